What follows belongs to an exercise in optimizing a design on an open flow for small area, a short achievable clock period and few clock cycles per item; a production flow would make more cautious choices. RTL that was checked went through simulation tests only; none was proved equivalent to the original. The runs stand in the order in which they began. Some may have run side by side, so a run need not build on the results above it, and the first need not be the original design. Not every run is shown, and edits may drop behaviour that the tests do not exercise. No functional check of the RTL was part of runs 5 and 6. Power and IR drop assume default switching activity.

==> flow/design.v <==
module hdc_multimodal_fuser #(
    parameter int NUM_MODALITIES  = 3,
    parameter int NUM_FOLDS       = 8,
    parameter int NUM_FOLDS_WIDTH = $clog2(NUM_FOLDS),
    parameter int FOLD_WIDTH      = 2000 / NUM_FOLDS
) (
    input  logic                       clk,
    input  logic                       rst,
    input  logic                       clear,
    input  logic                       hvin_valid,
    output logic                       hvin_ready,
    input  logic [FOLD_WIDTH-1:0]      hvin,
    output logic                       hvout_valid,
    input  logic                       hvout_ready,
    output logic [FOLD_WIDTH-1:0]      hvout,
    output logic [NUM_FOLDS_WIDTH-1:0] hvout_fold,
    output logic                       hvout_last
);
    localparam int CNT_WIDTH = $clog2(NUM_MODALITIES + 1);
    localparam logic [CNT_WIDTH-1:0]       LAST_MOD  = CNT_WIDTH'(NUM_MODALITIES - 1);
    localparam logic [CNT_WIDTH-1:0]       HALF      = CNT_WIDTH'(NUM_MODALITIES / 2);
    localparam logic                       M_EVEN    = 1'((NUM_MODALITIES % 2) == 0);
    localparam logic [NUM_FOLDS_WIDTH-1:0] LAST_FOLD = NUM_FOLDS_WIDTH'(NUM_FOLDS - 1);
    localparam logic [0:0] ST_ACCUM  = 1'b0;
    localparam logic [0:0] ST_OUTPUT = 1'b1;
    logic [0:0]                 state_q, state_d;
    logic                       hvin_ready_q, hvin_ready_d;
    logic [CNT_WIDTH-1:0]       mod_cnt_q, mod_cnt_d;
    logic [NUM_FOLDS_WIDTH-1:0] fold_cnt_q, fold_cnt_d;
    logic [FOLD_WIDTH-1:0][CNT_WIDTH-1:0] cnt_q;
    logic [FOLD_WIDTH-1:0][CNT_WIDTH-1:0] cnt_d;
    logic [FOLD_WIDTH-1:0][CNT_WIDTH-1:0] sum_s;
    logic [FOLD_WIDTH-1:0]      tie_s;
    logic [FOLD_WIDTH-1:0]      hvout_q, hvout_d;
    logic [NUM_FOLDS_WIDTH-1:0] hvout_fold_q, hvout_fold_d;
    logic                       hvout_last_q, hvout_last_d;
    logic                       hvout_valid_q, hvout_valid_d;
    logic                       in_hs_s;
    assign tie_s = {FOLD_WIDTH{1'b0}};
    function automatic logic fuse_bit(input logic [CNT_WIDTH-1:0] sum, input logic tie_val);
        if (sum > HALF) begin
            fuse_bit = 1'b1;
        end else if (M_EVEN && (sum == HALF)) begin
            fuse_bit = tie_val;
        end else begin
            fuse_bit = 1'b0;
        end
    endfunction
    assign in_hs_s     = hvin_valid & hvin_ready_q;
    assign hvin_ready  = hvin_ready_q;
    assign hvout_valid = hvout_valid_q;
    assign hvout       = hvout_q;
    assign hvout_fold  = hvout_fold_q;
    assign hvout_last  = hvout_last_q;
    always_comb begin
        for (int b = 0; b < FOLD_WIDTH; b++) begin
            sum_s[b] = cnt_q[b] + CNT_WIDTH'(hvin[b]);
        end
    end
    always_comb begin
        state_d       = state_q;
        mod_cnt_d     = mod_cnt_q;
        fold_cnt_d    = fold_cnt_q;
        cnt_d         = cnt_q;
        hvout_d       = hvout_q;
        hvout_fold_d  = hvout_fold_q;
        hvout_last_d  = hvout_last_q;
        hvout_valid_d = hvout_valid_q;
        if (clear) begin
            state_d       = ST_ACCUM;
            mod_cnt_d     = '0;
            fold_cnt_d    = '0;
            hvout_valid_d = 1'b0;
            for (int b = 0; b < FOLD_WIDTH; b++) begin
                cnt_d[b] = '0;
            end
        end else begin
            case (state_q)
                ST_ACCUM: begin
                    if (in_hs_s) begin
                        if (mod_cnt_q == LAST_MOD) begin
                            for (int b = 0; b < FOLD_WIDTH; b++) begin
                                hvout_d[b] = fuse_bit(sum_s[b], tie_s[b]);
                                cnt_d[b]   = '0;
                            end
                            mod_cnt_d     = '0;
                            hvout_fold_d  = fold_cnt_q;
                            hvout_last_d  = (fold_cnt_q == LAST_FOLD);
                            hvout_valid_d = 1'b1;
                            state_d       = ST_OUTPUT;
                        end else begin
                            cnt_d     = sum_s;
                            mod_cnt_d = mod_cnt_q + CNT_WIDTH'(1);
                        end
                    end else begin
                        state_d = ST_ACCUM;
                    end
                end
                ST_OUTPUT: begin
                    if (hvout_ready) begin
                        hvout_valid_d = 1'b0;
                        fold_cnt_d    = (fold_cnt_q == LAST_FOLD) ? '0
                                      : fold_cnt_q + NUM_FOLDS_WIDTH'(1);
                        state_d       = ST_ACCUM;
                    end else begin
                        state_d = ST_OUTPUT;
                    end
                end
                default: begin
                    state_d = ST_ACCUM;
                end
            endcase
        end
        hvin_ready_d = (state_d == ST_ACCUM);
    end
    always_ff @(posedge clk or negedge rst) begin
        if (!rst) begin
            state_q       <= ST_ACCUM;
            hvin_ready_q  <= 1'b0;
            mod_cnt_q     <= '0;
            fold_cnt_q    <= '0;
            hvout_q       <= '0;
            hvout_fold_q  <= '0;
            hvout_last_q  <= 1'b0;
            hvout_valid_q <= 1'b0;
            for (int b = 0; b < FOLD_WIDTH; b++) begin
                cnt_q[b] <= '0;
            end
        end else begin
            state_q       <= state_d;
            hvin_ready_q  <= hvin_ready_d;
            mod_cnt_q     <= mod_cnt_d;
            fold_cnt_q    <= fold_cnt_d;
            hvout_q       <= hvout_d;
            hvout_fold_q  <= hvout_fold_d;
            hvout_last_q  <= hvout_last_d;
            hvout_valid_q <= hvout_valid_d;
            cnt_q         <= cnt_d;
        end
    end
endmodule
==> flow/config.mk <==
export PLATFORM = sky130hd
export DESIGN_NAME = hdc_multimodal_fuser
export DESIGN_NICKNAME = hdc_multimodal_fuser
export VERILOG_FILES = /design/flow/design.v
export SDC_FILE = /design/flow/constraint.sdc
export NUM_CORES = 4
export LEC_CHECK = 0
export CAP_MARGIN = 20
export CORE_MARGIN = 2
export CORE_UTILIZATION = 40
export SLEW_MARGIN = 20
==> flow/run.sh <==
#!/bin/bash
# synth_recipe.tcl (not shown) runs the flow's synth.tcl, then flattens the netlist and writes it again
# the make line also repeats each setting of config.mk as NAME=value (left out here)
make -C /OpenROAD-flow-scripts/flow DESIGN_CONFIG=/design/flow/config.mk WORK_HOME=/design/flow/orfs CLKGATE_MAP_FILE= SYNTH_SCRIPT=/design/flow/synth_recipe.tcl finish
==> flow/constraint.sdc <==
create_clock -name core_clock -period 3.0 [get_ports {clk}]
set_input_delay 0.6000 -clock core_clock [delete_from_list [all_inputs] [get_ports {clk}]]
set_output_delay 0.6000 -clock core_clock [all_outputs]
set_load 0.01 [all_outputs]
==> impl_metrics.tcl, run 1 <==
set metrics [dict create \
    tritoncts "done" \
    critPathArrivalTime_ns 1.78 \
    die_w_um 313 \
    status "timing/DRC/antenna clean" \
    avgViaCountPerCell 5.51 \
    power_switching_mw 8.65 \
    wire_per_inst_um 21.1 \
    route.antenna.remaining_nets 0 \
    r2r_slack_ns 0.86 \
    fin_skew_ns 0.0284 \
    initial_utilization_pct 40.2 \
    path_clk_slew_ns 0.06 \
    ctsRootBufferMaster "clkbuf_16" \
    yosysTopAreaCell "dfrtp_1" \
    relSlewSlack_pct 56.2 \
    ys_seq_area_share_pct 50.1 \
    grt_antenna_before_repair 36 \
    cts_buffer_depth 3 \
    max_stage_delay_ns 0.62 \
    powerDensity_mw_per_mm2 624 \
    period_minus_slack_ns 2.38 \
    synth.area.top_cells "dfrtp_1 (50%), ha_1 (8.3%), a21oi_1 (4.9%)" \
    h-tree-depth 3 \
    die_area_mm2 0.0977 \
    first_pass_iters 7 \
    synthArstFlopShare_pct 100 \
    p_sw_share_pct 29.0 \
    cts_sinks 762 \
    critPathTopFamily "buffers and inverters" \
    placementRows 113 \
    hold_path_class "input pin to flop" \
    grt_pass1_vias 29600 \
    use_met1_pct 30.9 \
    fmax_ghz 0.421 \
    cap_violations 0 \
    grt_max_degree 155 \
    num_vias 30200 \
    period_share_pct 79.2 \
    synthDominantCellAreaShare_pct 50.1 \
    wirelength_um 116000 \
    syn-num-nets 4263 \
    cts_buffers 88 \
    synth_edf_count 0 \
    netlist_area_mm2 0.0381 \
    yosys_warnings 1 \
    path_cells "clkdlybuf4s50_1" \
    hold-path-endpoint "cnt_q[162]" \
    comb_power_share_pct 21.0 \
    hold_path_depth 2 \
    synth_cells 3756 \
    worst-path-max-fanout 2 \
    yosys_register_bits 762 \
    met3_usage_pct 5.45 \
    cp-end-kind "output pin" \
    fp.dieH_um 313 \
    drc 0 \
    io_pins 511 \
    clk_latency_ns 0.65 \
    portBuffers 510 \
    routabilityCongestion 0.796 \
    syn2layout_area_growth_pct 25.7 \
    nets 4632 \
    p_seq_share_pct 41.9 \
    coreArea_mm2 0.0947 \
    grt_use_total_pct 23.3 \
    critPathSlowestCell "clkdlybuf4s50_1" \
    ys_top_cells_by_count "dfrtp_1 (762), a21oi_1 (371), nand2b_1 (267), a31oi_1 (266), nand2_1 (256)" \
    p_int_mw 21.2 \
    synth_cell_types 31 \
    leakage_nw 21.0 \
    grt_setup_unrepaired "false" \
    cts_setup_buffers 0 \
    critPathRequiredTime_ns 2.40 \
    worst_pin_slew_ns 0.656 \
    start_kind "flop" \
    hpwl_um 76800 \
    first_iter_violations 2057 \
    finalSetupViolCount 0 \
    hold_viol_final 0 \
    critPathBufInv 1 \
    grt-busiest-layer "met2" \
    use_met2_pct 36.8 \
    tns_ns 0 \
    slew_violations 0 \
    critPathKind "flop to output pin" \
    rr_startpoint "state_q" \
    synth_most_common_cell "dfrtp_1" \
    drive_above_1_share_pct 8.65 \
    grt_overflow 0 \
    syn_area_per_cell_um2 10.1 \
    grt_pass1_wl_um 179000 \
    r2r_end "hvout_q[179]" \
    nFillCells 8546 \
    ir_worst_vdd_uv 373 \
    pwr-share-clk_pct 37.1 \
    synthFlopType "dfrtp_1" \
    worstHoldStart "clear" \
    reg2reg_depth 6 \
    fin_total_pwr_mw 29.9 \
]
[cells in the final DEF (no fill, tap or decap), types with 2 or more instances in the layout]
cell	n
a21oi_1	371
a311o_1	133
a31oi_1	266
buf_12	53
buf_4	41
buf_8	2
bufinv_16	4
clkbuf_1	18
clkbuf_16	90
clkbuf_8	28
clkdlybuf4s50_1	508
clkinv_2	17
dfrtp_1	762
diode_2	21
ha_1	252
inv_1	117
inv_16	2
inv_6	2
mux2_1	4
mux2_2	117
nand2_1	256
nand2b_1	266
nand3_1	252
nand3b_1	2
nor2_1	3
nor3_1	133
nor4_1	133
o21ai_0	118
or3_1	118
xor2_1	117
[sequential cells by signal, indices dropped and copies added, names as in the netlist]
signal / flops
cnt_q: 500
hvout_q: 250
fold_cnt_q: 3
hvout_fold_q: 3
mod_cnt_q: 2
hvin_ready_q: 1
hvout_last_q: 1
hvout_valid_q: 1
state_q: 1
[cells by family after synthesis]
family                     after synthesis  share of synthesized area (%)
and+or+nand+nor                       1168                           16.3
AOI/OAI and AO/OA                      891                           14.3
DFF                                    762                           50.1
buffers and inverters                  444                           4.72
adders and majority gates              252                           8.28
muxes                                  122                           3.61
xor gates and xnor gates               117                           2.69
[what timing repair did]
action | in CTS | in global routing
setup endpoints to repair | 0 | 0
hold endpoints to repair | 37 | 0
resized for setup | 0 | 0
hold buffers | 1 | 0
[area by class of cell]
type,instances,area (um2),area share [%]
multi-input combinational,2550,17200,36.0
sequential,762,19100,39.8
clock inverter,26,279,0.583
timing repair buffer,605,6490,13.6
clock buffer,136,2710,5.65
tap,1265,1580,3.31
inverter,118,450,0.941
antenna,21,52.6,0.110
[through the flow]
step | cell area, um2 | setup WS (ns) | utilization, % | std cells | hold WS, ns
after floorplan | 38100 | 1.15 | - | 3756 | 0.304
after global placement | 44800 | 0.278 | 47.3 | 5299 | 0.471
final | 47900 | 0.625 | 50.5 | 5483 | 0.384
after CTS | 47800 | 0.585 | 50.5 | 5462 | 0.343
after global routing | 47900 | 0.586 | 50.5 | 5483 | 0.371
after detailed placement | 44800 | 0.266 | 47.3 | 5299 | 0.478
[routing by layer]
| layer | wire length (um) | vias to the layer above |
|---|---|---|
| li1 | - | 14500 |
| met1 | 50700 | 14900 |
| met2 | 54600 | 672 |
| met3 | 6570 | 198 |
| met4 | 3840 | 22 |
| met5 | 140 | - |
[power groups by stage]
stage                     clock network, mW  logic [mW]  registers [mW]
after global routing                   11.8        6.90            12.6
after floorplan                           0        2.50            12.8
after CTS                              11.3        6.38            12.5
after global placement                    0        6.27            12.7
after detailed placement                  0        6.36            12.7
final                                  11.1        6.28            12.5
[how the worst max path moves through the flow]
stage	from	end	slack [ns]	cells after the start
after global routing	hvout_q[91]	hvout[91]	0.59	1
after detailed placement	hvin_valid	hvout_q[179]	0.27	7
final	hvout_q[59]	hvout[59]	0.62	1
after floorplan	hvin_valid	hvout_q[0]	1.15	6
after global placement	hvin_valid	hvout_q[186]	0.28	7
after CTS	hvout_q[11]	hvout[11]	0.59	1
Testbench counts, summed over its fixed seeds: cycles 3,840, folds 960.
==> run 2: changes to the inputs <==
==> flow/design.v (replaced) <==
module hdc_multimodal_fuser #(
    parameter int NUM_MODALITIES  = 3,
    parameter int NUM_FOLDS       = 8,
    parameter int NUM_FOLDS_WIDTH = $clog2(NUM_FOLDS),
    parameter int FOLD_WIDTH      = 2000 / NUM_FOLDS
) (
    input  logic                       clk,
    input  logic                       rst,
    input  logic                       clear,
    input  logic                       hvin_valid,
    output logic                       hvin_ready,
    input  logic [FOLD_WIDTH-1:0]      hvin,
    output logic                       hvout_valid,
    input  logic                       hvout_ready,
    output logic [FOLD_WIDTH-1:0]      hvout,
    output logic [NUM_FOLDS_WIDTH-1:0] hvout_fold,
    output logic                       hvout_last
);
    localparam logic [NUM_FOLDS_WIDTH-1:0] LAST_FOLD = NUM_FOLDS_WIDTH'(NUM_FOLDS - 1);
    logic [1:0]                 mod_q;
    logic                       pend_q;
    logic [NUM_FOLDS_WIDTH-1:0] fold_q;
    logic [FOLD_WIDTH-1:0]      fold_a, fold_b;
    logic [FOLD_WIDTH-1:0]      maj_s, wr_s;
    logic                       acc_s, third_s, cap_s, dlv_s, en_a_s, en_b_s;
    assign maj_s = (fold_a & fold_b) | (fold_a & hvin) | (fold_b & hvin);
    assign wr_s  = mod_q[1] ? maj_s : hvin;
    assign hvin_ready  = ~pend_q;
    assign hvout_valid = mod_q[1] & (pend_q | hvin_valid);
    assign hvout       = maj_s;
    assign hvout_fold  = fold_q;
    assign hvout_last  = (fold_q == LAST_FOLD);
    assign acc_s   = hvin_valid & ~pend_q & ~clear;
    assign third_s = acc_s & mod_q[1];
    assign cap_s   = third_s & ~hvout_ready;
    assign dlv_s   = ~clear & mod_q[1] & (pend_q | hvin_valid) & hvout_ready;
    assign en_a_s  = (acc_s & (mod_q == 2'd0)) | cap_s;
    assign en_b_s  = (acc_s & (mod_q == 2'd1)) | cap_s;
    always_ff @(posedge clk or negedge rst) begin
        if (!rst) begin
            mod_q  <= 2'd0;
            pend_q <= 1'b0;
            fold_q <= '0;
        end else if (clear) begin
            mod_q  <= 2'd0;
            pend_q <= 1'b0;
            fold_q <= '0;
        end else begin
            if (dlv_s) begin
                mod_q  <= 2'd0;
                pend_q <= 1'b0;
                fold_q <= fold_q + NUM_FOLDS_WIDTH'(1);
            end else if (cap_s) begin
                pend_q <= 1'b1;
            end else if (acc_s) begin
                mod_q <= mod_q + 2'd1;
            end
        end
    end
    always_ff @(posedge clk) begin
        if (en_a_s) fold_a <= wr_s;
        if (en_b_s) fold_b <= wr_s;
    end
endmodule
==> impl_metrics.tcl, run 2 <==
set metrics [dict create \
    yosys_register_bits 506 \
    status "timing/DRC/antenna clean" \
    max_stage_delay_ns 0.71 \
    nFillCells 4080 \
    seqCellArea_mm2 0.0152 \
    synthDominantCellAreaShare_pct 71.9 \
    powerDensity_mw_per_mm2 611 \
    r2r_slack_ns 0.76 \
    syn-num-nets 1326 \
    path_clk_slew_ns 0.06 \
    critPathSlowestCell "dfrtp_4" \
    routabilityCongestion 0.794 \
    layout.cells.non_filler 2355 \
    synthFlopType "edfxtp_1" \
    synth_edf_count 500 \
    grt_pass1_wl_um 73500 \
    fp.dieH_um 233 \
    die_w_um 233 \
    period_minus_slack_ns 2.68 \
    finalSetupViolCount 0 \
    h-tree-depth 2 \
    synthArstFlopShare_pct 1.19 \
    ctsRootBufferMaster "clkbuf_16" \
    fin_skew_ns 0.0180 \
    num_vias 11600 \
    slew_violations 0 \
    worst-path-max-fanout 29 \
    start_kind "flop" \
    dp.cells 2255 \
    wire_per_inst_um 21.3 \
    tns_ns 0 \
    ir_worst_vdd_uv 488 \
    cp-end-kind "output pin" \
    drc 0 \
    initial_utilization_pct 40.6 \
    reg_top3 "fold_a: 250 flops, fold_b: 250 flops, fold_q: 3 flops" \
    yosysTopAreaCell "edfxtp_1" \
    hold_path_class "input pin to async pin" \
    ys_seq_area_share_pct 72.6 \
    syn2layout_area_growth_pct 37.6 \
    die_area_mm2 0.0541 \
    ys_top_cells_by_count "edfxtp_1 (500), maj3_1 (250), mux2_2 (250), buf_4 (22), nor2_1 (8)" \
    final_cell_mix "clkdlybuf4s50_1 (510), edfxtp_1 (500), mux2_2 (250), maj3_1 (250), clkbuf_16 (55)" \
    reg2reg_depth 5 \
    critPathRequiredTime_ns 2.40 \
    clk_latency_ns 0.59 \
    tritoncts "done" \
    cts_setup_buffers 0 \
    design_area_mm2 0.0287 \
    wirelength_um 50100 \
    cap_violations 0 \
    cts_buffer_depth 3 \
    grt_overflow 0 \
    utilization_pct 55.8 \
    fin_total_pwr_mw 17.6 \
    avgViaCountPerCell 4.93 \
    hold_slack_ns 0.292 \
    crit_path_start "mod_q[1]" \
    yosys_warnings 1 \
    cts_resized 0 \
    critPathArrivalTime_ns 2.08 \
    portBuffers 510 \
    grt_max_degree 127 \
    period_share_pct 89.5 \
    netlist_area_mm2 0.0209 \
    placementRows 83 \
    rr_startpoint "mod_q[1]" \
    worst_pin_slew_ns 0.900 \
    grt_pass1_vias 12200 \
    synth_cell_types 23 \
    r2r_end "fold_b[86]" \
    first_pass_iters 4 \
    leakage_nw 9.19 \
    route.antenna.remaining_nets 0 \
    dp_slack_ns 0.301 \
    fmax_ghz 0.373 \
    io_pins 511 \
    endpoint "hvout_valid" \
    syn_area_per_cell_um2 19.6 \
    relSlewSlack_pct 40.0 \
    grt_use_total_pct 18.0 \
    grt_setup_unrepaired "false" \
    first_iter_violations 647 \
    multi_input_area_mm2 0.00555 \
    drive_above_1_share_pct 20.9 \
    fin_ws_ns 0.316 \
    ctsHoldBuffers 0 \
    hold_viol_final 0 \
    synth.area.top_cells "edfxtp_1 (72%), mux2_2 (13%), maj3_1 (12%)" \
    path_cells "inv_4, nor2_1, clkdlybuf4s50_1" \
    synth_cells 1067 \
    nets 1890 \
    grt_antenna_before_repair 13 \
    hpwl_um 35400 \
    coreArea_mm2 0.0515 \
    placed_area_mm2 0.0271 \
    synth_most_common_cell "edfxtp_1" \
    final_common_cell "clkdlybuf4s50_1" \
    cts_buffers 54 \
    cts_sinks 506 \
    critPathKind "flop to output pin" \
]
[run 2: layout make-up]
| type | count | area share [%] |
|---|---|---|
| sequential | 506 | 52.8 |
| antenna | 4 | 0.0348 |
| multi-input combinational | 528 | 19.3 |
| clock buffer | 68 | 4.96 |
| clock inverter | 28 | 0.771 |
| tap | 680 | 2.96 |
| timing repair buffer | 538 | 19.1 |
| inverter | 3 | 0.0479 |
[run 2: critical path: cells and delay by family, from the launching register on]
kind | cells | cell delay, ns
buffers and inverters | 2 | 0.68
flip-flops | 1 | 0.71
AND/OR/NAND/NOR | 1 | 0.11
[run 2: layer usage]
metal / vias to the layer above / routed length [um] / GRT usage [%]
met2: 369 / 23600 / 29.5
li1: 5434 / - / -
met5: - / 82 / 0
met4: 14 / 847 / 3.96
met1: 5715 / 19800 / 21.4
met3: 81 / 5670 / 8.85
[run 2: kinds of logic after synthesis]
logic type	Yosys count	synth area share, %
AO/OA/AOI/OAI	6	0.174
XOR/XNOR	1	0.0419
multiplexers	252	13.6
adder cells (fa/ha/maj)	254	12.2
flip-flops	506	72.6
AND/OR/NAND/NOR	15	0.359
buffers and inverters	33	1.03
[run 2: report_power, final]
group          leakage [nW]  internal [mW]  switching [mW]  total, mW
Clock                 0.802           3.67            2.60       6.27
Combinational          3.73           1.47            1.23       2.71
Sequential             4.66           8.46           0.136       8.59
Total                  9.19           13.6            3.97       17.6
[run 2: worst min path at each step]
stage	startpoint	end	slack, ns	depth (start not counted)
global placement	fold_q[2]	fold_q[2]	0.54	2
global route	rst	fold_q[2]	0.28	1
CTS	rst	fold_q[2]	0.26	1
finish	rst	fold_q[1]	0.29	1
floorplan	rst	fold_q[0]	0.30	0
detailed placement	fold_q[2]	fold_q[2]	0.56	2
Testbench counts for the RTL of run 2, summed over its fixed seeds: cycles 2,880, folds 960.
==> run 3: changes to the inputs <==
==> flow/flow/run.sh (new file) <==
#!/bin/bash
set -euo pipefail
bash standard.sh "BUFFER_PORTS_ARGS=-buffer_cell sky130_fd_sc_hd__buf_2" finish > standard_flow.log 2>&1
==> flow/standard.sh (new file) <==
#!/bin/bash
# synth_recipe.tcl (not shown) runs the flow's synth.tcl, then flattens the netlist and writes it again
# the make line also repeats each setting of config.mk as NAME=value (left out here)
make -C /OpenROAD-flow-scripts/flow DESIGN_CONFIG=/design/flow/config.mk WORK_HOME=/design/flow/orfs CLKGATE_MAP_FILE= SYNTH_SCRIPT=/design/flow/synth_recipe.tcl "${@:-finish}"
removed: flow/run.sh
==> impl_metrics.tcl, run 3 <==
set metrics [dict create \
    max_stage_delay_ns 0.65 \
    tns_ns 0 \
    path_cells "nor2b_1, nor2_2, nor3_4, buf_12, buf_12" \
    coreArea_mm2 0.0515 \
    synthFlopType "edfxtp_1" \
    ctsRootBufferMaster "clkbuf_16" \
    critPathArrivalTime_ns 2.55 \
    r2r_slack_ns 0.72 \
    cts_buffers 54 \
    die_w_um 233 \
    tritoncts "done" \
    synth_cells 1067 \
    grt_setup_unrepaired "false" \
    critPathRequiredTime_ns 3.27 \
    nFillCells 4365 \
    hold_viol_final 0 \
    slew_violations 0 \
    route.antenna.remaining_nets 0 \
    synthArstFlopShare_pct 1.19 \
    path_clk_slew_ns 0.06 \
    portBuffers 510 \
    leakage_nw 9.19 \
    routabilityCongestion 0.770 \
    wirelength_um 47400 \
    rr_startpoint "mod_q[1]" \
    syn2layout_area_growth_pct 25.2 \
    drive_above_1_share_pct 51.9 \
    yosys_register_bits 506 \
    syn-num-nets 1326 \
    nets 1886 \
    first_pass_iters 4 \
    fin_skew_ns 0.0101 \
    placed_area_mm2 0.0245 \
    ys_top_cells_by_count "edfxtp_1 (500), maj3_1 (250), mux2_2 (250), buf_4 (22), nor2_1 (8)" \
    synth_cell_types 23 \
    first_iter_violations 531 \
    yosys_warnings 1 \
    reg_top3 "fold_a: 250 flops, fold_b: 250 flops, fold_q: 3 flops" \
    synthDominantCellAreaShare_pct 71.9 \
    status "timing/DRC/antenna clean" \
    critPathSlowestCell "dfrtp_4" \
    relSlewSlack_pct 41.5 \
    synth_most_common_cell "edfxtp_1" \
    worst_pin_slew_ns 0.877 \
    grt_antenna_before_repair 27 \
    grt_max_degree 123 \
    cts_buffer_depth 3 \
    ir_worst_vdd_uv 688 \
    period_minus_slack_ns 2.28 \
    cts_sinks 506 \
    io_pins 511 \
    cts_setup_buffers 0 \
    finalSetupViolCount 0 \
    r2r_end "fold_a[202]" \
    drc 0 \
    synth_edf_count 500 \
    ctsHoldBuffers 1 \
    yosysTopAreaCell "edfxtp_1" \
    critPathKind "flop to flop" \
    multi_input_area_mm2 0.00555 \
    final_cell_mix "buf_2 (510), edfxtp_1 (500), mux2_2 (250), maj3_1 (250), clkbuf_16 (57)" \
    grt_overflow 0 \
    num_vias 11600 \
    syn_area_per_cell_um2 19.6 \
    hold_path_depth 2 \
    final_common_cell "buf_2" \
    start_kind "flop" \
    fmax_ghz 0.438 \
    fp.dieH_um 233 \
    placementRows 83 \
    grt_pass1_vias 12000 \
    seqCellArea_mm2 0.0152 \
    powerDensity_mw_per_mm2 651 \
    critPathBufInv 2 \
    hold_path_class "input pin to flop" \
    die_area_mm2 0.0541 \
    cap_violations 0 \
    critPathTopFamily "flip-flops" \
    cts_resized 0 \
    reg2reg_depth 5 \
    period_share_pct 76.1 \
    utilization_pct 50.8 \
    h-tree-depth 2 \
    netlist_area_mm2 0.0209 \
    grt_use_total_pct 16.9 \
    synth.area.top_cells "edfxtp_1 (72%), mux2_2 (13%), maj3_1 (12%)" \
    hold-path-endpoint "pend_q" \
    cp-end-kind "flop" \
    grt_pass1_wl_um 69700 \
    worst-path-max-fanout 54 \
    ys_seq_area_share_pct 72.6 \
    wire_per_inst_um 20.1 \
    fin_total_pwr_mw 17.0 \
    initial_utilization_pct 40.6 \
    clk_latency_ns 0.58 \
    hpwl_um 33500 \
    worstHoldStart "hvout_ready" \
    avgViaCountPerCell 4.91 \
    design_area_mm2 0.0261 \
    cpMostUsedCell "buf_12" \
]
==> run 3: area by class of cell <==
cell class / count / share of cell area (%)
Sequential cell: 506 / 58.0
Multi-Input combinational cell: 528 / 21.2
Timing Repair Buffer: 534 / 11.0
Clock buffer: 65 / 5.57
Tap cell: 680 / 3.25
Clock inverter: 34 / 0.766
Antenna cell: 10 / 0.0957
Inverter: 3 / 0.0526
==> run 3: logic make-up after synthesis <==
kind of cell	Yosys count	share of synthesized area [%]
adders and majority gates	254	12.2
buffers and inverters	33	1.03
AOI/OAI and AO/OA	6	0.174
muxes	252	13.6
xor gates and xnor gates	1	0.0419
DFF	506	72.6
and+or+nand+nor	15	0.359
==> run 3: metal layers <==
| metal | vias to the layer above | track usage, % | wire, um |
|---|---|---|---|
| met5 | - | 0 | 220 |
| met4 | 34 | 4.90 | 1050 |
| met3 | 109 | 8.21 | 5000 |
| met2 | 377 | 27.4 | 22300 |
| met1 | 5633 | 19.9 | 18900 |
| li1 | 5436 | - | - |
==> run 3: power breakdown <==
group / total [mW] / switching (mW) / internal (mW)
clock network: 6.20 / 2.66 / 3.53
logic: 2.23 / 1.21 / 1.02
registers: 8.59 / 0.135 / 8.46
==> run 3: how the worst max path moves through the flow <==
stage,start,endpoint,slack [ns],cells after the start
2_1_floorplan,mod_q[1],fold_a[0],-4.34,7
3_3_place_gp,mod_q[1],fold_a[206],0.69,5
3_5_place_dp,hvin_valid,fold_b[136],0.67,5
4_1_cts,mod_q[1],fold_b[145],0.71,5
5_1_grt,mod_q[1],fold_b[145],0.61,5
6_report,mod_q[1],fold_a[202],0.72,5
==> run 3: metrics by stage <==
step	hold WS [ns]	worst slack (ns)	std cells
4_1_cts	0.198	0.712	2350
3_3_place_gp	0.439	0.694	2250
6_report	0.244	0.717	2360
3_5_place_dp	0.438	0.673	2250
2_1_floorplan	0.304	-4.34	1067
5_1_grt	0.227	0.611	2355
==> run 3: worst reg2reg max path, stage by stage, from the launching register on <==
cell and delay [ns]:
dfrtp_4 0.65, nor2b_1 0.29, nor2_2 0.08, nor3_4 0.27
buf_12 0.33, buf_12 0.33
==> run 4: changes to the inputs <==
--- a/flow/design.v
+++ b/flow/design.v
@@ -22,18 +22,17 @@
     logic [NUM_FOLDS_WIDTH-1:0] fold_q;
-    logic [FOLD_WIDTH-1:0]      fold_a, fold_b;
-    logic [FOLD_WIDTH-1:0]      maj_s, wr_s;
-    logic                       acc_s, third_s, cap_s, dlv_s, en_a_s, en_b_s;
-    assign maj_s = (fold_a & fold_b) | (fold_a & hvin) | (fold_b & hvin);
-    assign wr_s  = mod_q[1] ? maj_s : hvin;
+    logic [FOLD_WIDTH-1:0]      vote_two, vote_one;
+    logic [FOLD_WIDTH-1:0]      in_s, res_s;
+    logic                       take_s, first_s, acc_s, cap_s, dlv_s;
+    assign take_s  = hvin_valid & ~pend_q;
+    assign first_s = take_s & (mod_q == 2'd0);
+    assign in_s    = hvin & {FOLD_WIDTH{take_s}};
+    assign res_s   = vote_two | (vote_one & in_s);
     assign hvin_ready  = ~pend_q;
     assign hvout_valid = mod_q[1] & (pend_q | hvin_valid);
-    assign hvout       = maj_s;
+    assign hvout       = res_s;
     assign hvout_fold  = fold_q;
     assign hvout_last  = (fold_q == LAST_FOLD);
-    assign acc_s   = hvin_valid & ~pend_q & ~clear;
-    assign third_s = acc_s & mod_q[1];
-    assign cap_s   = third_s & ~hvout_ready;
-    assign dlv_s   = ~clear & mod_q[1] & (pend_q | hvin_valid) & hvout_ready;
-    assign en_a_s  = (acc_s & (mod_q == 2'd0)) | cap_s;
-    assign en_b_s  = (acc_s & (mod_q == 2'd1)) | cap_s;
+    assign acc_s = take_s & ~clear;
+    assign cap_s = acc_s & mod_q[1] & ~hvout_ready;
+    assign dlv_s = ~clear & mod_q[1] & (pend_q | hvin_valid) & hvout_ready;
     always_ff @(posedge clk or negedge rst) begin
@@ -60,4 +59,4 @@
     always_ff @(posedge clk) begin
-        if (en_a_s) fold_a <= wr_s;
-        if (en_b_s) fold_b <= wr_s;
+        vote_two <= res_s & {FOLD_WIDTH{~first_s}};
+        vote_one <= (vote_one & {FOLD_WIDTH{~first_s}}) | in_s;
     end
==> impl_metrics.tcl, run 4 <==
set metrics [dict create \
    ys_top_cells_by_count "dfxtp_1 (500), a22o_1 (250), a31o_2 (250), and2_1 (250), buf_2 (49)" \
    grt_overflow 0 \
    critPathBufInv 3 \
    synth_cell_types 22 \
    grt_setup_unrepaired "false" \
    wirelength_um 43100 \
    use_met1_pct 22.6 \
    fmax_ghz 0.360 \
    synth_cells 1393 \
    synth-compound-area-share_pct 26.0 \
    coreArea_mm2 0.0419 \
    grt_use_total_pct 18.6 \
    yosys.area_share.simple_pct 9.48 \
    synthAdderAreaFrac_pct 0.221 \
    relSlewSlack_pct 60.0 \
    path_clk_slew_ns 0.06 \
    nets 2130 \
    grt_pass1_vias 11900 \
    num_vias 12600 \
    synth.area.top_cells "dfxtp_1 (59%), a22o_1 (13%), a31o_2 (13%)" \
    crit_cells 5 \
    yosysTopAreaCell "dfxtp_1" \
    critPathArrivalTime_ns 2.18 \
    final_common_cell "buf_2" \
    yosys_register_bits 506 \
    cts_setup_buffers 0 \
    hold_path_class "input pin to flop" \
    die_area_mm2 0.0441 \
    io_pins 511 \
    h-tree-depth 2 \
    muxShareOfSynthArea_pct 0.118 \
    ir_worst_vdd_uv 497 \
    grt_max_degree 90 \
    drc 0 \
    start_kind "flop" \
    netlist_area_mm2 0.0170 \
    ys_seq_area_share_pct 59.8 \
    status "timing/DRC/antenna clean" \
    critPathKind "flop to output pin" \
    avgViaCountPerCell 5.13 \
    hpwl_um 30300 \
    reg2reg_depth 5 \
    cp-end-kind "output pin" \
    critPathSlowestCell "dfrtp_1" \
    fin_total_pwr_mw 20.4 \
    fp.dieH_um 210 \
    critPathRequiredTime_ns 2.40 \
    synthArstFlopShare_pct 1.19 \
    first_pass_iters 4 \
    syn-num-nets 1651 \
    die_w_um 210 \
    final_cell_mix "buf_2 (510), dfxtp_1 (500), and2_1 (250), a31o_2 (250), a22o_1 (250)" \
    placementRows 75 \
    period_minus_slack_ns 2.78 \
    cts_buffers 52 \
    grt_pass1_wl_um 65300 \
    wire_per_inst_um 17.5 \
    use_met2_pct 30.4 \
    clk_latency_ns 0.58 \
    drive_above_1_share_pct 45.6 \
    rr_startpoint "pend_q" \
    powerDensity_mw_per_mm2 938 \
    first_iter_violations 612 \
    cpMostUsedCell "buf_12" \
    cts_resized 0 \
    critPathTopFamily "buffers and inverters" \
    syn_area_per_cell_um2 12.2 \
    worst-path-max-fanout 64 \
    worst_pin_slew_ns 0.600 \
    cts_sinks 506 \
    initial_utilization_pct 40.5 \
    synthFlopType "dfxtp_1" \
    path_cells "nor2b_4, buf_12, buf_12, a31o_2, buf_2" \
    yosys_warnings 1 \
    met3_usage_pct 5.96 \
    max_stage_delay_ns 0.47 \
    synthDominantCellAreaShare_pct 58.9 \
    tns_ns 0 \
    cts_buffer_depth 3 \
    grt_antenna_before_repair 10 \
    endpoint "hvout[18]" \
    tritoncts "done" \
    cap_violations 0 \
    slew_violations 0 \
    grt-busiest-layer "met2" \
    r2r_slack_ns 0.99 \
    ctsRootBufferMaster "clkbuf_16" \
    synth_edf_count 0 \
    r2r_end "vote_one[57]" \
    synth_most_common_cell "dfxtp_1" \
    fin_skew_ns 0.0184 \
    reg_top3 "vote_one: 250 flops, vote_two: 250 flops, fold_q: 3 flops" \
    crit_path_start "pend_q" \
    routabilityCongestion 0.791 \
    leakage_nw 10.3 \
    syn2layout_area_growth_pct 28.4 \
    synthXorXnorAreaFrac_pct 0.0516 \
    portBuffers 510 \
    period_share_pct 92.6 \
    finalSetupViolCount 0 \
    route.antenna.remaining_nets 0 \
    synth_comb_area_leader "compound AO/OA/AOI/OAI gates" \
    hold_viol_final 0 \
    ctsHoldBuffers 1 \
]
==> run 4: how the worst min path moves through the flow <==
stage	slack, ns	depth (start not counted)	start	end
after global routing	0.21	2	hvin[2]	vote_one[2]
final	0.25	2	hvin[56]	vote_one[56]
after global placement	0.43	1	rst	pend_q
after detailed placement	0.43	1	rst	pend_q
after floorplan	0.30	0	rst	fold_q[0]
after CTS	0.20	2	hvin[2]	vote_one[2]
==> run 4: per-stage QoR <==
step / area (um2) / setup WS (ns) / utilization [%] / std cells / hold slack (ns)
6_report: 21800 / 0.221 / 52.0 / 2458 / 0.248
5_1_grt: 21800 / 0.0905 / 52.0 / 2455 / 0.212
4_1_cts: 21800 / 0.170 / 51.9 / 2451 / 0.196
3_5_place_dp: 19900 / 0.547 / 47.4 / 2356 / 0.434
2_1_floorplan: 17000 / 1.02 / - / 1393 / 0.304
3_3_place_gp: 19900 / 0.563 / 47.4 / 2356 / 0.428
==> run 4: kinds of logic after synthesis <==
| logic type | count (synthesis) |
|---|---|
| flops | 506 |
| simple gates | 260 |
| fa+ha+maj | 3 |
| mux | 2 |
| buf+inv | 114 |
| xor+xnor | 1 |
| compound gates | 507 |
==> run 4: area by class of cell <==
class	instances	area, um2
diodes	7	17.5
clock buffers	78	1570
clock inverters	16	315
fillers	3758	20100
inverters	3	11.3
multi-input cells	773	6110
flip-flops and latches	506	10200
well taps	539	674
repair buffers	536	2940
==> run 4: power breakdown <==
group	switching, mW	leakage (nW)	total [mW]	internal (mW)
Sequential	0.613	4.26	8.86	8.24
Combinational	2.21	5.08	4.63	2.42
Clock	2.59	0.925	6.96	4.37
==> run 4: metal layers <==
layer  vias up  routed length (um)  part of all wire [%]
met5         -                  35                 0.081
met4         6                1140                   2.6
met3        66                3240                   7.5
met2       362               20600                    48
met1      6012               18100                    42
li1       6170                   -                     -
==> run 4: worst reg2reg max path: stages (launching register included) <==
cell and delay, ns:
dfrtp_1 0.47, nor2b_4 0.20, buf_12 0.23, nand2_4 0.36, buf_4 0.41, a22o_1 0.22
Testbench counts for the RTL of run 4, summed over its fixed seeds: cycles 2,880, folds 960.
==> run 5: changes to the inputs <==
--- a/flow/design.v
+++ b/flow/design.v
@@ -28,3 +28,3 @@
     assign in_s    = hvin & {FOLD_WIDTH{take_s}};
-    assign res_s   = vote_two | (vote_one & in_s);
+    assign res_s   = vote_two | (vote_one & hvin);
     assign hvin_ready  = ~pend_q;
@@ -59,4 +59,4 @@
     always_ff @(posedge clk) begin
-        vote_two <= res_s & {FOLD_WIDTH{~first_s}};
-        vote_one <= (vote_one & {FOLD_WIDTH{~first_s}}) | in_s;
+        vote_two <= (vote_two | (vote_one & in_s)) & {FOLD_WIDTH{~first_s}};
+        vote_one <= (vote_one & {FOLD_WIDTH{~(first_s | cap_s)}}) | (in_s & {FOLD_WIDTH{~cap_s}});
     end
==> impl_metrics.tcl, run 5 <==
set metrics [dict create \
    reg_top3 "vote_one: 250 flops, vote_two: 250 flops, fold_q: 3 flops" \
    path_clk_slew_ns 0.06 \
    yosys_register_bits 506 \
    hold_path_class "input pin to flop" \
    ctsRootBufferMaster "clkbuf_16" \
    drc 0 \
    final_common_cell "buf_2" \
    cp-end-kind "flop" \
    tns_ns 0 \
    critPathArrivalTime_ns 2.71 \
    grt_overflow 0 \
    grt_setup_unrepaired "false" \
    muxShareOfSynthArea_pct 0 \
    synthXorXnorAreaFrac_pct 0.0478 \
    period_share_pct 74.6 \
    syn2layout_area_growth_pct 25.6 \
    slew_violations 0 \
    hold_slack_ns 0.261 \
    wirelength_um 53700 \
    die_area_mm2 0.0476 \
    yosysTopAreaCell "dfxtp_1" \
    period_minus_slack_ns 2.24 \
    synth-compound-area-share_pct 34.4 \
    avgViaCountPerCell 5.33 \
    nets 2634 \
    synthArstFlopShare_pct 1.19 \
    h-tree-depth 2 \
    cts_setup_buffers 0 \
    clk_latency_ns 0.60 \
    cts_sinks 506 \
    grt_use_total_pct 21.4 \
    synthAdderAreaFrac_pct 0.205 \
    powerDensity_mw_per_mm2 809 \
    fin_skew_ns 0.0162 \
    ys_seq_area_share_pct 55.4 \
    tritoncts "done" \
    fmax_ghz 0.447 \
    cts_resized 0 \
    r2r_slack_ns 0.76 \
    worst-path-max-fanout 60 \
    route.antenna.remaining_nets 0 \
    dp.cells 2919 \
    fin_total_pwr_mw 18.6 \
    synth_edf_count 0 \
    first_iter_violations 1152 \
    ys_top_cells_by_count "dfxtp_1 (500), nor2_1 (254), a21oi_1 (253), o21ai_0 (251)" \
    routabilityCongestion 0.830 \
    start_kind "flop" \
    ctsHoldBuffers 1 \
    yosys_warnings 1 \
    worst_pin_slew_ns 0.991 \
    io_pins 511 \
    drive_above_1_share_pct 25.6 \
    critPathRequiredTime_ns 3.47 \
    hold_viol_final 0 \
    num_vias 16200 \
    coreArea_mm2 0.0453 \
    utilization_pct 50.8 \
    syn_area_per_cell_um2 9.39 \
    cap_violations 0 \
    synth_cells 1953 \
    fp.dieH_um 218 \
    first_pass_iters 5 \
    hpwl_um 35500 \
    relSlewSlack_pct 33.9 \
    cts_buffer_depth 3 \
    portBuffers 510 \
    syn-num-nets 2211 \
    ir_worst_vdd_uv 553 \
    grt_pass1_wl_um 81500 \
    grt_antenna_before_repair 19 \
    synth.area.top_cells "dfxtp_1 (55%), a21o_1 (10%), a22oi_1 (10%)" \
    layout.cells.non_filler 3036 \
    wire_per_inst_um 17.7 \
    status "timing/DRC/antenna clean" \
    placementRows 78 \
    critPathKind "flop to flop" \
    die_w_um 218 \
    netlist_area_mm2 0.0183 \
    synthFlopType "dfxtp_1" \
    finalSetupViolCount 0 \
    synth_most_common_cell "dfxtp_1" \
    initial_utilization_pct 40.5 \
    cts_buffers 54 \
    synth_comb_area_leader "compound AO/OA/AOI/OAI gates" \
    synth_cell_types 25 \
    synthDominantCellAreaShare_pct 54.6 \
    grt_max_degree 224 \
    leakage_nw 11.6 \
    grt_pass1_vias 14900 \
    final_cell_mix "buf_2 (510), dfxtp_1 (500), nor2_1 (254)" \
    yosys.area_share.simple_pct 5.52 \
]
## run 5: cell count changes in the layout (fill, tap and decap cells not counted), sizes merged, moves of 3 or more
| cell | change |
|---|---|
| and2 | -250 |
| nand2 | +3 |
| o21ai | +250 |
| a31o | -250 |
| a21o | +250 |
| clkbuf | +12 |
| a21oi | +251 |
| bufinv | -8 |
| a22o | -250 |
| clkinv | +4 |
| nor2 | +249 |
| a22oi | +250 |
| diode | +8 |
## run 5: worst paths after layout
kind | endpoint | startpoint | cells past startpoint
min in group asynchronous | fold_q[0] | rst | 2
max in group asynchronous | fold_q[2] | rst | 2
hold / removal | vote_one[98] | hvin[98] | 3
hold reg to reg | vote_one[14] | vote_one[14] | 2
setup reg to reg | vote_one[114] | mod_q[1] | 7
setup / recovery | vote_one[114] | mod_q[1] | 7
## run 5: cell type report
| cell class | count | area (um2) |
|---|---|---|
| repair buffers | 534 | 2890 |
| inverters | 3 | 11.3 |
| clock inverters | 11 | 98.8 |
| fillers | 4315 | 22300 |
| multi-input cells | 1277 | 7390 |
| flip-flops and latches | 506 | 10200 |
| well taps | 600 | 751 |
| clock buffers | 90 | 1690 |
| diodes | 15 | 37.5 |
## run 5: through the flow
| stage | setup slack, ns | cell area [um2] |
|---|---|---|
| 2_1_floorplan | 1.37 | 18300 |
| 3_3_place_gp | 0.784 | 21200 |
| 3_5_place_dp | 0.779 | 21200 |
| 4_1_cts | 0.739 | 23000 |
| 5_1_grt | 0.594 | 23000 |
| 6_report | 0.761 | 23000 |
## run 5: routing by layer
layer | global-route usage (%) | vias to the layer above | share of wire [%]
met5 | 0 | - | 0.12
met4 | 9.75 | 10 | 3.3
met3 | 6.07 | 106 | 7.2
met2 | 35.0 | 438 | 48
met1 | 26.0 | 7603 | 41
li1 | - | 8010 | -
## run 5: power breakdown
group | switching, mW | internal [mW] | total, mW
sequential | 0.515 | 7.78 | 8.30
combinational | 2.16 | 1.57 | 3.73
clock | 2.68 | 3.91 | 6.59
total | 5.36 | 13.3 | 18.6
## run 5: cells by family (layout without fill, tap and decap cells)
kind of cell    count (synthesis)  after routing
simple gates                  265            265
flops                         506            506
fa+ha+maj                       3              3
compound gates               1008           1008
xor+xnor                        1              1
other cells                     0             15
buf+inv                       170            638
## run 5: critical path: stages, from the launching register on
cell      delay (ns)
dfrtp_1         0.43
inv_1           0.16
ha_4            0.39
nand3b_1        0.27
buf_12          0.27
buf_4           0.29
a22oi_1         0.20
nor2_1          0.06
==> run 6: changes to the inputs <==
--- a/flow/config.mk
+++ b/flow/config.mk
@@ -10,2 +10,5 @@
 export CORE_UTILIZATION = 40
+export CTS_CLUSTER_DIAMETER = 100
+export CTS_CLUSTER_SIZE = 30
+export SETUP_SLACK_MARGIN = 1.2
 export SLEW_MARGIN = 20
==> impl_metrics.tcl, run 6 <==
set metrics [dict create \
    status "timing/DRC/antenna clean" \
    synth_edf_count 0 \
    finalSetupViolCount 0 \
    critPathSlowestCell "dfrtp_1" \
    r2r_end "vote_one[232]" \
    yosys_warnings 1 \
    dp_slack_ns 0.779 \
    io_pins 511 \
    wirelength_um 60900 \
    critPathBufInv 1 \
    placementRows 78 \
    cap_violations 0 \
    ctsRootBufferMaster "clkbuf_16" \
    cp-end-kind "output pin" \
    period_share_pct 67.5 \
    cts_sinks 506 \
    critPathArrivalTime_ns 1.43 \
    relSlewSlack_pct 61.3 \
    hpwl_um 35500 \
    fin_ws_ns 0.974 \
    hold-path-endpoint "vote_one[86]" \
    synth_most_common_cell "dfxtp_1" \
    ir_worst_vdd_uv 461 \
    reg_top3 "vote_one: 250 flops, vote_two: 250 flops, fold_q: 3 flops" \
    grt_max_degree 165 \
    r2r_slack_ns 1.22 \
    yosys_register_bits 506 \
    placed_area_mm2 0.0212 \
    fin_skew_ns 0.0257 \
    critPathKind "flop to output pin" \
    dp.cells 2919 \
    portBuffers 510 \
    syn2layout_area_growth_pct 33.1 \
    wire_per_inst_um 20.1 \
    design_area_mm2 0.0244 \
    first_iter_violations 1259 \
    max_stage_delay_ns 0.41 \
    path_cells "ha_2, ha_4, buf_6" \
    layout.cells.non_filler 3033 \
    multi_input_area_mm2 0.00762 \
    grt_pass1_vias 15000 \
    clk_latency_ns 0.57 \
    coreArea_mm2 0.0453 \
    hold_path_depth 3 \
    synth_cells 1953 \
    leakage_nw 11.9 \
    ys_seq_area_share_pct 55.4 \
    h-tree-depth 1 \
    critPathRequiredTime_ns 2.40 \
    tns_ns 0 \
    hold_path_class "input pin to flop" \
    syn_area_per_cell_um2 9.39 \
    nFillCells 4218 \
    worst_pin_slew_ns 0.580 \
    grt_pass1_wl_um 84900 \
    worst-path-max-fanout 2 \
    grt_use_total_pct 22.2 \
    grt_overflow 0 \
    final_cell_mix "buf_2 (357), dfxtp_2 (268), a21oi_1 (253)" \
    critPathTopFamily "flip-flops" \
    fp.dieH_um 218 \
    synth.area.top_cells "dfxtp_1 (55%), a21o_1 (10%), a22oi_1 (10%)" \
    reg2reg_depth 8 \
    tritoncts "done" \
    grt_antenna_before_repair 18 \
    nets 2678 \
    period_minus_slack_ns 2.03 \
    route.antenna.remaining_nets 0 \
    synthDominantCellAreaShare_pct 54.6 \
    slew_violations 0 \
    num_vias 16700 \
    syn-num-nets 2211 \
    start_kind "flop" \
    synth_cell_types 25 \
    avgViaCountPerCell 5.51 \
    cts_buffer_depth 3 \
    final_common_cell "buf_2" \
    hold_viol_final 0 \
    initial_utilization_pct 40.5 \
    yosysTopAreaCell "dfxtp_1" \
    routabilityCongestion 0.830 \
    drc 0 \
    die_w_um 218 \
    path_clk_slew_ns 0.12 \
    fmax_ghz 0.493 \
    cts_buffers 20 \
    rr_startpoint "pend_q" \
    drive_above_1_share_pct 39.3 \
    die_area_mm2 0.0476 \
    netlist_area_mm2 0.0183 \
    first_pass_iters 6 \
    seqCellArea_mm2 0.0105 \
    grt_setup_unrepaired "true" \
    synthFlopType "dfxtp_1" \
    ys_top_cells_by_count "dfxtp_1 (500), nor2_1 (254), a21oi_1 (253), o21ai_0 (251)" \
    powerDensity_mw_per_mm2 678 \
    worstHoldStart "hvin[86]" \
    synthArstFlopShare_pct 1.19 \
]
-- run 6: cell types whose count changed in the layout (fill, tap and decap cells not counted), moves of 15 or more --
cell       delta
buf_4        +42
dfxtp_2     +268
clkbuf_8     -18
dfxtp_1     -268
a22oi_2      +40
clkbuf_1     -15
buf_2       -153
buf_6       +165
clkbuf_16    -21
a22oi_1      -40
-- run 6: layout make-up --
class,count,area share (%)
Sequential cell,506,43.0
Multi-Input combinational cell,1277,31.2
Timing Repair Buffer,612,20.3
Tap cell,600,3.08
Clock buffer,23,2.19
Antenna cell,11,0.113
Inverter,3,0.0462
Clock inverter,1,0.0205
-- run 6: power breakdown --
group          switching (mW)  internal [mW]
clock                    2.06           1.28
combinational            2.47           2.31
sequential              0.533           7.89
-- run 6: worst max path at each step --
stage	cells past startpoint	slack (ns)	end	start
3_3_place_gp	7	0.78	vote_one[209]	mod_q[1]
6_report	3	0.97	hvout_last	fold_q[1]
3_5_place_dp	5	0.78	vote_two[177]	hvin_valid
4_1_cts	3	0.95	hvout_last	fold_q[1]
5_1_grt	3	0.92	hvout_last	fold_q[1]
2_1_floorplan	8	1.37	vote_one[149]	mod_q[1]
-- run 6: per-layer routing --
layer | routed length (um) | vias up | global-route usage, %
li1 | - | 8050 | -
met2 | 29800 | 460 | 37.4
met4 | 1790 | 14 | 7.48
met1 | 25300 | 8101 | 27.7
met5 | 93 | - | 0
met3 | 3880 | 92 | 5.56
-- run 6: logic make-up after synthesis --
kind of cell / synth area share [%]
xor+xnor: 0.0478
fa+ha+maj: 0.205
simple gates: 5.52
flops: 55.4
compound gates: 34.4
buf+inv: 4.39
-- run 6: stage by stage --
| stage | hold slack (ns) | util (%) | power, mW |
|---|---|---|---|
| finish | 0.290 | 53.9 | 16.5 |
| global route | 0.270 | 53.9 | 17.4 |
| CTS | 0.254 | 51.2 | 16.2 |
| detailed placement | 0.437 | 46.8 | 12.2 |
| global placement | 0.428 | 46.8 | 12.1 |
| floorplan | 0.304 | - | 10.7 |
-- run 6: worst register-to-register path: cells and delay by family, from the launching register on --
kind,cells,cell delay [ns]
and+or+nand+nor,2,0.26
buffers and inverters,5,0.77
AOI/OAI and AO/OA,1,0.19
DFF,1,0.47
-- run 6: what timing repair did --
action                                  4_1_cts  5_1_grt
resized for setup                           367      217
pin swaps                                     6        4
hold buffers                                  1        0
cloned                                        5       14
endpoints found under the hold margin         6        0
endpoints found under the setup margin      710      718
setup buffers                                26       33
==> run 7: changes to the inputs <==
==> flow/design.v (replaced) <==
module hdc_multimodal_fuser #(
    parameter int NUM_MODALITIES  = 3,
    parameter int NUM_FOLDS       = 8,
    parameter int NUM_FOLDS_WIDTH = $clog2(NUM_FOLDS),
    parameter int FOLD_WIDTH      = 2000 / NUM_FOLDS
) (
    input  logic                       clk,
    input  logic                       rst,
    input  logic                       clear,
    input  logic                       hvin_valid,
    output logic                       hvin_ready,
    input  logic [FOLD_WIDTH-1:0]      hvin,
    output logic                       hvout_valid,
    input  logic                       hvout_ready,
    output logic [FOLD_WIDTH-1:0]      hvout,
    output logic [NUM_FOLDS_WIDTH-1:0] hvout_fold,
    output logic                       hvout_last
);
    localparam logic [NUM_FOLDS_WIDTH-1:0] LAST_FOLD = NUM_FOLDS_WIDTH'(NUM_FOLDS - 1);
    logic                       st0_q, st1_q, st2_q, pend_q;
    logic                       ready_q, last_q;
    logic [NUM_FOLDS_WIDTH-1:0] fold_q;
    logic [FOLD_WIDTH-1:0]      vote_two, vote_one;
    logic                       take_s, first_s, cap_s, acc_s, dlv_s;
    assign take_s  = hvin_valid & ~pend_q;
    assign first_s = take_s & st0_q;
    assign cap_s   = take_s & st2_q & ~hvout_ready;
    assign hvin_ready  = ready_q;
    assign hvout_valid = pend_q | (st2_q & hvin_valid);
    assign hvout       = vote_two | (vote_one & hvin);
    assign hvout_fold  = fold_q;
    assign hvout_last  = last_q;
    assign acc_s = take_s & ~clear;
    assign dlv_s = st2_q & (pend_q | hvin_valid) & hvout_ready & ~clear;
    always_ff @(posedge clk or negedge rst) begin
        if (!rst) begin
            st0_q  <= 1'b1;
            st1_q  <= 1'b0;
            st2_q  <= 1'b0;
            pend_q <= 1'b0;
            ready_q <= 1'b1;
            fold_q <= '0;
            last_q <= 1'b0;
        end else if (clear) begin
            st0_q  <= 1'b1;
            st1_q  <= 1'b0;
            st2_q  <= 1'b0;
            pend_q <= 1'b0;
            ready_q <= 1'b1;
            fold_q <= '0;
            last_q <= 1'b0;
        end else begin
            if (dlv_s) begin
                st0_q  <= 1'b1;
                st2_q  <= 1'b0;
                pend_q <= 1'b0;
                ready_q <= 1'b1;
                fold_q <= fold_q + NUM_FOLDS_WIDTH'(1);
                last_q <= (fold_q == LAST_FOLD - NUM_FOLDS_WIDTH'(1));
            end else if (acc_s & st2_q) begin
                pend_q <= 1'b1;
                ready_q <= 1'b0;
            end else if (acc_s) begin
                st0_q <= 1'b0;
                st1_q <= st0_q;
                st2_q <= st1_q;
            end
        end
    end
    always_ff @(posedge clk) begin
        vote_two <= (vote_two | (vote_one & hvin & {FOLD_WIDTH{take_s}}))
                  & {FOLD_WIDTH{~first_s}};
        vote_one <= (vote_one & {FOLD_WIDTH{~(first_s | cap_s)}})
                  | (hvin & {FOLD_WIDTH{take_s & ~cap_s}});
    end
endmodule
==> flow/flow/run.sh (replaced) <==
#!/bin/bash
set -euo pipefail
bash standard.sh "BUFFER_PORTS_ARGS=-buffer_cell sky130_fd_sc_hd__buf_1" finish > standard_flow.log 2>&1
==> impl_metrics.tcl, run 7 <==
set metrics [dict create \
    synth.area.top_cells "dfxtp_1 (57%), a22o_1 (12%), a21o_1 (11%)" \
    period_minus_slack_ns 1.91 \
    syn2layout_area_growth_pct 36.0 \
    comb_power_share_pct 28.9 \
    finalSetupViolCount 0 \
    initial_utilization_pct 40.7 \
    synthFlopType "dfxtp_1" \
    fin_total_pwr_mw 16.7 \
    yosys.area_share.simple_pct 5.91 \
    grt_use_total_pct 21.8 \
    p_seq_share_pct 51.2 \
    h-tree-depth 1 \
    num_vias 16000 \
    cap_violations 0 \
    route.antenna.remaining_nets 0 \
    ir_worst_vdd_uv 457 \
    grt_pass1_vias 15500 \
    synth_comb_area_leader "compound AO/OA/AOI/OAI gates" \
    fmax_ghz 0.524 \
    met1_length_um 22500 \
    grt_setup_unrepaired "true" \
    path_clk_slew_ns 0.12 \
    ys_top_cells_by_count "dfxtp_1 (500), a21o_1 (252), nor2_1 (252), a22o_1 (250), a31oi_1 (250)" \
    avgViaCountPerCell 5.45 \
    p_int_mw 11.9 \
    clk_latency_ns 0.57 \
    fp.dieH_um 214 \
    grt_overflow 0 \
    first_pass_iters 5 \
    hold-path-endpoint "vote_one[66]" \
    reg2reg_depth 6 \
    powerDensity_mw_per_mm2 698 \
    p_sw_share_pct 29.0 \
    syn_area_per_cell_um2 10.6 \
    yosysTopAreaCell "dfxtp_1" \
    top_layer_used "met5" \
    wire_per_inst_um 18.8 \
    design_area_mm2 0.0240 \
    grt_pass1_wl_um 82700 \
    yosys_register_bits 509 \
    grt_max_degree 132 \
    synth_edf_count 0 \
    tns_ns 0 \
    critPathKind "flop to output pin" \
    tritoncts "done" \
    placed_area_mm2 0.0199 \
    cts_sinks 509 \
    ys_seq_area_share_pct 58.1 \
    ctsRootBufferMaster "clkbuf_16" \
    worstHoldStart "hvin[66]" \
    syn-num-nets 1912 \
    r2r_end "vote_one[217]" \
    leakage_nw 11.6 \
    relSlewSlack_pct 64.6 \
    synthArstFlopShare_pct 1.77 \
    first_iter_violations 1025 \
    coreArea_mm2 0.0433 \
    synth_cell_types 29 \
    synth_cells 1655 \
    die_w_um 214 \
    critPathArrivalTime_ns 1.31 \
    r2r_slack_ns 1.19 \
    io_pins 511 \
    slew_violations 0 \
    synthXorXnorAreaFrac_pct 0 \
    routabilityCongestion 0.836 \
    hpwl_um 32900 \
    synthDominantCellAreaShare_pct 56.8 \
    wl_met3_um 3770 \
    hold_path_depth 2 \
    hold_path_class "input pin to flop" \
    yosys_warnings 1 \
    portBuffers 510 \
    period_share_pct 63.6 \
    start_kind "flop" \
    synth_most_common_cell "dfxtp_1" \
    wirelength_um 55100 \
    muxShareOfSynthArea_pct 0 \
    netlist_area_mm2 0.0176 \
    placementRows 76 \
    final_common_cell "dfxtp_2" \
    cts_buffer_depth 3 \
    synth-compound-area-share_pct 32.5 \
    worst_pin_slew_ns 0.531 \
    drc 0 \
    reg_top3 "vote_one: 250 flops, vote_two: 250 flops, fold_q: 3 flops" \
    power_switching_mw 4.86 \
    hold_viol_final 0 \
    cp-end-kind "output pin" \
    critPathRequiredTime_ns 2.40 \
    die_area_mm2 0.0458 \
    hold_slack_ns 0.308 \
    drive_above_1_share_pct 37.4 \
    nFillCells 3887 \
    pwr-share-clk_pct 19.9 \
    cts_buffers 20 \
    rr_startpoint "st2_q" \
    synthAdderAreaFrac_pct 0.142 \
    nets 2592 \
    final_cell_mix "dfxtp_2 (339), buf_1 (262), nor2_1 (252), a21o_1 (252)" \
    wl_met2_um 26700 \
    grt_antenna_before_repair 13 \
    status "timing/DRC/antenna clean" \
    worst-path-max-fanout 2 \
    fin_skew_ns 0.0208 \
]
run 7: changes by cell type in the layout (fill, tap and decap cells not counted), moves of 189 or more:
| cell | before | now |
|---|---|---|
| a21oi_1 | 253 | 5 |
| buf_1 | 0 | 262 |
| a22o_1 | 0 | 250 |
| buf_4 | 53 | 242 |
| a22oi_1 | 210 | 0 |
| buf_2 | 357 | 66 |
| o21ai_0 | 251 | 3 |
| a31oi_1 | 1 | 250 |
run 7: metal layers:
layer | global-route usage (%) | vias to the layer above
li1 | - | 7539
met1 | 26.7 | 7831
met2 | 36.8 | 518
met3 | 4.91 | 99
met4 | 9.79 | 2
met5 | 0 | -
run 7: cell families (layout without fill, tap and decap cells):
| logic type | after synthesis | in the layout |
|---|---|---|
| AO/OA/AOI/OAI | 764 | 764 |
| adder cells (fa/ha/maj) | 2 | 2 |
| buffers and inverters | 113 | 794 |
| flip-flops | 509 | 509 |
| other | 0 | 12 |
| AND/OR/NAND/NOR | 267 | 268 |
run 7: worst max-delay path, stage by stage (launching register included):
cell and delay [ns]:
dfrtp_2 0.43, a21o_1 0.18, buf_6 0.13
run 7: repair_timing:
action / CTS / global route
gates resized for setup: 643 / 148
hold buffers: 1 / 0
setup buffers: 208 / 27
pin swaps: 3 / 4
hold endpoints to repair: 7 / 0
setup endpoints to repair: 311 / 581
cloned: 0 / 5
run 7: worst max-delay path by stage:
stage               cells past startpoint       endpoint         from  slack (ns)
floorplan                               5  vote_one[100]  hvout_ready        1.45
global placement                        5    vote_two[5]   hvin_valid        0.90
detailed placement                      5    vote_two[3]   hvin_valid        0.88
CTS                                     2    hvout_valid        st2_q        1.05
global route                            2    hvout_valid       pend_q        1.04
finish                                  2    hvout_valid        st2_q        1.09
run 7: final cells by class:
| class | count | area [um2] | area share [%] |
|---|---|---|---|
| antenna | 12 | 30.0 | 0.125 |
| clock buffer | 24 | 537 | 2.24 |
| inverter | 2 | 7.51 | 0.0313 |
| multi-input combinational | 1034 | 6800 | 28.4 |
| sequential | 509 | 10700 | 44.5 |
| tap | 585 | 732 | 3.05 |
| timing repair buffer | 768 | 5190 | 21.7 |
run 7: per-stage QoR:
stage / utilization (%) / setup slack (ns) / std cells
floorplan: - / 1.45 / 1655
global placement: 46.0 / 0.899 / 2657
detailed placement: 46.0 / 0.877 / 2657
CTS: 54.0 / 1.05 / 2890
global route: 55.4 / 1.04 / 2933
finish: 55.4 / 1.09 / 2934
run 7: power by group through the flow:
stage | clock (mW) | sequential [mW] | combinational, mW
after global placement | 0 | 8.58 | 3.24
after global routing | 3.68 | 8.69 | 5.21
after detailed placement | 0 | 8.63 | 3.29
final | 3.33 | 8.56 | 4.83
after CTS | 3.44 | 8.49 | 4.61
after floorplan | 0 | 8.49 | 2.19
Testbench counts for the RTL of run 7, summed over its fixed seeds: cycles 2,880, folds 960.
==> run 8: changes to the inputs <==
--- a/flow/config.mk
+++ b/flow/config.mk
@@ -9,6 +9,6 @@
 export CORE_MARGIN = 2
-export CORE_UTILIZATION = 40
+export CORE_UTILIZATION = 60
 export CTS_CLUSTER_DIAMETER = 100
 export CTS_CLUSTER_SIZE = 30
-export SETUP_SLACK_MARGIN = 1.2
+export SETUP_SLACK_MARGIN = 1.1
 export SLEW_MARGIN = 20
==> impl_metrics.tcl, run 8 <==
set metrics [dict create \
    period_share_pct 63.8 \
    clk_latency_ns 0.55 \
    hpwl_um 34300 \
    relSlewSlack_pct 51.0 \
    num_vias 15200 \
    final_common_cell "dfxtp_1" \
    syn2layout_area_growth_pct 16.0 \
    slew_violations 0 \
    start_kind "flop" \
    synth_cell_types 29 \
    synth_cells 1655 \
    cts_sinks 509 \
    grt_setup_unrepaired "true" \
    critPathArrivalTime_ns 1.31 \
    netlist_area_mm2 0.0176 \
    critPathSlowestCell "dfrtp_2" \
    syn-num-nets 1912 \
    syn_area_per_cell_um2 10.6 \
    fp.dieH_um 175 \
    portBuffers 510 \
    layout.cells.non_filler 2503 \
    synth_most_common_cell "dfxtp_1" \
    cp-end-kind "output pin" \
    critPathKind "flop to output pin" \
    wirelength_um 50500 \
    reg2reg_depth 4 \
    critPathRequiredTime_ns 2.40 \
    first_iter_violations 1289 \
    synthFlopType "dfxtp_1" \
    fin_ws_ns 1.09 \
    critPathTopFamily "flip-flops" \
    design_area_mm2 0.0204 \
    hold_viol_final 0 \
    drive_above_1_share_pct 4.89 \
    wire_per_inst_um 20.2 \
    max_stage_delay_ns 0.43 \
    multi_input_area_mm2 0.00680 \
    utilization_pct 71.0 \
    yosys_warnings 1 \
    crit_cells 2 \
    ctsRootBufferMaster "clkbuf_16" \
    hold_path_class "input pin to flop" \
    route.antenna.remaining_nets 0 \
    yosysTopAreaCell "dfxtp_1" \
    dp_slack_ns 0.861 \
    cts_buffer_depth 3 \
    synth.area.top_cells "dfxtp_1 (57%), a22o_1 (12%), a21o_1 (11%)" \
    ys_top_cells_by_count "dfxtp_1 (500), a21o_1 (252), nor2_1 (252), a22o_1 (250), a31oi_1 (250)" \
    routabilityCongestion 0.827 \
    reg_top3 "vote_one: 250 flops, vote_two: 250 flops, fold_q: 3 flops" \
    avgViaCountPerCell 6.06 \
    synth_edf_count 0 \
    first_pass_iters 6 \
    cts_buffers 20 \
    worst_pin_slew_ns 0.736 \
    cap_violations 0 \
    critPathBufInv 1 \
    grt_antenna_before_repair 15 \
    leakage_nw 9.57 \
    die_area_mm2 0.0308 \
    nFillCells 2318 \
    ys_seq_area_share_pct 58.1 \
    ir_worst_vdd_uv 497 \
    tritoncts "done" \
    nets 2360 \
    powerDensity_mw_per_mm2 742 \
    met3_usage_pct 8.98 \
    die_w_um 175 \
    seqCellArea_mm2 0.0102 \
    finalSetupViolCount 0 \
    placed_area_mm2 0.0197 \
    use_met1_pct 37.7 \
    synthDominantCellAreaShare_pct 56.8 \
    grt_pass1_wl_um 76200 \
    grt-busiest-layer "met2" \
    initial_utilization_pct 61.2 \
    final_cell_mix "dfxtp_1 (500), buf_1 (462), nor2_1 (252), a21o_1 (252)" \
    synthArstFlopShare_pct 1.77 \
    dp.cells 2457 \
    grt_overflow 0 \
    h-tree-depth 1 \
    tns_ns 0 \
    io_pins 511 \
    period_minus_slack_ns 1.91 \
    path_cells "a21o_1, buf_6" \
    path_clk_slew_ns 0.11 \
    grt_max_degree 191 \
    placementRows 62 \
    grt_use_total_pct 30.6 \
    fmax_ghz 0.523 \
    coreArea_mm2 0.0288 \
    status "timing/DRC/antenna clean" \
    hold_path_depth 2 \
    grt_pass1_vias 14000 \
    yosys_register_bits 509 \
    drc 0 \
    use_met2_pct 50.8 \
    worst-path-max-fanout 2 \
    fin_skew_ns 0.0166 \
]
[run 8: cell types whose count changed in the layout (fill, tap and decap cells not counted), moves of 2 or more]
cell | before | now
dfxtp_1 | 161 | 500
dfxtp_2 | 339 | 0
buf_4 | 242 | 15
buf_1 | 262 | 462
buf_6 | 136 | 1
buf_2 | 66 | 6
clkbuf_2 | 50 | 41
buf_12 | 2 | 8
clkbuf_16 | 25 | 22
buf_16 | 4 | 2
diode_2 | 12 | 14
[run 8: area by class of cell]
| cell class | count | share of cell area, % |
|---|---|---|
| antenna | 14 | 0.171 |
| inverter | 2 | 0.0367 |
| timing repair buffer | 537 | 11.5 |
| tap | 384 | 2.35 |
| clock buffer | 24 | 2.63 |
| multi-input combinational | 1033 | 33.3 |
| sequential | 509 | 50.1 |
[run 8: path summary, 6_finish.rpt]
path / start / endpoint / slack (ns)
setup / recovery: st2_q / hvout_valid / 1.09
hold reg to reg: vote_two[129] / vote_two[129] / 0.48
max in group asynchronous: rst / ready_q / 2.12
min in group asynchronous: rst / fold_q[2] / 0.51
hold / removal: hvin[243] / vote_one[243] / 0.32
setup reg to reg: pend_q / vote_two[116] / 1.19
[run 8: power breakdown]
group	switching, mW	internal (mW)
Sequential	0.712	7.83
Clock	1.99	1.28
Combinational	1.85	1.50
Total	4.56	10.6
[run 8: repair_timing]
item | in CTS | in global routing
resized for setup | 7 | 47
setup buffers | 2 | 4
pin swaps | 0 | 1
hold endpoints to repair | 7 | 0
endpoints found under the setup margin | 7 | 313
gates cloned | 0 | 1
hold buffers | 1 | 0
[run 8: per-layer routing]
layer  share of wire, %  routed length (um)
met1                 39               19800
met5              0.081                  41
met2                 48               24100
met3                9.2                4660
met4                3.7                1880
[run 8: per-stage QoR]
step                      power, mW  hold WS, ns
after floorplan                10.7        0.304
after global placement         11.8        0.447
after detailed placement       11.9        0.455
after CTS                      15.1        0.312
after global routing           15.9        0.312
final                          15.2        0.324
[run 8: logic make-up after synthesis]
group                    after synthesis  share of synthesized area [%]
adder cells (fa/ha/maj)                2                          0.142
AND/OR/NAND/NOR                      267                           5.91
buffers and inverters                113                           3.36
AO/OA/AOI/OAI                        764                           32.5
flip-flops                           509                           58.1
==> run 9: changes to the inputs <==
--- a/flow/config.mk
+++ b/flow/config.mk
@@ -9,3 +9,3 @@
 export CORE_MARGIN = 2
-export CORE_UTILIZATION = 60
+export CORE_UTILIZATION = 40
 export CTS_CLUSTER_DIAMETER = 100
==> impl_metrics.tcl, run 9 <==
set metrics [dict create \
    fp.dieH_um 214 \
    max_stage_delay_ns 0.43 \
    reg_top3 "vote_one: 250 flops, vote_two: 250 flops, fold_q: 3 flops" \
    hold_viol_final 0 \
    relSlewSlack_pct 50.1 \
    final_cell_mix "dfxtp_1 (484), buf_1 (435), nor2_1 (252), a21o_1 (252)" \
    routabilityCongestion 0.836 \
    grt_max_degree 132 \
    netlist_area_mm2 0.0176 \
    hpwl_um 32900 \
    utilization_pct 47.7 \
    critPathSlowestCell "dfrtp_2" \
    h-tree-depth 1 \
    synth_most_common_cell "dfxtp_1" \
    ir_worst_vdd_uv 437 \
    wirelength_um 49600 \
    ys_top_cells_by_count "dfxtp_1 (500), a21o_1 (252), nor2_1 (252), a22o_1 (250), a31oi_1 (250)" \
    initial_utilization_pct 40.7 \
    worst_pin_slew_ns 0.748 \
    first_iter_violations 1091 \
    placementRows 76 \
    start_kind "flop" \
    fmax_ghz 0.526 \
    tns_ns 0 \
    period_minus_slack_ns 1.90 \
    cts_buffers 20 \
    grt_overflow 0 \
    synth_cells 1655 \
    final_common_cell "dfxtp_1" \
    first_pass_iters 5 \
    coreArea_mm2 0.0433 \
    cp-end-kind "output pin" \
    grt_antenna_before_repair 9 \
    critPathArrivalTime_ns 1.30 \
    yosys_warnings 1 \
    nets 2355 \
    synth_edf_count 0 \
    grt_use_total_pct 20.4 \
    grt_pass1_wl_um 77100 \
    status "timing/DRC/antenna clean" \
    grt_setup_unrepaired "true" \
    worst-path-max-fanout 2 \
    yosys_register_bits 509 \
    powerDensity_mw_per_mm2 734 \
    synth_cell_types 29 \
    io_pins 511 \
    synthDominantCellAreaShare_pct 56.8 \
    critPathKind "flop to output pin" \
    die_w_um 214 \
    drc 0 \
    syn_area_per_cell_um2 10.6 \
    cts_buffer_depth 3 \
    hold_path_class "input pin to flop" \
    synth.area.top_cells "dfxtp_1 (57%), a22o_1 (12%), a21o_1 (11%)" \
    synthArstFlopShare_pct 1.77 \
    grt_pass1_vias 14000 \
    cap_violations 0 \
    route.antenna.remaining_nets 0 \
    portBuffers 510 \
    ys_seq_area_share_pct 58.1 \
    cts_sinks 509 \
    avgViaCountPerCell 5.47 \
    slew_violations 0 \
    drive_above_1_share_pct 6.71 \
    ctsRootBufferMaster "clkbuf_16" \
    syn2layout_area_growth_pct 17.2 \
    path_cells "a21o_1, buf_6" \
    wire_per_inst_um 18.4 \
    syn-num-nets 1912 \
    synthFlopType "dfxtp_1" \
    finalSetupViolCount 0 \
    fin_skew_ns 0.0157 \
    leakage_nw 9.61 \
    path_clk_slew_ns 0.11 \
    period_share_pct 63.3 \
    critPathRequiredTime_ns 2.40 \
    num_vias 14700 \
    tritoncts "done" \
    yosysTopAreaCell "dfxtp_1" \
    die_area_mm2 0.0458 \
    clk_latency_ns 0.56 \
]
## run 9: cell counts after synthesis
No cell type changed its count.
## run 9: kinds of logic after synthesis
family | after synthesis | synth area share [%]
compound gates | 764 | 32.5
fa+ha+maj | 2 | 0.142
buf+inv | 113 | 3.36
flops | 509 | 58.1
simple gates | 267 | 5.91
## run 9: metrics by stage
stage	setup WS, ns	hold slack (ns)	std cells	cell area, um2	power [mW]
floorplan	1.45	0.304	1655	17600	10.7
global placement	0.899	0.446	2657	19900	11.8
detailed placement	0.877	0.456	2657	19900	11.9
CTS	1.05	0.270	2684	20500	15.3
global route	1.04	0.299	2693	20600	16.0
finish	1.10	0.313	2695	20700	15.2
## run 9: path summary, 6_finish.rpt
kind	from	to	slack, ns	cells after the start
hold / removal	hvin[122]	vote_one[122]	0.31	2
max in group asynchronous	rst	ready_q	2.14	2
min in group asynchronous	rst	fold_q[2]	0.52	2
hold reg to reg	vote_two[235]	vote_two[235]	0.48	2
setup / recovery	st2_q	hvout_valid	1.10	2
setup reg to reg	pend_q	vote_one[139]	1.15	5
## run 9: where the power goes
group	switching (mW)	internal, mW
combinational	1.83	1.51
sequential	0.688	7.84
clock	2.01	1.28
total	4.53	10.6
## run 9: metal layers
| layer | vias up | track usage [%] | share of wire [%] |
|---|---|---|---|
| li1 | 7073 | - | - |
| met1 | 7116 | 26.2 | 42 |
| met2 | 464 | 33.0 | 47 |
| met3 | 83 | 4.76 | 7.1 |
| met4 | 2 | 8.81 | 3.6 |
| met5 | - | 0 | 0.026 |
## run 9: critical path, delay by kind of cell, from the launching register on
| family | cells | cell delay (ns) |
|---|---|---|
| flip-flops | 1 | 0.43 |
| AO/OA/AOI/OAI | 1 | 0.18 |
| buffers and inverters | 1 | 0.13 |
## run 9: final cells by class
class / instances / area (um2)
tap: 585 / 732
fill: 4146 / 22600
multi-input combinational: 1033 / 6800
clock buffer: 24 / 537
timing repair buffer: 532 / 2300
inverter: 2 / 7.51
sequential: 509 / 10300
antenna: 10 / 25.0
## run 9: what timing repair did
action | 4_1_cts | 5_1_grt
hold buffers | 1 | 0
pin swaps | 2 | 1
endpoints found under the hold margin | 7 | 0
endpoints found under the setup margin | 26 | 94
setup buffers | 2 | 1
resized for setup | 31 | 66
==> run 10: changes to the inputs <==
==> flow/design.v (replaced) <==
module hdc_multimodal_fuser #(
    parameter int NUM_MODALITIES  = 3,
    parameter int NUM_FOLDS       = 8,
    parameter int NUM_FOLDS_WIDTH = $clog2(NUM_FOLDS),
    parameter int FOLD_WIDTH      = 2000 / NUM_FOLDS
) (
    input  logic                       clk,
    input  logic                       rst,
    input  logic                       clear,
    input  logic                       hvin_valid,
    output logic                       hvin_ready,
    input  logic [FOLD_WIDTH-1:0]      hvin,
    output logic                       hvout_valid,
    input  logic                       hvout_ready,
    output logic [FOLD_WIDTH-1:0]      hvout,
    output logic [NUM_FOLDS_WIDTH-1:0] hvout_fold,
    output logic                       hvout_last
);
    localparam logic [NUM_FOLDS_WIDTH-1:0] LAST_FOLD = NUM_FOLDS_WIDTH'(NUM_FOLDS - 1);
    logic                       st0_q, st1_q, st2_q, ovalid_q, last_q;
    logic [NUM_FOLDS_WIDTH-1:0] fold_q;
    logic [FOLD_WIDTH-1:0]      vote_two, vote_one;
    logic                       take_s, first_s, acc_s, dlv_s;
    assign hvin_ready = ~ovalid_q | hvout_ready;
    assign take_s     = hvin_valid & hvin_ready;
    assign first_s    = take_s & st0_q;
    assign hvout_valid = ovalid_q;
    assign hvout       = vote_two;
    assign hvout_fold  = fold_q;
    assign hvout_last  = last_q;
    assign acc_s = take_s & ~clear;
    assign dlv_s = ovalid_q & hvout_ready & ~clear;
    always_ff @(posedge clk or negedge rst) begin
        if (!rst) begin
            st0_q    <= 1'b1;
            st1_q    <= 1'b0;
            st2_q    <= 1'b0;
            ovalid_q <= 1'b0;
            fold_q   <= '0;
            last_q   <= 1'b0;
        end else if (clear) begin
            st0_q    <= 1'b1;
            st1_q    <= 1'b0;
            st2_q    <= 1'b0;
            ovalid_q <= 1'b0;
            fold_q   <= '0;
            last_q   <= 1'b0;
        end else begin
            if (acc_s) begin
                st0_q <= st2_q;
                st1_q <= st0_q;
                st2_q <= st1_q;
            end
            if (acc_s & st2_q) begin
                ovalid_q <= 1'b1;
            end else if (dlv_s) begin
                ovalid_q <= 1'b0;
            end
            if (dlv_s) begin
                fold_q <= fold_q + NUM_FOLDS_WIDTH'(1);
                last_q <= (fold_q == LAST_FOLD - NUM_FOLDS_WIDTH'(1));
            end
        end
    end
    always_ff @(posedge clk) begin
        vote_two <= (vote_two | (vote_one & hvin & {FOLD_WIDTH{take_s}}))
                  & {FOLD_WIDTH{~first_s}};
        vote_one <= (vote_one & {FOLD_WIDTH{~first_s}})
                  | (hvin & {FOLD_WIDTH{take_s}});
    end
endmodule
--- a/flow/config.mk
+++ b/flow/config.mk
@@ -12,3 +12,3 @@
 export CTS_CLUSTER_SIZE = 30
-export SETUP_SLACK_MARGIN = 1.1
+export SETUP_SLACK_MARGIN = 1.3
 export SLEW_MARGIN = 20
==> impl_metrics.tcl, run 10 <==
set metrics [dict create \
    path_clk_slew_ns 0.12 \
    first_pass_iters 5 \
    syn-num-nets 1683 \
    max_stage_delay_ns 0.45 \
    synth.area.top_cells "dfxtp_1 (61%), a22o_1 (13%), a41oi_1 (13%)" \
    die_w_um 207 \
    grt_pass1_wl_um 75500 \
    critPathBufInv 1 \
    path_cells "nand2b_4, buf_6" \
    fin_skew_ns 0.0164 \
    critPathKind "flop to output pin" \
    hold_path_class "input pin to flop" \
    final_common_cell "dfxtp_1" \
    synth_cells 1426 \
    avgViaCountPerCell 5.68 \
    leakage_nw 8.48 \
    cts_buffer_depth 3 \
    grt_overflow 0 \
    num_vias 13700 \
    slew_violations 0 \
    worst_pin_slew_ns 0.926 \
    initial_utilization_pct 40.5 \
    cap_violations 0 \
    synthFlopType "dfxtp_1" \
    route.antenna.remaining_nets 0 \
    routabilityCongestion 0.769 \
    clk_latency_ns 0.55 \
    placed_area_mm2 0.0187 \
    fmax_ghz 0.555 \
    fin_total_pwr_mw 13.8 \
    cp-end-kind "output pin" \
    synth_most_common_cell "dfxtp_1" \
    wirelength_um 51200 \
    layout.cells.non_filler 2405 \
    design_area_mm2 0.0202 \
    fp.dieH_um 207 \
    critPathArrivalTime_ns 1.20 \
    die_area_mm2 0.0428 \
    tns_ns 0 \
    critPathSlowestCell "dfrtp_2" \
    cts_sinks 508 \
    syn_area_per_cell_um2 11.6 \
    ys_top_cells_by_count "dfxtp_1 (500), nor2_1 (252), a22o_1 (250), a41oi_1 (250), buf_2 (64)" \
    synth_cell_types 28 \
    grt_antenna_before_repair 5 \
    final_cell_mix "dfxtp_1 (405), buf_1 (272), nor2_1 (252)" \
    period_minus_slack_ns 1.80 \
    grt_use_total_pct 22.0 \
    ctsRootBufferMaster "clkbuf_16" \
    status "timing/DRC/antenna clean" \
    drc 0 \
    grt_setup_unrepaired "true" \
    cts_buffers 20 \
    first_iter_violations 1008 \
    drive_above_1_share_pct 21.9 \
    hold_slack_ns 0.287 \
    hold_viol_final 0 \
    io_pins 511 \
    yosys_warnings 1 \
    synthArstFlopShare_pct 1.57 \
    tritoncts "done" \
    grt_max_degree 176 \
    critPathRequiredTime_ns 2.40 \
    wire_per_inst_um 21.3 \
    nets 2124 \
    relSlewSlack_pct 38.3 \
    h-tree-depth 1 \
    ys_seq_area_share_pct 62.0 \
    start_kind "flop" \
    coreArea_mm2 0.0407 \
    syn2layout_area_growth_pct 22.4 \
    yosysTopAreaCell "dfxtp_1" \
    ir_worst_vdd_uv 384 \
    reg_top3 "vote_one: 250 flops, vote_two: 250 flops, fold_q: 3 flops" \
    finalSetupViolCount 0 \
    portBuffers 510 \
    grt_pass1_vias 13000 \
    synth_edf_count 0 \
    synthDominantCellAreaShare_pct 60.7 \
    placementRows 74 \
    worst-path-max-fanout 3 \
    period_share_pct 60.1 \
    yosys_register_bits 508 \
    critPathTopFamily "flip-flops" \
    dp.cells 2350 \
    netlist_area_mm2 0.0165 \
    powerDensity_mw_per_mm2 683 \
    hpwl_um 31300 \
]
==> run 10: metrics by stage <==
stage	util, %	setup slack (ns)
3_5_place_dp	45.9	0.822
6_report	49.5	1.20
4_1_cts	48.5	1.17
2_1_floorplan	-	1.32
3_3_place_gp	45.9	0.844
5_1_grt	49.5	1.14
==> run 10: cell families (layout without fill, tap and decap cells) <==
group                    Yosys count  in the layout  synth area share [%]
other                              0              4                     0
adder cells (fa/ha/maj)            2              2                 0.152
AND/OR/NAND/NOR                  267            270                  6.29
AO/OA/AOI/OAI                    505            505                  26.8
XOR/XNOR                           2              2                 0.106
buffers and inverters            141            581                  4.68
flip-flops                       508            508                  62.0
multiplexers                       1              1                0.0607
==> run 10: final timing paths <==
| kind | startpoint | to | slack, ns | cells past startpoint |
|---|---|---|---|---|
| max in group asynchronous | rst | st0_q | 2.13 | 2 |
| worst min-delay path | hvin[12] | vote_one[12] | 0.29 | 2 |
| worst min register to register | vote_two[92] | vote_two[92] | 0.47 | 2 |
| worst max register to register | ovalid_q | vote_one[6] | 1.34 | 5 |
| min in group asynchronous | rst | fold_q[0] | 0.53 | 2 |
| worst max-delay path | ovalid_q | hvin_ready | 1.20 | 2 |
==> run 10: final cells by class <==
| cell class | instances | area, um2 |
|---|---|---|
| multi-input combinational | 780 | 5540 |
| fill | 3796 | 20600 |
| tap | 532 | 666 |
| inverter | 1 | 3.75 |
| timing repair buffer | 556 | 3080 |
| antenna | 4 | 10.0 |
| sequential | 508 | 10300 |
| clock buffer | 24 | 547 |
==> run 10: repair_timing <==
| action | 4_1_cts | 5_1_grt |
|---|---|---|
| pin swaps | 3 | 1 |
| endpoints found under the hold margin | 7 | 0 |
| cloned | 5 | 3 |
| resized for setup | 171 | 207 |
| setup endpoints to repair | 499 | 331 |
| setup buffers | 15 | 3 |
| hold buffers | 1 | 0 |
==> run 10: routing by layer <==
layer / vias to the layer above / global-route usage, % / share of wire [%]
met4: 2 / 6.71 / 2.9
li1: 6358 / - / -
met2: 535 / 35.3 / 46
met3: 78 / 5.79 / 8.8
met5: - / 0 / 0.025
met1: 6699 / 29.1 / 42
==> run 10: power by group <==
| group | switching (mW) | total [mW] | leakage (nW) | internal, mW |
|---|---|---|---|---|
| Sequential | 0.470 | 8.14 | 4.32 | 7.67 |
| Clock | 2.02 | 3.33 | 0.268 | 1.30 |
| Combinational | 1.22 | 2.31 | 3.89 | 1.09 |
| Total | 3.71 | 13.8 | 8.48 | 10.1 |
Testbench counts for the RTL of run 10, summed over its fixed seeds: cycles 2,888, folds 960.

afterwards: timing with drivers on the ports:
How much do the figures lean on ideal ports? The routed layouts below were timed once more, with nothing changed but the port constraints.
Step 1 (the two cells are an assumption about what drives the block):
set clk [get_ports {clk}]
set_driving_cell -lib_cell sky130_fd_sc_hd__clkbuf_16 $clk
set_driving_cell -lib_cell sky130_fd_sc_hd__buf_2 [delete_from_list [all_inputs] $clk]
Step 2 times the ports against the registers' clock, not the clock port: input delays grow and output delays shrink by t, the midpoint of the rising clock arrivals with the driver on.
Three values: ideal ports, drivers, drivers and shift; two values: the first two.
| run | shift t [ns] | slack for setup (ns) | hold slack, ns | worst register clock-pin slew, ns |
|---|---|---|---|---|
| run 1 | 0.708 | 0.625 / 0.556 / 0.264 | 0.384 / 0.354 / 0.489 | 0.06 / 0.06 |
| run 2 | 0.633 | 0.316 / 0.263 / 0.300 | 0.292 / 0.317 / 0.564 | 0.06 / 0.06 |
| run 3 | 0.632 | 0.717 / 0.717 / 0.674 | 0.244 / 0.217 / 0.572 | 0.06 / 0.06 |
| run 4 | 0.623 | 0.221 / 0.168 / 0.469 | 0.248 / 0.220 / 0.473 | 0.06 / 0.06 |
| run 5 | 0.647 | 0.761 / 0.732 / 0.702 | 0.261 / 0.234 / 0.498 | 0.06 / 0.06 |
| run 6 | 0.613 | 0.974 / 0.914 / 0.969 | 0.290 / 0.259 / 0.498 | 0.12 / 0.12 |
| run 7 | 0.613 | 1.091 / 1.036 / 0.963 | 0.308 / 0.279 / 0.468 | 0.12 / 0.12 |
| run 8 | 0.597 | 1.087 / 1.034 / 0.873 | 0.324 / 0.293 / 0.477 | 0.11 / 0.11 |
| run 9 | 0.607 | 1.100 / 1.046 / 0.883 | 0.313 / 0.288 / 0.477 | 0.12 / 0.12 |
| run 10 | 0.599 | 1.197 / 1.144 / 0.834 | 0.287 / 0.263 / 0.468 | 0.12 / 0.12 |
After both steps every run listed still meets setup and hold. For run 10, which loses most, drivers alone change the setup slack by -0.053 ns; drivers and shift together by -0.363 ns.
